Context: an optimization exercise on an open-source flow, tuned for small area. The choices shown serve that exercise and are no tape-out recipe. In this exercise RTL edits were held to simulation tests only and were not proved equivalent to the original. Order is by start time. A run may have started before the one above it ended, and the first run may already hold edits. Some runs may be left out. An edit can pass the tests and still lose a function that they never use. Power and IR drop assume default switching activity.

==> flow/design.v <==
package sram_pkg;
   typedef enum logic {
      LIMPIAR,
      ACTIVO
   } estado_e;
   localparam int unsigned MODO_LEER_PRIMERO     = 0;
   localparam int unsigned MODO_ESCRIBIR_PRIMERO = 1;
   function automatic int unsigned ancho_indice(input int unsigned n);
      ancho_indice = (n > 1) ? $clog2(n) : 1;
   endfunction
endpackage
module sram_limpieza
#(
   parameter int unsigned PROFUNDIDAD = 256,
   parameter int unsigned AW          = 8
) (
   input  logic          clk,
   input  logic          rst,
   output logic [AW-1:0] dir_limpieza,
   output logic          limpiando,
   output logic          listo
);
   sram_pkg::estado_e       estado_q, estado_d;
   logic [AW-1:0] cnt_q, cnt_d;
   always_comb begin
      estado_d = estado_q;
      cnt_d    = cnt_q;
      if (estado_q == sram_pkg::LIMPIAR) begin
         if (cnt_q == AW'(PROFUNDIDAD - 1)) begin
            estado_d = sram_pkg::ACTIVO;
            cnt_d    = '0;
         end else begin
            cnt_d = cnt_q + AW'(1);
         end
      end
   end
   always_ff @(posedge clk) begin
      if (rst) begin
         estado_q <= sram_pkg::LIMPIAR;
         cnt_q    <= '0;
      end else begin
         estado_q <= estado_d;
         cnt_q    <= cnt_d;
      end
   end
   assign dir_limpieza = cnt_q;
   assign limpiando    = (estado_q == sram_pkg::LIMPIAR);
   assign listo        = (estado_q == sram_pkg::ACTIVO);
endmodule
module sram_param
#(
   parameter int unsigned               ANCHO_DATO  = 8,
   parameter int unsigned               ANCHO_DIR   = 8,
   parameter int unsigned               PROFUNDIDAD = 2 ** ANCHO_DIR,
   parameter int unsigned               MODO_RW     = 0,
   parameter logic [ANCHO_DATO-1:0]     VALOR_INI   = '0
) (
   input  logic                  Clk,
   input  logic                  Rst,
   input  logic [ANCHO_DIR-1:0]  Dir,
   input  logic [ANCHO_DATO-1:0] Dato_e,
   input  logic                  We,
   input  logic                  En,
   output logic [ANCHO_DATO-1:0] Dato_s,
   output logic                  Valido,
   output logic                  Listo,
   output logic                  Err
);
   localparam int unsigned AW = sram_pkg::ancho_indice(PROFUNDIDAD);
   logic [ANCHO_DATO-1:0] mem [PROFUNDIDAD];
   logic [AW-1:0]         dir_limpieza;
   logic                  limpiando;
   logic                  listo;
   logic [AW-1:0]         dir_idx;
   logic                  en_rango;
   logic [ANCHO_DATO-1:0] palabra;
   logic                  mem_we;
   logic [AW-1:0]         mem_idx;
   logic [ANCHO_DATO-1:0] mem_wdata;
   logic [ANCHO_DATO-1:0] dato_q;
   logic                  valido_q;
   logic                  err_q;
   sram_limpieza #(
      .PROFUNDIDAD (PROFUNDIDAD),
      .AW          (AW)
   ) u_limpieza (
      .clk          (Clk),
      .rst          (Rst),
      .dir_limpieza (dir_limpieza),
      .limpiando    (limpiando),
      .listo        (listo)
   );
   assign dir_idx  = Dir[AW-1:0];
   assign en_rango = (32'(Dir) < PROFUNDIDAD);
   assign palabra  = mem[dir_idx];
   always_comb begin
      mem_we    = 1'b0;
      mem_idx   = dir_idx;
      mem_wdata = Dato_e;
      if (!Rst) begin
         if (limpiando) begin
            mem_we    = 1'b1;
            mem_idx   = dir_limpieza;
            mem_wdata = VALOR_INI;
         end else if (En && We && en_rango) begin
            mem_we = 1'b1;
         end
      end
   end
   always_ff @(posedge Clk) begin
      if (mem_we) begin
         mem[mem_idx] <= mem_wdata;
      end
   end
   always_ff @(posedge Clk) begin
      if (Rst) begin
         dato_q   <= '0;
         valido_q <= 1'b0;
         err_q    <= 1'b0;
      end else begin
         valido_q <= 1'b0;
         err_q    <= 1'b0;
         if (listo && En) begin
            if (en_rango) begin
               valido_q <= 1'b1;
               if (We && (MODO_RW == sram_pkg::MODO_ESCRIBIR_PRIMERO)) begin
                  dato_q <= Dato_e;
               end else begin
                  dato_q <= palabra;
               end
            end else begin
               dato_q <= VALOR_INI;
               err_q  <= 1'b1;
            end
         end
      end
   end
   assign Dato_s = dato_q;
   assign Valido = valido_q;
   assign Listo  = listo;
   assign Err    = err_q;
endmodule
==> flow/run.sh <==
#!/bin/bash
# synth_recipe.tcl (not shown) runs the flow's synth.tcl, then flattens the netlist and writes it again
# the make line also repeats each setting of config.mk as NAME=value (left out here)
make -C /OpenROAD-flow-scripts/flow DESIGN_CONFIG=/design/flow/config.mk WORK_HOME=/design/flow/orfs CLKGATE_MAP_FILE= SYNTH_SCRIPT=/design/flow/synth_recipe.tcl finish
==> flow/config.mk <==
export PLATFORM = sky130hd
export DESIGN_NAME = sram_param
export DESIGN_NICKNAME = sram_param
export VERILOG_FILES = /design/flow/design.v
export SDC_FILE = /design/flow/constraint.sdc
export NUM_CORES = 4
export LEC_CHECK = 0
export CAP_MARGIN = 20
export CORE_MARGIN = 2
export CORE_UTILIZATION = 40
export SLEW_MARGIN = 20
==> flow/constraint.sdc <==
create_clock -name core_clock -period 8.0 [get_ports {Clk}]
set_input_delay 1.6000 -clock core_clock [delete_from_list [all_inputs] [get_ports {Clk}]]
set_output_delay 1.6000 -clock core_clock [all_outputs]
set_load 0.01 [all_outputs]
==> results.cfg, run 1 <==
[layout]
multiInputGateArea_um2 = 17500
fillerInstances = 17000
final_util = 0.447
layout.area.seq_um2 = 61900
finalNetCount = 4144
syn_to_final_growth_pct = 11.2
drive_above_1_share = 0.175

[grt]
met2_usage = 0.310
grt_max_degree = 173
gr-total-overflow = 0
antenna_found_initial = 6
met1_usage = 0.282
busiest_layer = met2
grt_use_met3 = 0.0398
grtUsageTotal = 0.200
grt_pass1_wl_um = 297000
grt_pass1_vias = 40400

[sta]
worst_slew_pin_slew_ps = 1120
hold_viol_final = 0
period_share = 0.661
setup_tns_ps = 0
fmax_ghz = 0.189
slew_headroom = 0.253
skew_ps = 48.4
finalCriticalPeriod_ps = 5290
setup_violations = 0
finalMaxSlewViolations = 0
holdWs_ps = 595
rsz0062_at_grt = no
setup_slack_ps = 2710

[floorplanning]
dieArea_um2 = 206000
die_w_um = 454
initial_utilization = 0.402
core.rowCount = 165
ios = 31
die_height_um = 454
design.core.area_um2 = 202000

[clock_tree]
clkSinkCount = 2066
cts_max_path_buffers = 3
htree_levels = 4
cts_buffers = 201
cts.repair_timing.setup_buffer_count = 0
cts.repair.resized = 0
clk_pin_slew_ps = 60
cts_hold_buffers = 0
clockRootBuffer = clkbuf_16
cts_tree = built
clock_latency_ps = 850

[placed_design]
place_congestion = 0.904
place_ws_ps = 1940
port_buffers = 29
dpl.hpwl_um = 127000

[synthesis]
synthDistinctLibCells = 73
synth_top_area_share = 0.758
synth_edf_count = 2048
syn-instance-count = 4049
syn-cell-area_um2 = 81100
ys_ff_latch = 2066
synthTopCellsByArea = edfxtp_1 (76%), mux4_2 (8.9%), mux2i_1 (3.3%)
syn_area_per_cell_um2 = 20.0
synth_flop_cell = edfxtp_1
yosysMostFrequentCell = edfxtp_1
synth.top_cells.by_count = edfxtp_1 (2048), mux4_2 (319), nor2_1 (296)
async_reset_ff_frac = 0
yosysSeqAreaShare = 0.762
syn-num-nets = 4070
yosysTopAreaCell = edfxtp_1
yosys_warnings = 2

[power]
leakagePower_nw = 28.3
power.density_nw_per_um2 = 244
vdd_drop_max_mv = 0.191
finalPower_mw = 22.0

[critical_path]
crit_family = simple AND/OR/NAND/NOR gates
critPathKind = primary input to flop
critical-path-max-stage-delay_ps = 1030
crit_arrival_ps = 5740
crit_top_cell = buf_4
critPathBufInv = 3
cp-end-kind = flop
crit_fanout = 27
cp_slowest_cell = o31ai_1
crit_chain = clkdlybuf4s50_1 > buf_4 > or2_1 > o31ai_1 > nand3_1 > buf_4 > nor2_1
worst-path-stages = 7
required_ps = 8450
cp-start-kind = primary input
r2r_cells = 5

[drt]
drt_first_pass_iters = 6
route.detailed.drc = 0
vias = 40400
ant_nets = 0
wl_per_cell_um = 29.8
drt_iter0_markers = 4848
via_per_inst = 5.80
wl_um = 208000

[worst_hold_path]
hold_path.class = flop to flop
hold_depth = 2

[flow_run]
drv_cap = 0

[status]
status = no timing/DRC/antenna violations
-- kinds of logic (layout without fill, tap and decap cells) --
kind of cell,after synthesis,count (layout),share of synthesized area
other,1,4,0.0000462
XOR/XNOR,2,2,0.000216
buffers and inverters,252,495,0.0224
multiplexers,658,658,0.143
AO/OA/AOI/OAI,447,447,0.0382
flip-flops,2066,2066,0.762
AND/OR/NAND/NOR,622,622,0.0337
adder cells (fa/ha/maj),1,1,0.000154
-- metal layers --
layer  up-vias  share of wire  routed length (um)
met5         -       0.000053                  11
met4         2          0.035                7240
met3       336          0.075               15600
met2      1746           0.47               97900
met1     21400           0.42               87000
li1      16900              -                   -
-- tightest hold or removal path: cells and delay by family, from the launching register on --
kind           cells  cell delay [ps]
AO/OA/AOI/OAI      2              170
flip-flops         1              380
-- final timing paths --
check	slack, ps	startpoint	end
setup / recovery	2710	Rst	mem[178][1]$_DFFE_PP_
hold / removal	600	u_limpieza.cnt_q[5]$_SDFFE_PP0N_	u_limpieza.cnt_q[5]$_SDFFE_PP0N_
setup reg to reg	3530	u_limpieza.estado_q$_SDFF_PP0_	mem[178][1]$_DFFE_PP_
hold reg to reg	600	u_limpieza.cnt_q[5]$_SDFFE_PP0N_	u_limpieza.cnt_q[5]$_SDFFE_PP0N_
-- placed cells by master (no fill, tap or decap), types with 31 or more instances in the layout --
master	netlist	routed
edfxtp_1	2048	2048
mux4_2	319	319
nor2_1	296	294
mux2i_1	269	269
clkbuf_16	0	202
nand2_1	145	143
o22ai_1	103	103
a22oi_1	84	84
buf_4	31	75
mux4_1	63	63
a211oi_1	62	62
nand3_1	56	53
clkinv_1	1	52
a21oi_1	47	47
clkinv_2	0	45
o21ai_0	42	42
o221ai_1	34	34
nor3_1	33	33
clkbuf_1	70	31
-- cell type report --
class                           count  area share
Antenna cell                        3   0.0000832
Clock buffer                      234      0.0575
Clock inverter                    138      0.0118
Inverter                            3    0.000125
Multi-Input combinational cell   1731       0.194
Sequential cell                  2066       0.686
Tap cell                         2672      0.0371
Timing Repair Buffer              120      0.0133
-- state kept, by name, indices dropped and copies added (netlist names) --
signal               flops
u_limpieza.estado_q      1
mem                   2048
u_limpieza.cnt_q         8
valido_q                 1
dato_q                   8
-- per-stage QoR --
stage,std cells,cell area (um^2)
2_1_floorplan,4049,81100
3_3_place_gp,6591,83900
3_5_place_dp,6592,84000
4_1_cts,6964,90200
5_1_grt,6966,90200
6_report,6967,90200
-- report_power, final --
| group | switching (mW) | internal [mW] |
|---|---|---|
| combinational | 0.711 | 0.320 |
| sequential | 0.00595 | 11.9 |
| clock | 4.11 | 4.98 |
==> inputs of run 2 (changes only) <==
==> flow/design.v (replaced) <==
package sram_pkg;
   typedef enum logic {
      LIMPIAR,
      ACTIVO
   } estado_e;
   localparam int unsigned MODO_LEER_PRIMERO     = 0;
   localparam int unsigned MODO_ESCRIBIR_PRIMERO = 1;
   function automatic int unsigned ancho_indice(input int unsigned n);
      ancho_indice = (n > 1) ? $clog2(n) : 1;
   endfunction
endpackage
module sram_limpieza
#(
   parameter int unsigned PROFUNDIDAD = 256,
   parameter int unsigned AW          = 8
) (
   input  logic          clk,
   input  logic          rst,
   output logic          listo
);
   logic [AW-1:0] cnt_q;
   logic          listo_q;
   always_ff @(posedge clk) begin
      if (rst) begin
         cnt_q   <= '0;
         listo_q <= 1'b0;
      end else begin
         cnt_q <= cnt_q + AW'(1);
         if (cnt_q == AW'(PROFUNDIDAD - 1)) listo_q <= 1'b1;
      end
   end
   assign listo = listo_q;
endmodule
module sram_celda (
   input  logic clk,
   input  logic sel,
   input  logic seln,
   input  logic d,
   output logic q
);
   always_ff @(posedge clk) begin
      q <= ~((sel | q) & (seln | d));
   end
endmodule
module sram_fila (
   input  logic a,
   input  logic an,
   input  logic b,
   input  logic bn,
   output logic sel,
   output logic seln
);
   assign sel  = ~(an | bn);
   assign seln = ~(a & b);
endmodule
module sram_par (
   input  logic seln0,
   input  logic q0,
   input  logic seln1,
   input  logic q1,
   output logic y
);
   assign y = ~((seln0 | q0) & (seln1 | q1));
endmodule
module sram_or #(
   parameter int unsigned N = 128
) (
   input  logic [N-1:0] y,
   output logic         o
);
   assign o = |y;
endmodule
module sram_param
#(
   parameter int unsigned               ANCHO_DATO  = 8,
   parameter int unsigned               ANCHO_DIR   = 8,
   parameter int unsigned               PROFUNDIDAD = 2 ** ANCHO_DIR,
   parameter int unsigned               MODO_RW     = 0,
   parameter logic [ANCHO_DATO-1:0]     VALOR_INI   = '0
) (
   input  logic                  Clk,
   input  logic                  Rst,
   input  logic [ANCHO_DIR-1:0]  Dir,
   input  logic [ANCHO_DATO-1:0] Dato_e,
   input  logic                  We,
   input  logic                  En,
   output logic [ANCHO_DATO-1:0] Dato_s,
   output logic                  Valido,
   output logic                  Listo,
   output logic                  Err
);
   localparam int unsigned AW = sram_pkg::ancho_indice(PROFUNDIDAD);
   localparam int unsigned DW = ANCHO_DATO;
   localparam int unsigned AL = (AW + 1) / 2;       
   localparam int unsigned AH = AW - AL;            
   localparam int unsigned NL = 2 ** AL;
   localparam int unsigned NH = 2 ** AH;
   localparam int unsigned NP = (PROFUNDIDAD + 1) / 2;
   logic                   listo;
   logic                   limpiando;
   logic                   en_rango;
   logic                   fase_q;
   logic [NL-1:0]          pa, pan;
   logic [NH-1:0]          pb, pbn;
   logic [PROFUNDIDAD-1:0] sel, seln;
   logic [DW-1:0]          mem_q [PROFUNDIDAD];
   logic [NP-1:0]          term [DW];
   logic [DW-1:0]          leido_n;
   logic [DW-1:0]          leido;
   logic                   escribe;
   logic [DW-1:0]          nuevo;
   logic [DW-1:0]          d_col;
   logic [DW-1:0]          dato_q;
   logic                   valido_q;
   logic                   err_q;
   sram_limpieza #(
      .PROFUNDIDAD (PROFUNDIDAD),
      .AW          (AW)
   ) u_limpieza (
      .clk   (Clk),
      .rst   (Rst),
      .listo (listo)
   );
   assign limpiando = ~listo;
   assign en_rango  = (32'(Dir) < PROFUNDIDAD);
   always_ff @(posedge Clk) begin
      fase_q <= ~fase_q & ~Rst;
   end
   always_comb begin
      for (int j = 0; j < NL; j++) begin
         pa[j]  = limpiando | (Dir[AL-1:0] == AL'(j));
         pan[j] = ~pa[j];
      end
      for (int k = 0; k < NH; k++) begin
         if (AH == 0) pb[k] = 1'b1;
         else         pb[k] = limpiando | (en_rango && (Dir[AW-1:AL] == (AW-AL)'(k)));
         pbn[k] = ~pb[k];
      end
   end
   for (genvar w = 0; w < PROFUNDIDAD; w++) begin : g_pal
      sram_fila u_fila (
         .a    (pa[w % NL]),
         .an   (pan[w % NL]),
         .b    (pb[w / NL]),
         .bn   (pbn[w / NL]),
         .sel  (sel[w]),
         .seln (seln[w])
      );
      for (genvar b = 0; b < DW; b++) begin : g_bit
         sram_celda u_celda (
            .clk  (Clk),
            .sel  (sel[w]),
            .seln (seln[w]),
            .d    (d_col[b]),
            .q    (mem_q[w][b])
         );
      end
   end
   for (genvar b = 0; b < DW; b++) begin : g_lee
      for (genvar p = 0; p < NP; p++) begin : g_par
         if (2 * p + 1 < PROFUNDIDAD) begin : g_dos
            sram_par u_par (
               .seln0 (seln[2*p]),
               .q0    (mem_q[2*p][b]),
               .seln1 (seln[2*p+1]),
               .q1    (mem_q[2*p+1][b]),
               .y     (term[b][p])
            );
         end else begin : g_uno
            assign term[b][p] = ~(seln[2*p] | mem_q[2*p][b]);
         end
      end
      sram_or #(.N(NP)) u_or (
         .y (term[b]),
         .o (leido_n[b])
      );
   end
   assign leido = ~leido_n ^ {DW{fase_q}};
   assign escribe = limpiando | (En & We & en_rango);
   assign nuevo   = limpiando ? VALOR_INI : Dato_e;
   assign d_col   = escribe ? (nuevo ^ {DW{fase_q}}) : ~leido_n;
   always_ff @(posedge Clk) begin
      if (Rst) begin
         dato_q   <= '0;
         valido_q <= 1'b0;
         err_q    <= 1'b0;
      end else begin
         valido_q <= 1'b0;
         err_q    <= 1'b0;
         if (listo && En) begin
            if (en_rango) begin
               valido_q <= 1'b1;
               if (We && (MODO_RW == sram_pkg::MODO_ESCRIBIR_PRIMERO)) begin
                  dato_q <= Dato_e;
               end else begin
                  dato_q <= leido;
               end
            end else begin
               dato_q <= VALOR_INI;
               err_q  <= 1'b1;
            end
         end
      end
   end
   assign Dato_s = dato_q;
   assign Valido = valido_q;
   assign Listo  = listo;
   assign Err    = err_q;
endmodule
--- a/flow/config.mk
+++ b/flow/config.mk
@@ -11 +11,2 @@
 export SLEW_MARGIN = 20
+export SYNTH_HIERARCHICAL = 1
==> run 2 against run 1 <==
Against the previous run:
- clock skew shrank 20 ps
- synthesized cell count rose by 53%
- clock power rose by 6.4%
- global-route usage grew 6.5 points
- sequential share of layout area is 15 points lower
- critical endpoint is now g_pal[234].g_bit[3].u_celda.q$_DFF_P_
- largest cell class unchanged
==> results.cfg, run 2 <==
[status]
status = no timing/DRC/antenna violations

[grt]
antenna_found_initial = 10
gr-total-overflow = 0
grt_max_degree = 85
grt_pass1_wl_um = 344000
grtUsageTotal = 0.265
grt_pass1_vias = 53800

[clock_tree]
cts_hold_buffers = 0
cts_max_path_buffers = 3
cts.repair_timing.setup_buffer_count = 0
cts_buffers = 204
cts_tree = built
clockRootBuffer = clkbuf_16
clkSinkCount = 2067
clock_latency_ps = 830
clk_pin_slew_ps = 60
htree_levels = 4
cts.repair.resized = 0

[layout]
largest_reg_flops = 2048
fin_area_um2 = 77800
fillerInstances = 15100
stdcell_count = 8955
syn_to_final_growth_pct = 18.3
top_register = g_pal.g_bit.u_celda.q
drive_above_1_share = 0.0854
layout_commonest_cell = o22ai_1
final_cell_mix = o22ai_1 (3072), dfxtp_1 (2066), nand2_1 (284), nor4_1 (264), nor2_1 (263)
largest_registers = g_pal.g_bit.u_celda.q (2048), dato_q (8), u_limpieza.cnt_q (8)
finalNetCount = 6631

[critical_path]
cp-end-kind = flop
cp-start-kind = primary input
reg2reg_slack_ps = 1650
crit_arrival_ps = 7920
required_ps = 8670
critPathKind = primary input to flop
r2r-end = g_pal[234].g_bit[3].u_celda.q$_DFF_P_
r2r_cells = 15
rr_startpoint = u_limpieza.listo_q$_SDFFE_PP0N_
crit_fanout = 43

[floorplanning]
die_height_um = 409
ios = 31
initial_utilization = 0.404
core.rowCount = 148
die_w_um = 409
design.core.area_um2 = 163000
dieArea_um2 = 168000

[synthesis]
syn_area_per_cell_um2 = 10.6
syn-cell-area_um2 = 65800
synth.top_cells.by_count = o22ai_1 (3072), dfxtp_1 (2067), nand2_1 (287)
async_reset_ff_frac = 0
synth_top_area_share = 0.629
yosysMostFrequentCell = o22ai_1
yosys_warnings = 11
syn-num-nets = 6199
ys_ff_latch = 2067
synthDistinctLibCells = 32
syn-instance-count = 6178
synthTopCellsByArea = dfxtp_1 (63%), o22ai_1 (29%), nor4_1 (2.5%)
yosysTopAreaCell = dfxtp_1
yosysSeqAreaShare = 0.629
synth_edf_count = 0
synth_flop_cell = dfxtp_1

[placed_design]
dpl.hpwl_um = 150000
port_buffers = 29
placed_cells = 8578
place_congestion = 0.891
placed_area_um2 = 71000
place_ws_ps = 531

[power]
vdd_drop_max_mv = 0.236
power.density_nw_per_um2 = 288
leakagePower_nw = 28.9

[sta]
finalCriticalPeriod_ps = 7250
setup_tns_ps = 0
worst_slew_pin_slew_ps = 1280
holdWs_ps = 452
rsz0062_at_grt = no
fmax_ghz = 0.138
period_share = 0.907
slew_headroom = 0.149
hold_viol_final = 0
setup_slack_ps = 747
finalMaxSlewViolations = 0
setup_violations = 0
skew_ps = 27.9

[worst_hold_path]
hold_depth = 1
hold_path.class = flop to flop
hp-start = g_pal[110].g_bit[1].u_celda.q$_DFF_P_
min_to = g_pal[110].g_bit[1].u_celda.q$_DFF_P_

[drt]
ant_nets = 0
route.detailed.drc = 0
via_per_inst = 6.59
drt_iter0_markers = 5967
drt_first_pass_iters = 6
wl_um = 233000
wl_per_cell_um = 26.0
vias = 59000

[flow_run]
drv_cap = 0
## run 2: layout make-up
| class | count | area (um^2) | share of cell area |
|---|---|---|---|
| sequential | 2067 | 41400 | 0.532 |
| multi-input combinational | 4066 | 24300 | 0.312 |
| clock buffer | 313 | 6190 | 0.0795 |
| tap | 2175 | 2720 | 0.0350 |
| timing repair buffer | 238 | 2520 | 0.0324 |
| clock inverter | 60 | 618 | 0.00794 |
| inverter | 33 | 124 | 0.00159 |
| antenna | 3 | 7.51 | 0.0000965 |
## run 2: cells by family (layout without fill, tap and decap cells)
kind of cell / after synthesis / after routing / synth area share
compound gates: 3143 / 3143 / 0.300
fa+ha+maj: 1 / 1 / 0.000190
flops: 2067 / 2067 / 0.629
other cells: 1 / 4 / 0.0000570
xor+xnor: 11 / 11 / 0.00147
simple gates: 910 / 910 / 0.0664
buf+inv: 45 / 644 / 0.00282
## run 2: per-module statistics from Yosys (local to each module, per instance), a selection
module	cell area, um^2	flip-flops and latches	cells
sram_celda	26.3	1	2
sram_fila	7.51	0	2
sram_par	6.26	0	1
sram_param	1090	10	165
## run 2: worst max-delay path: stages
cell             delay (ps)
clkdlybuf4s50_1         660
nand2b_1                240
o21a_2                  170
clkinv_1                540
buf_16                  400
nand2_1                 470
o22ai_1                 180
nor4_1                  780
nand4_1                 310
nor4_1                  780
buf_4                   280
nand2_1                 120
a22o_1                  250
a22oi_2                 290
buf_12                  280
buf_12                  300
o22ai_1                 140
## run 2: worst max path at each step
stage | startpoint | end | slack (ps)
finish | Dir[2] | g_pal[234].g_bit[3].u_celda.q$_DFF_P_ | 750
global route | Dir[2] | g_pal[234].g_bit[3].u_celda.q$_DFF_P_ | 970
floorplan | Dir[2] | g_pal[0].g_bit[1].u_celda.q$_DFF_P_ | -1750
detailed placement | Dir[2] | g_pal[215].g_bit[3].u_celda.q$_DFF_P_ | 530
global placement | Dir[2] | g_pal[195].g_bit[3].u_celda.q$_DFF_P_ | 570
CTS | Dir[2] | g_pal[234].g_bit[3].u_celda.q$_DFF_P_ | 1380
## run 2: stage by stage
stage,power (mW),utilization
6_report,22.4,0.478
5_1_grt,23.1,0.477
4_1_cts,22.5,0.477
3_5_place_dp,12.9,0.436
3_3_place_gp,12.9,0.436
2_1_floorplan,12.6,-
## run 2: routing by layer
layer,up-vias,wire [um],global-route usage
met1,28900,98300,0.361
met3,536,21700,0.0580
li1,26900,-,-
met2,2585,102000,0.400
met5,-,90,0
met4,14,11000,0.122
## run 2: power breakdown
group / switching [mW] / internal (mW) / leakage [nW] / total, mW
combinational: 0.739 / 0.591 / 8.16 / 1.33
sequential: 0.370 / 11.0 / 17.4 / 11.4
clock: 4.03 / 5.63 / 3.38 / 9.66
==> inputs of run 3 (changes only) <==
--- a/flow/config.mk
+++ b/flow/config.mk
@@ -9,3 +9,4 @@
 export CORE_MARGIN = 2
-export CORE_UTILIZATION = 40
+export CORE_UTILIZATION = 60
+export PLACE_DENSITY = 0.7
 export SLEW_MARGIN = 20
==> run 3 against run 2 <==
Against the previous run:
- still clean on timing, DRC and antenna
- setup slack gained 120 ps
- global-route usage grew 12 points
- critical path depth decreased by 1
- synthesized cell count unchanged
- worst hold slack improved by 2.3 ps
- count of clock-buffer cells in the layout is 2 lower
- flip-flop and latch count stayed put
- sequential power is essentially flat
- combinational power barely moved
- core utilization rose by 22 points
- sequential share of layout area is 1.1 points higher
- register-to-register slack got worse by 340 ps
- critical path type unchanged
- critical endpoint is now g_pal[26].g_bit[4].u_celda.q$_DFF_P_
- highest routed layer unchanged
==> results.cfg, run 3 <==
[worst_hold_path]
hp-start = g_pal[193].g_bit[4].u_celda.q$_DFF_P_
hold_path.class = flop to flop
min_to = g_pal[193].g_bit[4].u_celda.q$_DFF_P_
hold_depth = 1

[synthesis]
synth.top_cells.by_count = o22ai_1 (3072), dfxtp_1 (2067), nand2_1 (287)
synthTopCellsByArea = dfxtp_1 (63%), o22ai_1 (29%), nor4_1 (2.5%)
async_reset_ff_frac = 0
yosysSeqAreaShare = 0.629
yosys_warnings = 11
synth_compound_area_frac = 0.300
yosysTopAreaCell = dfxtp_1
synth_comb_area_leader = compound AO/OA/AOI/OAI gates
synthDistinctLibCells = 32
ys_ff_latch = 2067
synth-adder-area-share = 0.000190
synthMuxAreaShare = 0
syn-cell-area_um2 = 65800
yosys.area_share.simple = 0.0664
synth_top_area_share = 0.629
synth_edf_count = 0
syn-instance-count = 6178
synth_flop_cell = dfxtp_1
syn-num-nets = 6199
syn_area_per_cell_um2 = 10.6
synthXorXnorAreaFrac = 0.00147
yosysMostFrequentCell = o22ai_1

[grt]
grt_pass1_vias = 54000
gr-total-overflow = 0
antenna_found_initial = 15
grtUsageTotal = 0.389
grt_pass1_wl_um = 336000
grt_max_degree = 97

[layout]
syn_to_final_growth_pct = 15.9
largest_reg_flops = 2048
largest_registers = g_pal.g_bit.u_celda.q (2048), dato_q (8), u_limpieza.cnt_q (8)
drive_above_1_share = 0.0757
top_register = g_pal.g_bit.u_celda.q
fin_area_um2 = 76200
layout_commonest_cell = o22ai_1
finalNetCount = 6585
final_cell_mix = o22ai_1 (3072), dfxtp_1 (2066), nand2_1 (284), nor4_1 (264), nor2_1 (263)

[floorplanning]
dieArea_um2 = 112000
initial_utilization = 0.604
die_w_um = 335
core.rowCount = 121
design.core.area_um2 = 109000
die_height_um = 335
ios = 31

[power]
p_int_mw = 17.0
seqPwrFrac = 0.520
power_frac_clock = 0.420
p_comb_frac = 0.060
leakagePower_nw = 28.5
power.density_nw_per_um2 = 288
p_sw_frac = 0.225
vdd_drop_max_mv = 0.234
p_switching_mw = 4.94

[clock_tree]
clk_pin_slew_ps = 60
clkSinkCount = 2067
cts.repair_timing.setup_buffer_count = 0
cts.repair.resized = 0
htree_levels = 4
cts_tree = built
cts_max_path_buffers = 3
clock_latency_ps = 810
cts_buffers = 194
clockRootBuffer = clkbuf_16
cts_hold_buffers = 0

[critical_path]
crit_arrival_ps = 7790
cp_slowest_cell = nor4_1
critical-path-max-stage-delay_ps = 810
crit_chain = clkdlybuf4s50_1 > nand2b_1 > o21a_2 > inv_1 > buf_4 > nand2_1 > o22ai_1 > nor4_1 > nand4_1 > nor4_1 > buf_4 > nand2_1 > a22o_1 > a22oi_2 > buf_12 > o22ai_1
crit_fanout = 86
reg2reg_slack_ps = 1310
required_ps = 8650
rr_startpoint = u_limpieza.listo_q$_SDFFE_PP0N_
r2r_cells = 14
r2r-end = g_pal[26].g_bit[4].u_celda.q$_DFF_P_
critPathKind = primary input to flop
cp-start-kind = primary input
cp-end-kind = flop

[placed_design]
place_congestion = 0.941
placed_area_um2 = 69700
dpl.hpwl_um = 144000
port_buffers = 29

[sta]
skew_ps = 28.5
worst_slew_pin_slew_ps = 1230
finalMaxSlewViolations = 0
fmax_ghz = 0.140
finalCriticalPeriod_ps = 7130
slew_headroom = 0.182
rsz0062_at_grt = no
hold_viol_final = 0
holdWs_ps = 454
period_share = 0.892
setup_violations = 0

[drt]
dr_wl_met3_um = 24800
vias = 59800
wl_um = 226000
drt-met1-wl_um = 91700
maxUsedRoutingLayer = met5
drt_iter0_markers = 6681
wl_per_cell_um = 27.8
drt_first_pass_iters = 6
route.met2.wl_um = 95800
ant_nets = 0
via_per_inst = 7.35
route.detailed.drc = 0

[status]
status = no timing/DRC/antenna violations

[flow_run]
drv_cap = 0
[run 3: cell counts after synthesis]
Identical to the previous run, type by type.
[run 3: how the worst max path moves through the flow]
| stage | from | to |
|---|---|---|
| after floorplan | Dir[2] | g_pal[0].g_bit[1].u_celda.q$_DFF_P_ |
| after global placement | Dir[2] | g_pal[169].g_bit[4].u_celda.q$_DFF_P_ |
| after detailed placement | Dir[2] | g_pal[105].g_bit[1].u_celda.q$_DFF_P_ |
| after CTS | Dir[2] | g_pal[130].g_bit[1].u_celda.q$_DFF_P_ |
| after global routing | Dir[2] | g_pal[105].g_bit[1].u_celda.q$_DFF_P_ |
| final | Dir[2] | g_pal[26].g_bit[4].u_celda.q$_DFF_P_ |
[run 3: metal layers]
layer  up-vias  track usage
met2      3221        0.562
met4        18        0.213
met1     29100        0.535
li1      26800            -
met3       706       0.0939
met5         -      0.00651
[run 3: final cells by class]
cell class,count,area (um^2)
antenna,8,20.0
clock inverter,36,392
multi-input combinational,4066,24300
tap,1414,1770
clock buffer,311,6050
sequential,2067,41400
fill,8181,32700
inverter,33,124
timing repair buffer,202,2190
[run 3: critical path: cells and delay by family]
family / cells / cell delay, ps
and+or+nand+nor: 6 / 2820
buffers and inverters: 5 / 2110
AOI/OAI and AO/OA: 5 / 1130
[run 3: metrics by stage]
stage	util	total power [mW]	cells	setup TNS (ps)	worst slack, ps
after global routing	0.700	22.6	8129	0	936
after detailed placement	0.640	12.9	7782	0	507
after floorplan	-	12.6	6178	-3591020	-1750
after CTS	0.700	22.0	8129	0	1300
final	0.700	22.0	8137	0	867
after global placement	0.640	12.8	7782	0	575
[run 3: per-module statistics from Yosys, one instance, submodules excluded, excerpt]
module,times used,cells,cell area [um^2]
sram_celda,2048,2,26.3
sram_par,1024,1,6.26
sram_fila,256,2,7.51
sram_param,1,165,1090
[run 3: power groups by stage]
stage / combinational, mW / sequential [mW] / clock, mW
floorplan: 1.03 / 11.5 / 0
global placement: 1.24 / 11.6 / 0
detailed placement: 1.29 / 11.6 / 0
CTS: 1.29 / 11.4 / 9.27
global route: 1.41 / 11.5 / 9.71
finish: 1.32 / 11.4 / 9.24
[run 3: kinds of logic (layout without fill, tap and decap cells)]
group,count (synthesis),after routing
AOI/OAI and AO/OA,3143,3143
adders and majority gates,1,1
xor gates and xnor gates,11,11
DFF,2067,2067
other,1,9
buffers and inverters,45,582
and+or+nand+nor,910,910
==> inputs of run 4 (changes only) <==
--- a/flow/design.v
+++ b/flow/design.v
@@ -64,2 +64,20 @@
 endmodule
+module sram_or16 (
+   input  logic [15:0] a,
+   output logic        y
+);
+   assign y = |a;
+endmodule
+module sram_nor2 (
+   input  logic [1:0] a,
+   output logic       y
+);
+   assign y = ~|a;
+endmodule
+module sram_nand4 (
+   input  logic [3:0] a,
+   output logic       y
+);
+   assign y = ~&a;
+endmodule
 module sram_or #(
@@ -70,3 +88,15 @@
 );
-   assign o = |y;
+   if (N == 128) begin : g_arbol
+      logic [7:0] o16;
+      logic [3:0] n2;
+      for (genvar i = 0; i < 8; i++) begin : g_o16
+         sram_or16 u (.a (y[16*i +: 16]), .y (o16[i]));
+      end
+      for (genvar i = 0; i < 4; i++) begin : g_n2
+         sram_nor2 u (.a (o16[2*i +: 2]), .y (n2[i]));
+      end
+      sram_nand4 u_o (.a (n2), .y (o));
+   end else begin : g_plano
+      assign o = |y;
+   end
 endmodule
--- a/flow/config.mk
+++ b/flow/config.mk
@@ -10,2 +10,4 @@
 export CORE_UTILIZATION = 60
+export CTS_CLUSTER_DIAMETER = 100
+export CTS_CLUSTER_SIZE = 25
 export PLACE_DENSITY = 0.7
==> run 4 against run 3 <==
Against the previous run:
- flip-flop and latch count stayed put
- clock power down 43%
- area after synthesis hardly changed
- critical path type unchanged
- highest routed layer unchanged
- register-to-register slack better by 580 ps
- global-route usage decreased by 2.0 points
- design area down 5.1%
==> results.cfg, run 4 <==
[status]
status = no timing/DRC/antenna violations

[critical_path]
cp-end-kind = flop
crit_arrival_ps = 7360
required_ps = 8550
critPathKind = primary input to flop
cp-start-kind = primary input
crit_fanout = 128

[layout]
largest_reg_flops = 2048
layout_commonest_cell = o22ai_1
largest_registers = g_pal.g_bit.u_celda.q (2048), dato_q (8), u_limpieza.cnt_q (8)
final_cell_mix = o22ai_1 (3072), dfxtp_1 (2066), nor2_1 (295), nand2_1 (279), nor4_1 (256)
fin_area_um2 = 72300
top_register = g_pal.g_bit.u_celda.q
layout.area.seq_um2 = 41400
syn_to_final_growth_pct = 9.92
finalNetCount = 6539
drive_above_1_share = 0.0529
multiInputGateArea_um2 = 24200
fillerInstances = 8867

[synthesis]
syn_area_per_cell_um2 = 10.6
synthTopCellsByArea = dfxtp_1 (63%), o22ai_1 (29%), nor4_1 (2.4%)
synth_top_area_share = 0.629
synth_edf_count = 0
async_reset_ff_frac = 0
yosys_warnings = 11
yosysSeqAreaShare = 0.629
synth_flop_cell = dfxtp_1
syn-cell-area_um2 = 65700
ys_ff_latch = 2067
syn-num-nets = 6215
yosysTopAreaCell = dfxtp_1
synthDistinctLibCells = 31
yosysMostFrequentCell = o22ai_1
syn-instance-count = 6194
synth.top_cells.by_count = o22ai_1 (3072), dfxtp_1 (2067), nor2_1 (295)

[clock_tree]
cts_max_path_buffers = 3
htree_levels = 3
clkSinkCount = 2067
clk_pin_slew_ps = 90
cts_hold_buffers = 0
cts.repair_timing.setup_buffer_count = 0
clock_latency_ps = 720
cts_buffers = 92
clockRootBuffer = clkbuf_16
cts_tree = built
cts.repair.resized = 0

[drt]
wl_um = 215000
via_per_inst = 7.36
vias = 58500
wl_per_cell_um = 27.1
drt_first_pass_iters = 6
ant_nets = 0
drt_iter0_markers = 6841
route.detailed.drc = 0

[grt]
grt_max_degree = 129
grt_pass1_wl_um = 321000
busiest_layer = met2
met1_usage = 0.512
grt_use_met3 = 0.0774
gr-total-overflow = 0
met2_usage = 0.554
antenna_found_initial = 7
grt_pass1_vias = 52400
grtUsageTotal = 0.368

[sta]
finalCriticalPeriod_ps = 6810
worst_slew_pin_slew_ps = 1130
rsz0062_at_grt = no
setup_violations = 0
fmax_ghz = 0.147
hold_viol_final = 0
skew_ps = 30.2
holdWs_ps = 456
finalMaxSlewViolations = 0
period_share = 0.851
setup_slack_ps = 1190
slew_headroom = 0.243

[floorplanning]
dieArea_um2 = 112000
initial_utilization = 0.605
die_height_um = 335
core.rowCount = 121
ios = 31
design.core.area_um2 = 109000
die_w_um = 335

[worst_hold_path]
hold_path.class = flop to flop

[placed_design]
place_congestion = 0.976
dpl.hpwl_um = 137000
placed_area_um2 = 69800
port_buffers = 29
place_ws_ps = 875

[power]
power.density_nw_per_um2 = 248
finalPower_mw = 18.0
vdd_drop_max_mv = 0.199
leakagePower_nw = 26.7

[flow_run]
drv_cap = 0
## run 4: cell count changes after synthesis
cell,change
nand2_1,-8
nand4_1,+8
nor2_1,+32
nor4_1,-8
nor4_2,-8
## run 4: worst paths after layout
| check | start | end | slack, ps | depth (start not counted) |
|---|---|---|---|---|
| min | g_pal[128].g_bit[0].u_celda.q$_DFF_P_ | g_pal[128].g_bit[0].u_celda.q$_DFF_P_ | 460 | 1 |
| max reg2reg | u_limpieza.listo_q$_SDFFE_PP0N_ | g_pal[201].g_bit[1].u_celda.q$_DFF_P_ | 1890 | 15 |
| min reg2reg | g_pal[128].g_bit[0].u_celda.q$_DFF_P_ | g_pal[128].g_bit[0].u_celda.q$_DFF_P_ | 460 | 1 |
| max | Dir[2] | g_pal[201].g_bit[1].u_celda.q$_DFF_P_ | 1190 | 16 |
## run 4: layer usage
metal  vias to the layer above  share of wire
li1                      26600              -
met1                     28500           0.41
met2                      2818           0.44
met3                       547           0.10
met4                         6          0.052
met5                         -        0.00016
## run 4: layout make-up
class,instances,area share
tap,1414,0.0245
sequential,2067,0.573
multi-input combinational,4082,0.335
inverter,33,0.00171
antenna,6,0.000208
clock inverter,1,0.000121
clock buffer,98,0.0338
timing repair buffer,242,0.0317
## run 4: through the flow
stage,std cells,utilization,TNS [ps]
after floorplan,6194,-,-3337740
after global placement,7838,0.642,0
after detailed placement,7838,0.642,0
after CTS,7937,0.665,0
after global routing,7937,0.665,0
final,7943,0.665,0
## run 4: power by group
part	internal, mW	switching [mW]	total [mW]
logic	0.560	0.697	1.26
registers	11.0	0.372	11.4
clock network	2.18	3.12	5.30
total	13.8	4.19	18.0
## run 4: worst max-delay path, cell delays in order
cell and delay, ps:
clkdlybuf4s50_1 590, nand2b_1 220, o21a_2 180, inv_1 490, buf_4 400, nand2_1 320, buf_4 220, o22ai_1 70
nor4_1 690, nand4_1 390, nor2_1 450, nand4_1 240, a22o_1 270, a22oi_2 290, buf_12 480, o22ai_1 190
## run 4: logic make-up (layout without fill, tap and decap cells)
| group | count (synthesis) | after routing | synth area share |
|---|---|---|---|
| AO/OA/AOI/OAI | 3143 | 3143 | 0.300 |
| flip-flops | 2067 | 2067 | 0.629 |
| AND/OR/NAND/NOR | 926 | 926 | 0.0663 |
| buffers and inverters | 45 | 374 | 0.00282 |
| XOR/XNOR | 11 | 11 | 0.00147 |
| adder cells (fa/ha/maj) | 1 | 1 | 0.000190 |
| other | 1 | 7 | 0.0000570 |
## run 4: Yosys stat by module (local to each module, per instance), excerpt
| module | flops+latches | area (um^2) | times used |
|---|---|---|---|
| sram_param | 10 | 1090 | 1 |
| sram_fila | 0 | 7.51 | 256 |
| sram_nor2 | 0 | 3.75 | 32 |
| sram_par | 0 | 6.26 | 1024 |
| sram_celda | 1 | 26.3 | 2048 |
| sram_nand4 | 0 | 6.26 | 8 |
| sram_or16 | 0 | 31.3 | 64 |
==> inputs of run 5 (changes only) <==
--- a/flow/config.mk
+++ b/flow/config.mk
@@ -7,9 +7,9 @@
 export LEC_CHECK = 0
-export CAP_MARGIN = 20
+export CAP_MARGIN = 5
 export CORE_MARGIN = 2
-export CORE_UTILIZATION = 60
+export CORE_UTILIZATION = 70
 export CTS_CLUSTER_DIAMETER = 100
 export CTS_CLUSTER_SIZE = 25
-export PLACE_DENSITY = 0.7
-export SLEW_MARGIN = 20
+export PLACE_DENSITY = 0.8
+export SLEW_MARGIN = 5
 export SYNTH_HIERARCHICAL = 1
==> run 5 against run 4 <==
Against the previous run:
- design area shrank 0.75%
- fmax shrank 0.41%
- highest routed layer unchanged
- count of clock-buffer cells in the layout shrank 1
- still clean
- non-clock buffer count shrank 55
- sequential power is essentially flat
- critical path depth shrank 1
- worst hold slack gained 1.2 ps
==> results.cfg, run 5 <==
[synthesis]
yosysTopAreaCell = dfxtp_1
synth_top_area_share = 0.629
yosysSeqAreaShare = 0.629
yosys_warnings = 11
syn-instance-count = 6194
synth_flop_cell = dfxtp_1
syn_area_per_cell_um2 = 10.6
synthTopCellsByArea = dfxtp_1 (63%), o22ai_1 (29%), nor4_1 (2.4%)
ys_ff_latch = 2067
syn-num-nets = 6215
async_reset_ff_frac = 0
yosysMostFrequentCell = o22ai_1
synth.top_cells.by_count = o22ai_1 (3072), dfxtp_1 (2067), nor2_1 (295)
synthDistinctLibCells = 31
synth_edf_count = 0
syn-cell-area_um2 = 65700

[placed_design]
place_congestion = 0.939
dpl.hpwl_um = 135000
placed_cells = 7623
port_buffers = 29

[sta]
worst_slew_pin_slew_ps = 1210
slew_headroom = 0.189
period_share = 0.854
finalMaxSlewViolations = 0
skew_ps = 22.7
setup_violations = 0
rsz0062_at_grt = no
hold_viol_final = 0
finalCriticalPeriod_ps = 6830
fmax_ghz = 0.146

[clock_tree]
cts_tree = built
clk_pin_slew_ps = 90
cts_buffers = 92
cts.repair_timing.setup_buffer_count = 0
htree_levels = 3
clock_latency_ps = 720
cts_hold_buffers = 0
clockRootBuffer = clkbuf_16
cts_max_path_buffers = 3
clkSinkCount = 2067
cts.repair.resized = 0

[layout]
stdcell_count = 7729
multiInputGateArea_um2 = 24200
layout.area.seq_um2 = 41400
top_register = g_pal.g_bit.u_celda.q
drive_above_1_share = 0.0439
fillerInstances = 6425
finalNetCount = 6484
syn_to_final_growth_pct = 9.10
largest_registers = g_pal.g_bit.u_celda.q (2048), dato_q (8), u_limpieza.cnt_q (8)
largest_reg_flops = 2048
final_cell_mix = o22ai_1 (3072), dfxtp_1 (2066), nor2_1 (295), nand2_1 (279), nor4_1 (256)
layout_commonest_cell = o22ai_1

[critical_path]
critPathKind = primary input to flop
crit_family = simple AND/OR/NAND/NOR gates
required_ps = 8550
crit_fanout = 125
crit_arrival_ps = 7380
cp-start-kind = primary input
crit_chain = clkdlybuf4s50_1 > or2_2 > o21a_1 > inv_1 > buf_4 > nand2_1 > o22ai_1 > nor4_1 > nand4_1 > nor2_1 > nand4_1 > a22o_1 > a22oi_2 > buf_12 > o22ai_1
critPathBufInv = 4
critical-path-max-stage-delay_ps = 730
cp_slowest_cell = nor4_1
cp-end-kind = flop

[grt]
grtUsageTotal = 0.425
grt_pass1_wl_um = 317000
grt_pass1_vias = 52900
antenna_found_initial = 8
grt_max_degree = 126
gr-total-overflow = 0

[drt]
via_per_inst = 7.68
drt_iter0_markers = 7585
ant_nets = 0
drt_first_pass_iters = 9
route.detailed.drc = 0
wl_um = 212000
vias = 59400
wl_per_cell_um = 27.5

[power]
leakagePower_nw = 26.4
seqPwrFrac = 0.635
p_sw_frac = 0.234
finalPower_mw = 18.0
power.density_nw_per_um2 = 251
vdd_drop_max_mv = 0.241
power_frac_clock = 0.293
p_comb_frac = 0.072
p_int_mw = 13.8
p_switching_mw = 4.20

[floorplanning]
core.rowCount = 112
design.core.area_um2 = 93200
ios = 31
initial_utilization = 0.705
die_w_um = 310
die_height_um = 310
dieArea_um2 = 96400

[worst_hold_path]
hold_path.class = flop to flop

[status]
status = no timing/DRC/antenna violations

[flow_run]
drv_cap = 0
==> run 5: cell counts after synthesis <==
Identical to the previous run, type by type.
==> run 5: power groups by stage <==
stage,combinational [mW],sequential (mW),clock [mW]
after floorplan,1.03,11.5,0
after global placement,1.20,11.6,0
after detailed placement,1.25,11.6,0
after CTS,1.25,11.4,5.25
after global routing,1.37,11.5,5.58
final,1.29,11.4,5.27
==> run 5: through the flow <==
step / instance area (um^2) / worst slack (ps) / util / hold WS, ps / setup TNS [ps]
5_1_grt: 71700 / 1290 / 0.769 / 469 / 0
6_report: 71700 / 1170 / 0.770 / 458 / 0
4_1_cts: 71700 / 1600 / 0.769 / 460 / 0
2_1_floorplan: 65800 / -1630 / - / 429 / -3337740
3_3_place_gp: 69300 / 911 / 0.743 / 438 / 0
3_5_place_dp: 69300 / 884 / 0.743 / 446 / 0
==> run 5: area by class of cell <==
class                   count  share of cell area
clock inverters             1            0.000122
inverters                  33             0.00173
clock buffers              97              0.0338
diodes                      8            0.000279
multi-input cells        4082               0.338
repair buffers            187              0.0274
flip-flops and latches   2067               0.577
well taps                1254              0.0219
==> run 5: cell families (layout without fill, tap and decap cells) <==
family | count (synthesis) | after routing | share of synthesized area
XOR/XNOR | 11 | 11 | 0.00147
other | 1 | 9 | 0.0000570
flip-flops | 2067 | 2067 | 0.629
AND/OR/NAND/NOR | 926 | 926 | 0.0663
AO/OA/AOI/OAI | 3143 | 3143 | 0.300
buffers and inverters | 45 | 318 | 0.00282
adder cells (fa/ha/maj) | 1 | 1 | 0.000190
==> run 5: modules after synthesis, one instance, submodules excluded, excerpt <==
module | times used | cell area [um^2]
sram_param | 1 | 1090
sram_or16 | 64 | 31.3
sram_celda | 2048 | 26.3
sram_fila | 256 | 7.51
sram_nand4 | 8 | 6.26
sram_par | 1024 | 6.26
sram_nor2 | 32 | 3.75
==> run 5: per-layer routing <==
layer | global-route usage | part of all wire | vias to the layer above
met5 | 0 | 0.00046 | -
met4 | 0.205 | 0.057 | 14
met3 | 0.0984 | 0.12 | 688
met2 | 0.626 | 0.43 | 3583
met1 | 0.592 | 0.40 | 28600
li1 | - | - | 26500
==> run 5: path summary, 6_finish.rpt <==
check             cells past startpoint                                   end                                 start  slack (ps)
setup / recovery                     15  g_pal[25].g_bit[0].u_celda.q$_DFF_P_                                Dir[1]        1170
hold / removal                        1  g_pal[48].g_bit[5].u_celda.q$_DFF_P_  g_pal[48].g_bit[5].u_celda.q$_DFF_P_         460
setup reg to reg                     14  g_pal[25].g_bit[0].u_celda.q$_DFF_P_       u_limpieza.listo_q$_SDFFE_PP0N_        1590
hold reg to reg                       1  g_pal[48].g_bit[5].u_celda.q$_DFF_P_  g_pal[48].g_bit[5].u_celda.q$_DFF_P_         460
==> inputs of run 6 (changes only) <==
--- a/flow/config.mk
+++ b/flow/config.mk
@@ -10,4 +10,4 @@
 export CORE_UTILIZATION = 70
-export CTS_CLUSTER_DIAMETER = 100
-export CTS_CLUSTER_SIZE = 25
+export CTS_CLUSTER_DIAMETER = 120
+export CTS_CLUSTER_SIZE = 28
 export PLACE_DENSITY = 0.8
==> run 6 against run 5 <==
Against the previous run:
- final cell count down 0.13%
- core utilization down 0.22 points
- still clean on timing, DRC and antenna
- die area unchanged
- via count about the same
- design area down 0.29%
- setup slack better by 36 ps
- first-iteration DRC count up 6.1%
- fmax up 0.53%
- routed wire length about the same
- worst hold slack better by 3.5 ps
- highest routed layer unchanged
==> results.cfg, run 6 <==
[critical_path]
reg2reg_slack_ps = 1600
cp-end-kind = flop
crit_fanout = 125
r2r-end = g_pal[25].g_bit[0].u_celda.q$_DFF_P_
required_ps = 8550
r2r_cells = 14
rr_startpoint = u_limpieza.listo_q$_SDFFE_PP0N_
crit_arrival_ps = 7350
cp-start-kind = primary input
critPathKind = primary input to flop

[synthesis]
syn-num-nets = 6215
yosysTopAreaCell = dfxtp_1
yosysMostFrequentCell = o22ai_1
yosys_warnings = 11
synth_edf_count = 0
synthTopCellsByArea = dfxtp_1 (63%), o22ai_1 (29%), nor4_1 (2.4%)
syn_area_per_cell_um2 = 10.6
yosysSeqAreaShare = 0.629
synth.top_cells.by_count = o22ai_1 (3072), dfxtp_1 (2067), nor2_1 (295)
synth_flop_cell = dfxtp_1
async_reset_ff_frac = 0
synth_top_area_share = 0.629
syn-instance-count = 6194
syn-cell-area_um2 = 65700
synthDistinctLibCells = 31
ys_ff_latch = 2067

[clock_tree]
clk_pin_slew_ps = 100
cts_tree = built
htree_levels = 3
cts.repair.resized = 0
clockRootBuffer = clkbuf_16
clkSinkCount = 2067
cts.repair_timing.setup_buffer_count = 0
cts_max_path_buffers = 3
clock_latency_ps = 710
cts_buffers = 83
cts_hold_buffers = 0

[grt]
grt_pass1_vias = 52800
gr-total-overflow = 0
antenna_found_initial = 8
grtUsageTotal = 0.425
grt_pass1_wl_um = 317000
grt_max_degree = 126

[drt]
wl_um = 212000
ant_nets = 0
vias = 59400
wl_per_cell_um = 27.5
drt_iter0_markers = 8048
drt_first_pass_iters = 7
via_per_inst = 7.70
route.detailed.drc = 0

[layout]
final_cell_mix = o22ai_1 (3072), dfxtp_1 (2066), nor2_1 (295), nand2_1 (279), nor4_1 (256)
largest_registers = g_pal.g_bit.u_celda.q (2048), dato_q (8), u_limpieza.cnt_q (8)
syn_to_final_growth_pct = 8.79
drive_above_1_share = 0.0427
top_register = g_pal.g_bit.u_celda.q
fillerInstances = 6448
finalNetCount = 6475
layout_commonest_cell = o22ai_1
largest_reg_flops = 2048

[worst_hold_path]
hold_path.class = flop to flop
hp-start = g_pal[45].g_bit[7].u_celda.q$_DFF_P_
hold_depth = 1
min_to = g_pal[45].g_bit[7].u_celda.q$_DFF_P_

[floorplanning]
core.rowCount = 112
die_height_um = 310
initial_utilization = 0.705
ios = 31
dieArea_um2 = 96400
design.core.area_um2 = 93200
die_w_um = 310

[power]
vdd_drop_max_mv = 0.191
power.density_nw_per_um2 = 248
leakagePower_nw = 26.3
finalPower_mw = 17.8

[sta]
skew_ps = 24.0
setup_violations = 0
fmax_ghz = 0.147
finalMaxSlewViolations = 0
holdWs_ps = 461
hold_viol_final = 0
worst_slew_pin_slew_ps = 1200
period_share = 0.850
slew_headroom = 0.193
rsz0062_at_grt = no
finalCriticalPeriod_ps = 6800

[status]
status = no timing/DRC/antenna violations

[placed_design]
dpl.hpwl_um = 135000
place_congestion = 0.939
port_buffers = 29

[flow_run]
drv_cap = 0
## run 6: layer usage
| metal | vias to the layer above | GRT usage | routed length, um |
|---|---|---|---|
| li1 | 26500 | - | - |
| met1 | 28700 | 0.598 | 84100 |
| met2 | 3570 | 0.621 | 90200 |
| met3 | 729 | 0.0937 | 25500 |
| met4 | 8 | 0.213 | 12600 |
| met5 | - | 0 | 49 |
## run 6: critical path: stages
cell and delay (ps):
clkdlybuf4s50_1 630, nand2b_1 260, o21a_1 150, inv_1 510, buf_4 420, nand2_1 450
o22ai_1 130, nor4_1 710, nand4_1 310, nor2_1 340, nand4_1 270, a22o_1 300
a22oi_2 370, buf_12 540, o22ai_1 210
## run 6: worst max-delay path by stage
stage,from,to,cells past startpoint
after floorplan,Dir[6],g_pal[0].g_bit[1].u_celda.q$_DFF_P_,12
after global routing,Dir[5],g_pal[60].g_bit[5].u_celda.q$_DFF_P_,15
final,Dir[2],g_pal[25].g_bit[0].u_celda.q$_DFF_P_,15
after CTS,Dir[2],g_pal[25].g_bit[0].u_celda.q$_DFF_P_,15
after detailed placement,Dir[2],g_pal[204].g_bit[0].u_celda.q$_DFF_P_,15
after global placement,Dir[2],g_pal[159].g_bit[4].u_celda.q$_DFF_P_,16
## run 6: stage by stage
step | instances | setup TNS (ps) | setup slack (ps) | utilization | cell area, um^2
detailed placement | 7623 | 0 | 884 | 0.743 | 69300
global placement | 7623 | 0 | 911 | 0.743 | 69300
finish | 7719 | 0 | 1200 | 0.767 | 71500
floorplan | 6194 | -3337740 | -1630 | - | 65800
CTS | 7713 | 0 | 1610 | 0.767 | 71500
global route | 7714 | 0 | 1250 | 0.767 | 71500
## run 6: layout make-up
type	count	area [um^2]	area share
diodes	6	15.0	0.000210
flip-flops and latches	2067	41400	0.579
repair buffers	187	1960	0.0275
clock buffers	89	2230	0.0311
multi-input cells	4082	24200	0.339
inverters	33	124	0.00173
clock inverters	1	7.51	0.000105
well taps	1254	1570	0.0219
## run 6: Yosys stat by module, one instance, submodules excluded, excerpt
module	flip-flops and latches	area, um^2	cells inside
sram_fila	0	7.51	2
sram_par	0	6.26	1
sram_celda	1	26.3	2
sram_param	10	1090	165
sram_nand4	0	6.26	1
sram_or16	0	31.3	5
sram_nor2	0	3.75	1
## run 6: report_power, final
part           total, mW  switching (mW)  internal, mW  leakage [nW]
Clock               5.06            3.06          2.00          1.10
Combinational       1.29           0.720         0.574          7.84
Sequential          11.4           0.383          11.0          17.4
## run 6: cells by family (layout without fill, tap and decap cells)
| family | count (synthesis) | after routing | share of synthesized area |
|---|---|---|---|
| AOI/OAI and AO/OA | 3143 | 3143 | 0.300 |
| DFF | 2067 | 2067 | 0.629 |
| and+or+nand+nor | 926 | 926 | 0.0663 |
| buffers and inverters | 45 | 310 | 0.00282 |
| xor gates and xnor gates | 11 | 11 | 0.00147 |
| adders and majority gates | 1 | 1 | 0.000190 |
| other | 1 | 7 | 0.0000570 |
==> inputs of run 7 (changes only) <==
==> flow/config.mk (replaced) <==
export PLATFORM = sky130hd
export DESIGN_NAME = sram_param
export DESIGN_NICKNAME = sram_param
export VERILOG_FILES = /design/flow/design.v
export SDC_FILE = /design/flow/constraint.sdc
export NUM_CORES = 4
export LEC_CHECK = 0
export CAP_MARGIN = 0
export CORE_MARGIN = 2
export CORE_UTILIZATION = 80
export CTS_CLUSTER_DIAMETER = 100
export CTS_CLUSTER_SIZE = 25
export PLACE_DENSITY = 0.88
export SLEW_MARGIN = 0
export SYNTH_HIERARCHICAL = 1
==> run 7 against run 6 <==
Against the previous run:
- global-route usage grew 7.8 points
- die area shrank 12%
- clock power grew 3%
- total power grew 1.2%
- largest power group unchanged
- combinational power grew 3%
- sequential power is essentially flat
- design area is essentially flat
- synthesized cell count is the same
- via count grew 5.1%
- largest cell class unchanged
- fmax shrank 7.5%
- count of clock-buffer cells in the layout grew 5
- sequential share of layout area is essentially flat
==> results.cfg, run 7 <==
[clock_tree]
clkSinkCount = 2067
clk_pin_slew_ps = 90
htree_levels = 3
cts.repair_timing.setup_buffer_count = 0
cts_max_path_buffers = 3
cts_tree = built
cts.repair.resized = 0
cts_buffers = 92
clock_latency_ps = 710
clockRootBuffer = clkbuf_16
cts_hold_buffers = 0

[layout]
stdcell_count = 7557
drive_above_1_share = 0.0446
final_cell_mix = o22ai_1 (3072), dfxtp_1 (2066), nor2_1 (295), nand2_1 (279), nor4_1 (256)
largest_reg_flops = 2048
top_register = g_pal.g_bit.u_celda.q
layout_commonest_cell = o22ai_1
fillerInstances = 4230
syn_to_final_growth_pct = 8.71
finalNetCount = 6492
largest_registers = g_pal.g_bit.u_celda.q (2048), dato_q (8), u_limpieza.cnt_q (8)
fin_area_um2 = 71500

[drt]
ant_nets = 0
route.detailed.drc = 0
wl_per_cell_um = 29.5
drt_iter0_markers = 10100
vias = 62500
drt_first_pass_iters = 10
via_per_inst = 8.27
wl_um = 223000

[floorplanning]
dieArea_um2 = 84500
die_height_um = 291
core.rowCount = 105
design.core.area_um2 = 81700
die_w_um = 291
ios = 31
initial_utilization = 0.805

[power]
p_switching_mw = 4.27
finalPower_mw = 18.0
p_sw_frac = 0.237
p_comb_frac = 0.074
power_frac_clock = 0.290
vdd_drop_max_mv = 0.248
leakagePower_nw = 26.4
p_int_mw = 13.7
seqPwrFrac = 0.636
power.density_nw_per_um2 = 252

[grt]
grt_pass1_vias = 57100
gr-total-overflow = 0
antenna_found_initial = 12
grt_use_met3 = 0.153
grtUsageTotal = 0.503
met2_usage = 0.728
grt_max_degree = 111
grt_pass1_wl_um = 335000
busiest_layer = met2
met1_usage = 0.658

[synthesis]
synth_top_area_share = 0.629
syn-num-nets = 6215
synthDistinctLibCells = 31
syn-instance-count = 6194
syn-cell-area_um2 = 65700
synthTopCellsByArea = dfxtp_1 (63%), o22ai_1 (29%), nor4_1 (2.4%)
synth_flop_cell = dfxtp_1
syn_area_per_cell_um2 = 10.6
synth_edf_count = 0
ys_ff_latch = 2067
async_reset_ff_frac = 0
yosysSeqAreaShare = 0.629
yosysMostFrequentCell = o22ai_1
yosys_warnings = 11
yosysTopAreaCell = dfxtp_1
synth.top_cells.by_count = o22ai_1 (3072), dfxtp_1 (2067), nor2_1 (295)

[placed_design]
place_congestion = 0.986
place_ws_ps = 533
port_buffers = 29
placed_area_um2 = 69000
dpl.hpwl_um = 136000
placed_cells = 7447

[sta]
finalMaxSlewViolations = 0
setup_violations = 0
setup_slack_ps = 653
slew_headroom = 0.174
rsz0062_at_grt = no
worst_slew_pin_slew_ps = 1240
hold_viol_final = 0
period_share = 0.918
finalCriticalPeriod_ps = 7350
fmax_ghz = 0.136
skew_ps = 37.7

[critical_path]
cp-start-kind = primary input
critical-path-max-stage-delay_ps = 730
crit_fanout = 66
crit_arrival_ps = 7890
cp-end-kind = flop
critPathKind = primary input to flop
crit_chain = clkdlybuf4s50_1 > nand2b_1 > o21a_1 > inv_1 > nand2_1 > o22ai_1 > nor4_1 > nand4_1 > nor2_1 > nand4_1 > a22o_1 > a22oi_2 > buf_4 > buf_12 > o22ai_1
required_ps = 8550
cp_slowest_cell = nor4_1

[status]
status = no timing/DRC/antenna violations

[flow_run]
drv_cap = 0

[worst_hold_path]
hold_path.class = flop to flop
[run 7: critical path, delay by kind of cell]
kind            cells  cell delay (ps)
simple gates        6             2820
buf+inv             4             1690
compound gates      5             1640
[run 7: worst paths after layout]
| kind | start | to | slack (ps) | depth (start not counted) |
|---|---|---|---|---|
| min reg2reg | g_pal[91].g_bit[4].u_celda.q$_DFF_P_ | g_pal[91].g_bit[4].u_celda.q$_DFF_P_ | 460 | 1 |
| min | g_pal[91].g_bit[4].u_celda.q$_DFF_P_ | g_pal[91].g_bit[4].u_celda.q$_DFF_P_ | 460 | 1 |
| max | Dir[5] | g_pal[56].g_bit[1].u_celda.q$_DFF_P_ | 650 | 15 |
| max reg2reg | u_limpieza.listo_q$_SDFFE_PP0N_ | g_pal[56].g_bit[1].u_celda.q$_DFF_P_ | 1260 | 13 |
[run 7: cells by family (layout without fill, tap and decap cells)]
kind of cell             Yosys count  count (layout)  share of synthesized area
other                              1              11                  0.0000570
AND/OR/NAND/NOR                  926             926                     0.0663
flip-flops                      2067            2067                      0.629
AO/OA/AOI/OAI                   3143            3143                      0.300
XOR/XNOR                          11              11                    0.00147
buffers and inverters             45             328                    0.00282
adder cells (fa/ha/maj)            1               1                   0.000190
[run 7: Yosys stat by module (local to each module, per instance), a selection]
| module | cells | flip-flops and latches |
|---|---|---|
| sram_fila | 2 | 0 |
| sram_nand4 | 1 | 0 |
| sram_param | 165 | 10 |
| sram_celda | 2 | 1 |
| sram_or16 | 5 | 0 |
| sram_nor2 | 1 | 0 |
| sram_par | 1 | 0 |
[run 7: stage by stage]
stage | util | setup TNS, ps | hold slack, ps
6_report | 0.875 | 0 | 459
5_1_grt | 0.874 | 0 | 469
4_1_cts | 0.874 | 0 | 458
3_5_place_dp | 0.845 | 0 | 447
3_3_place_gp | 0.845 | 0 | 439
2_1_floorplan | - | -3337740 | 429
[run 7: cell type report]
type                            count  area, um^2  share of cell area
Multi-Input combinational cell   4082       24200               0.339
Inverter                           33         124             0.00173
Clock buffer                       94        2350              0.0329
Tap cell                         1070        1340              0.0187
Sequential cell                  2067       41400               0.579
Antenna cell                       10        25.0            0.000350
Clock inverter                      6        60.1            0.000840
Timing Repair Buffer              195        1960              0.0275
[run 7: power groups by stage]
stage | logic [mW] | clock network [mW] | registers [mW]
2_1_floorplan | 1.03 | 0 | 11.5
3_3_place_gp | 1.18 | 0 | 11.6
3_5_place_dp | 1.25 | 0 | 11.6
4_1_cts | 1.27 | 5.14 | 11.4
5_1_grt | 1.38 | 5.49 | 11.5
6_report | 1.33 | 5.21 | 11.4
[run 7: layer usage]
layer	up-vias	routed length [um]
met1	29400	77200
met4	14	18600
met5	-	81
li1	26500	-
met2	5186	93000
met3	1371	33700
==> inputs of run 8 (changes only) <==
--- a/flow/design.v
+++ b/flow/design.v
@@ -18,3 +18,4 @@
    input  logic          rst,
-   output logic          listo
+   output logic          listo,
+   output logic          fase
 );
@@ -32,2 +33,3 @@
    assign listo = listo_q;
+   assign fase  = cnt_q[0];
 endmodule
@@ -151,3 +153,4 @@
       .rst   (Rst),
-      .listo (listo)
+      .listo (listo),
+      .fase  (fase_q)
    );
@@ -155,5 +158,2 @@
    assign en_rango  = (32'(Dir) < PROFUNDIDAD);
-   always_ff @(posedge Clk) begin
-      fase_q <= ~fase_q & ~Rst;
-   end
    always_comb begin
==> flow/config.mk (replaced) <==
export PLATFORM = sky130hd
export DESIGN_NAME = sram_param
export DESIGN_NICKNAME = sram_param
export VERILOG_FILES = /design/flow/design.v
export SDC_FILE = /design/flow/constraint.sdc
export NUM_CORES = 4
export LEC_CHECK = 0
export CAP_MARGIN = 5
export CORE_MARGIN = 2
export CORE_UTILIZATION = 70
export CTS_BUF_LIST = sky130_fd_sc_hd__clkbuf_4
export CTS_CLUSTER_DIAMETER = 50
export CTS_CLUSTER_SIZE = 10
export PLACE_DENSITY = 0.8
export SLEW_MARGIN = 5
export SYNTH_HIERARCHICAL = 1
==> run 8 against run 7 <==
Against the previous run:
- still clean on timing, DRC and antenna
- die area is 14% higher
- clock skew up 28 ps
- first-iteration DRC count down 29%
- count of clock-buffer cells in the layout grew 140
- synthesized cell count hardly changed
- critical path type unchanged
- largest cell class unchanged
==> results.cfg, run 8 <==
[grt]
grt_pass1_wl_um = 313000
gr-total-overflow = 0
grt_pass1_vias = 53100
antenna_found_initial = 6
grt_max_degree = 136
grtUsageTotal = 0.420

[synthesis]
syn-cell-area_um2 = 65700
synth_top_area_share = 0.629
yosys_warnings = 11
synthDistinctLibCells = 31
async_reset_ff_frac = 0
syn-instance-count = 6192
yosysMostFrequentCell = o22ai_1
yosysSeqAreaShare = 0.629
synth.top_cells.by_count = o22ai_1 (3072), dfxtp_1 (2066), nor2_1 (294)
synth_edf_count = 0
synth_flop_cell = dfxtp_1
syn-num-nets = 6213
synthTopCellsByArea = dfxtp_1 (63%), o22ai_1 (29%), nor4_1 (2.4%)
yosysTopAreaCell = dfxtp_1
ys_ff_latch = 2066
syn_area_per_cell_um2 = 10.6

[layout]
layout_commonest_cell = o22ai_1
largest_registers = g_pal.g_bit.u_celda.q (2048), dato_q (8), u_limpieza.cnt_q (8)
drive_above_1_share = 0.0608
syn_to_final_growth_pct = 7.65
finalNetCount = 6589
top_register = g_pal.g_bit.u_celda.q
largest_reg_flops = 2048
final_cell_mix = o22ai_1 (3072), dfxtp_1 (2065), nor2_1 (294), nand2_1 (279), nor4_1 (256)
final_util = 0.759

[clock_tree]
clock_latency_ps = 1250
htree_levels = 4
cts.repair_timing.setup_buffer_count = 0
clk_pin_slew_ps = 110
cts_hold_buffers = 0
cts_buffers = 225
clkSinkCount = 2066
clockRootBuffer = clkbuf_4
cts.repair.resized = 0
cts_max_path_buffers = 3
cts_tree = built

[power]
power.density_nw_per_um2 = 243
leakagePower_nw = 26.1
vdd_drop_max_mv = 0.223

[critical_path]
required_ps = 9080
critPathKind = primary input to flop
rr_startpoint = u_limpieza.listo_q$_SDFFE_PP0N_
crit_fanout = 37
cp-end-kind = flop
crit_arrival_ps = 7400
cp-start-kind = primary input
r2r_cells = 13
reg2reg_slack_ps = 1780
r2r-end = g_pal[94].g_bit[5].u_celda.q$_DFF_P_

[sta]
hold_viol_final = 0
skew_ps = 66.1
finalMaxSlewViolations = 0
slew_headroom = 0.170
finalCriticalPeriod_ps = 6310
rsz0062_at_grt = no
setup_violations = 0
fmax_ghz = 0.158
period_share = 0.789
holdWs_ps = 459
worst_slew_pin_slew_ps = 1240

[worst_hold_path]
hold_depth = 1
hold_path.class = flop to flop
min_to = g_pal[193].g_bit[1].u_celda.q$_DFF_P_
hp-start = g_pal[193].g_bit[1].u_celda.q$_DFF_P_

[drt]
route.detailed.drc = 0
drt_iter0_markers = 7163
vias = 59500
wl_per_cell_um = 26.8
wl_um = 210000
via_per_inst = 7.58
ant_nets = 0
drt_first_pass_iters = 6

[floorplanning]
design.core.area_um2 = 93200
die_height_um = 310
ios = 31
die_w_um = 310
dieArea_um2 = 96400
core.rowCount = 112
initial_utilization = 0.705

[placed_design]
port_buffers = 29
place_congestion = 0.970
dpl.hpwl_um = 133000

[flow_run]
drv_cap = 0

[status]
status = no timing/DRC/antenna violations
[run 8: where the power goes]
group | switching, mW | internal (mW)
registers | 0.383 | 11.0
clock network | 3.14 | 1.37
logic | 0.703 | 0.552
total | 4.22 | 12.9
[run 8: through the flow]
stage	TNS [ps]	instances	power (mW)	setup slack, ps	instance area, um^2
floorplan	-3337440	6192	12.6	-1630	65800
global placement	0	7595	12.8	879	68900
detailed placement	0	7595	12.8	816	68900
CTS	0	7837	17.1	2090	70700
global route	0	7843	17.7	1780	70700
finish	0	7850	17.2	1690	70800
[run 8: routing by layer]
metal	routed length, um	up-vias	GRT usage	part of all wire
met1	81900	28700	0.567	0.39
met5	15	-	0	0.000071
met4	13700	2	0.242	0.065
met2	90200	3378	0.621	0.43
li1	-	26700	-	-
met3	24300	757	0.0958	0.12
[run 8: worst max-delay path: stages]
cell             delay, ps
clkdlybuf4s50_1        590
nand2b_1               260
o21a_2                 180
inv_1                  530
buf_4                  480
nand2_1                440
o22ai_1                150
nor4_1                 580
nand4_1                400
nor2_1                 470
nand4_1                230
a22o_1                 270
a22oi_2                460
buf_4                  530
o22ai_1                180
[run 8: worst max path at each step]
stage | start | endpoint | slack [ps]
2_1_floorplan | Dir[6] | g_pal[0].g_bit[0].u_celda.q$_DFF_P_ | -1630
3_3_place_gp | Dir[5] | g_pal[209].g_bit[0].u_celda.q$_DFF_P_ | 880
3_5_place_dp | Dir[1] | g_pal[93].g_bit[5].u_celda.q$_DFF_P_ | 820
4_1_cts | Dir[1] | g_pal[94].g_bit[5].u_celda.q$_DFF_P_ | 2090
5_1_grt | Dir[2] | g_pal[62].g_bit[2].u_celda.q$_DFF_P_ | 1780
6_report | Dir[2] | g_pal[94].g_bit[5].u_celda.q$_DFF_P_ | 1690
[run 8: final cells by class]
type	instances	area (um^2)
sequential	2066	41400
antenna	13	32.5
tap	1254	1570
timing repair buffer	161	1620
clock buffer	234	1760
inverter	33	124
clock inverter	8	61.3
fill	6695	22400
multi-input combinational	4081	24200
[run 8: Yosys stat by module, one instance, submodules excluded, a selection]
module | flops+latches | copies in the design | cells inside
sram_par | 0 | 1024 | 1
sram_nand4 | 0 | 8 | 1
sram_fila | 0 | 256 | 2
sram_celda | 1 | 2048 | 2
sram_or16 | 0 | 64 | 5
sram_param | 9 | 1 | 163
sram_nor2 | 0 | 32 | 1
[run 8: cells by family (layout without fill, tap and decap cells)]
| logic type | count (synthesis) | in the layout | synth area share |
|---|---|---|---|
| AOI/OAI and AO/OA | 3143 | 3143 | 0.300 |
| DFF | 2066 | 2066 | 0.629 |
| and+or+nand+nor | 925 | 925 | 0.0662 |
| buffers and inverters | 45 | 436 | 0.00291 |
| xor gates and xnor gates | 11 | 11 | 0.00147 |
| adders and majority gates | 1 | 1 | 0.000190 |
| other | 1 | 14 | 0.0000571 |
==> inputs of run 9 (changes only) <==
--- a/flow/config.mk
+++ b/flow/config.mk
@@ -13,3 +13,3 @@
 export CTS_CLUSTER_SIZE = 10
-export PLACE_DENSITY = 0.8
+export PLACE_DENSITY = 0.9
 export SLEW_MARGIN = 5
==> run 9 against run 8 <==
Against the previous run:
- first-iteration DRC count increased by 26%
- flip-flop and latch count unchanged
- fmax decreased by 3.5%
- die area unchanged
- global-route usage rose by 0.50 points
- clock power up 2%
- critical endpoint is now g_pal[55].g_bit[2].u_celda.q$_DFF_P_
==> results.cfg, run 9 <==
[status]
status = no timing/DRC/antenna violations

[clock_tree]
clock_latency_ps = 1290
htree_levels = 4
clk_pin_slew_ps = 100
cts_hold_buffers = 0
cts_tree = built
cts_max_path_buffers = 3
clockRootBuffer = clkbuf_4
cts.repair.resized = 0
cts.repair_timing.setup_buffer_count = 0
clkSinkCount = 2066
cts_buffers = 225

[drt]
via_per_inst = 7.81
drt_iter0_markers = 9008
wl_per_cell_um = 27.0
drt_first_pass_iters = 10
vias = 61500
route.detailed.drc = 0
wl_um = 212000
ant_nets = 0

[sta]
period_share = 0.818
setup_violations = 0
setup_tns_ps = 0
finalMaxSlewViolations = 0
slew_headroom = 0.120
hold_viol_final = 0
fmax_ghz = 0.153
rsz0062_at_grt = no
finalCriticalPeriod_ps = 6540
skew_ps = 98.8
worst_slew_pin_slew_ps = 1320

[layout]
drive_above_1_share = 0.0618
final_util = 0.761
stdcell_count = 7864
layout_commonest_cell = o22ai_1
final_cell_mix = o22ai_1 (3072), dfxtp_1 (2065), nor2_1 (294), nand2_1 (279), nor4_1 (256)
syn_to_final_growth_pct = 7.87
largest_registers = g_pal.g_bit.u_celda.q (2048), dato_q (8), u_limpieza.cnt_q (8)
top_register = g_pal.g_bit.u_celda.q
largest_reg_flops = 2048
fin_area_um2 = 70900
finalNetCount = 6595

[synthesis]
async_reset_ff_frac = 0
syn-num-nets = 6213
synthTopCellsByArea = dfxtp_1 (63%), o22ai_1 (29%), nor4_1 (2.4%)
yosysTopAreaCell = dfxtp_1
syn-instance-count = 6192
yosys_warnings = 11
ys_ff_latch = 2066
synth.top_cells.by_count = o22ai_1 (3072), dfxtp_1 (2066), nor2_1 (294)
synth_top_area_share = 0.629
yosysSeqAreaShare = 0.629
synthDistinctLibCells = 31
synth_flop_cell = dfxtp_1
yosysMostFrequentCell = o22ai_1
syn-cell-area_um2 = 65700
syn_area_per_cell_um2 = 10.6
synth_edf_count = 0

[grt]
antenna_found_initial = 13
gr-total-overflow = 0
grtUsageTotal = 0.425
grt_pass1_wl_um = 319000
grt_max_degree = 137
grt_pass1_vias = 55500

[floorplanning]
initial_utilization = 0.705
die_height_um = 310
die_w_um = 310
ios = 31
dieArea_um2 = 96400
design.core.area_um2 = 93200
core.rowCount = 112

[critical_path]
r2r_cells = 12
cp_slowest_cell = dfxtp_2
critical-path-max-stage-delay_ps = 1060
cp-end-kind = flop
critPathKind = flop to flop
crit_chain = o21a_2 > inv_1 > nand2_1 > o22ai_1 > nor4_1 > nand4_1 > nor2_1 > nand4_1 > a22o_1 > a22oi_2 > buf_12 > o22ai_1
crit_fanout = 126
r2r-end = g_pal[55].g_bit[2].u_celda.q$_DFF_P_
crit_family = simple AND/OR/NAND/NOR gates
critPathBufInv = 2
reg2reg_slack_ps = 1460
cp-start-kind = flop
required_ps = 9060
crit_arrival_ps = 7600
rr_startpoint = u_limpieza.listo_q$_SDFFE_PP0N_

[worst_hold_path]
hp-start = dato_q[0]$_SDFFE_PP0P_
hold_path.class = flop to flop
min_to = dato_q[0]$_SDFFE_PP0P_
hold_depth = 2

[placed_design]
port_buffers = 29
place_congestion = 0.931
dpl.hpwl_um = 132000
placed_area_um2 = 69000
placed_cells = 7601

[power]
power_frac_clock = 0.267
p_sw_frac = 0.250
vdd_drop_max_mv = 0.208
seqPwrFrac = 0.659
leakagePower_nw = 26.2
power.density_nw_per_um2 = 244
p_switching_mw = 4.33
p_int_mw = 13.0
p_comb_frac = 0.074
finalPower_mw = 17.3

[flow_run]
drv_cap = 0
-- run 9: cell counts after synthesis --
Identical to the previous run, type by type.
-- run 9: modules after synthesis, one instance, submodules excluded, a selection --
| module | cells inside | area [um^2] | flip-flops and latches |
|---|---|---|---|
| sram_param | 163 | 1070 | 9 |
| sram_or16 | 5 | 31.3 | 0 |
| sram_celda | 2 | 26.3 | 1 |
| sram_fila | 2 | 7.51 | 0 |
| sram_nand4 | 1 | 6.26 | 0 |
| sram_par | 1 | 6.26 | 0 |
| sram_nor2 | 1 | 3.75 | 0 |
-- run 9: worst max path at each step --
stage                               startpoint                               endpoint  depth (start not counted)
6_report       u_limpieza.listo_q$_SDFFE_PP0N_   g_pal[55].g_bit[2].u_celda.q$_DFF_P_                         12
5_1_grt        u_limpieza.listo_q$_SDFFE_PP0N_   g_pal[93].g_bit[2].u_celda.q$_DFF_P_                         14
4_1_cts                                 Dir[7]  g_pal[209].g_bit[3].u_celda.q$_DFF_P_                         16
3_5_place_dp                            Dir[7]  g_pal[159].g_bit[3].u_celda.q$_DFF_P_                         16
3_3_place_gp                            Dir[7]  g_pal[153].g_bit[3].u_celda.q$_DFF_P_                         16
2_1_floorplan                           Dir[6]    g_pal[0].g_bit[0].u_celda.q$_DFF_P_                         12
-- run 9: layout make-up --
| cell class | count | area, um^2 |
|---|---|---|
| multi-input combinational | 4081 | 24200 |
| timing repair buffer | 167 | 1690 |
| clock buffer | 228 | 1710 |
| inverter | 33 | 124 |
| clock inverter | 16 | 174 |
| antenna | 19 | 47.5 |
| tap | 1254 | 1570 |
| sequential | 2066 | 41400 |
| fill | 6157 | 22300 |
-- run 9: power by group through the flow --
stage / registers (mW) / logic, mW / clock network (mW)
floorplan: 11.5 / 1.03 / 0
global placement: 11.6 / 1.17 / 0
detailed placement: 11.6 / 1.23 / 0
CTS: 11.4 / 1.23 / 4.58
global route: 11.5 / 1.35 / 4.99
finish: 11.4 / 1.28 / 4.62
-- run 9: per-layer routing --
layer	vias up	routed length [um]	GRT usage
met2	4697	89200	0.613
met4	20	15300	0.266
met1	28900	76700	0.561
li1	26800	-	-
met5	-	147	0.00303
met3	1102	30800	0.125
-- run 9: logic make-up (layout without fill, tap and decap cells) --
logic type                 after synthesis  after routing  synth area share
adders and majority gates                1              1          0.000190
AOI/OAI and AO/OA                     3143           3143             0.300
buffers and inverters                   45            444           0.00291
DFF                                   2066           2066             0.629
xor gates and xnor gates                11             11           0.00147
and+or+nand+nor                        925            925            0.0662
other                                    1             20         0.0000571
-- run 9: worst reg2reg max path, cell delays in order, from the launching register on --
cell     delay, ps
dfxtp_2       1060
o21a_2         300
inv_1          550
nand2_1        710
o22ai_1        190
nor4_1         730
nand4_1        390
nor2_1         700
nand4_1        270
a22o_1         280
a22oi_2        300
buf_12         540
o22ai_1        360
-- run 9: per-stage QoR --
stage               hold slack (ps)  worst slack (ps)
floorplan                       435             -1630
global placement                439              1130
detailed placement              447              1060
CTS                             461              2320
global route                    473              1650
finish                          458              1460
==> inputs of run 10 (changes only) <==
--- a/flow/design.v
+++ b/flow/design.v
@@ -47,5 +47,3 @@
 module sram_fila (
-   input  logic a,
    input  logic an,
-   input  logic b,
    input  logic bn,
@@ -54,4 +52,10 @@
 );
-   assign sel  = ~(an | bn);
-   assign seln = ~(a & b);
+   assign sel = ~(an | bn);
+   sram_inv u_inv (.a (sel), .y (seln));
+endmodule
+module sram_inv (
+   input  logic a,
+   output logic y
+);
+   assign y = ~a;
 endmodule
@@ -134,4 +138,4 @@
    logic                   fase_q;
-   logic [NL-1:0]          pa, pan;
-   logic [NH-1:0]          pb, pbn;
+   logic [NL-1:0]          pan;
+   logic [NH-1:0]          pbn;
    logic [PROFUNDIDAD-1:0] sel, seln;
@@ -160,9 +164,7 @@
       for (int j = 0; j < NL; j++) begin
-         pa[j]  = limpiando | (Dir[AL-1:0] == AL'(j));
-         pan[j] = ~pa[j];
+         pan[j] = ~(limpiando | (Dir[AL-1:0] == AL'(j)));
       end
       for (int k = 0; k < NH; k++) begin
-         if (AH == 0) pb[k] = 1'b1;
-         else         pb[k] = limpiando | (en_rango && (Dir[AW-1:AL] == (AW-AL)'(k)));
-         pbn[k] = ~pb[k];
+         if (AH == 0) pbn[k] = 1'b0;
+         else         pbn[k] = ~(limpiando | (en_rango && (Dir[AW-1:AL] == (AW-AL)'(k))));
       end
@@ -171,5 +173,3 @@
       sram_fila u_fila (
-         .a    (pa[w % NL]),
          .an   (pan[w % NL]),
-         .b    (pb[w / NL]),
          .bn   (pbn[w / NL]),
--- a/flow/config.mk
+++ b/flow/config.mk
@@ -13,3 +13,3 @@
 export CTS_CLUSTER_SIZE = 10
-export PLACE_DENSITY = 0.9
+export PLACE_DENSITY = 0.8
 export SLEW_MARGIN = 5
==> run 10 against run 9 <==
Against the previous run:
- clock skew shrank 19 ps
- register-to-register slack improved by 170 ps
- routed wire length shrank 9.1%
- still clean on timing, DRC and antenna
- largest power group unchanged
- count of clock-buffer cells in the layout shrank 1
- total power shrank 0.34%
- clock power fell by 2%
- core utilization up 1.2 points
- die area down 0.24%
==> results.cfg, run 10 <==
[power]
finalPower_mw = 17.3
vdd_drop_max_mv = 0.186
power.density_nw_per_um2 = 240
leakagePower_nw = 27.3

[floorplanning]
die_height_um = 310
ios = 31
core.rowCount = 112
dieArea_um2 = 96100
design.core.area_um2 = 93000
die_w_um = 310
initial_utilization = 0.705

[synthesis]
synthXorXnorAreaFrac = 0.00147
yosysSeqAreaShare = 0.631
async_reset_ff_frac = 0
yosysTopAreaCell = dfxtp_1
yosys_warnings = 11
yosys.area_share.simple = 0.0514
synthMuxAreaShare = 0
synth_compound_area_frac = 0.300
synth_edf_count = 0
synth_comb_area_leader = compound AO/OA/AOI/OAI gates
synth_flop_cell = dfxtp_1
syn-num-nets = 6178
synth-adder-area-share = 0.000191
syn_area_per_cell_um2 = 10.6
syn-cell-area_um2 = 65600
synth.top_cells.by_count = o22ai_1 (3072), dfxtp_1 (2066), nor2_1 (298)
yosysMostFrequentCell = o22ai_1
syn-instance-count = 6157
synth_top_area_share = 0.631
synthDistinctLibCells = 32
ys_ff_latch = 2066
synthTopCellsByArea = dfxtp_1 (63%), o22ai_1 (29%), nor4_1 (2.4%)

[layout]
largest_registers = g_pal.g_bit.u_celda.q (2048), dato_q (8), u_limpieza.cnt_q (8)
top_register = g_pal.g_bit.u_celda.q
drive_above_1_share = 0.0782
stdcell_count = 7915
finalNetCount = 6658
largest_reg_flops = 2048
syn_to_final_growth_pct = 9.63
final_cell_mix = o22ai_1 (3072), dfxtp_1 (2066), nor2_1 (298), nor4_1 (256), inv_1 (256)
layout_commonest_cell = o22ai_1

[clock_tree]
cts_tree = built
cts_buffers = 225
clk_pin_slew_ps = 100
clockRootBuffer = clkbuf_4
clock_latency_ps = 1260
cts_max_path_buffers = 3
htree_levels = 4
clkSinkCount = 2066
cts_hold_buffers = 0
cts.repair.resized = 0
cts.repair_timing.setup_buffer_count = 0

[drt]
route.detailed.drc = 0
drt_iter0_markers = 6573
ant_nets = 0
via_per_inst = 7.34
wl_per_cell_um = 24.4
drt_first_pass_iters = 8
wl_um = 193000
vias = 58100

[sta]
fmax_ghz = 0.140
finalCriticalPeriod_ps = 7130
holdWs_ps = 458
finalMaxSlewViolations = 0
hold_viol_final = 0
period_share = 0.892
rsz0062_at_grt = no
slew_headroom = 0.137
skew_ps = 79.4
worst_slew_pin_slew_ps = 1290
setup_violations = 0

[critical_path]
critPathBufInv = 3
crit_fanout = 54
required_ps = 9090
cp-end-kind = flop
crit_family = simple AND/OR/NAND/NOR gates
crit_arrival_ps = 8220
critical-path-max-stage-delay_ps = 1090
cp-start-kind = primary input
critPathKind = primary input to flop
crit_chain = clkdlybuf4s50_1 > nor2b_1 > a31oi_4 > nor2_1 > inv_1 > o22ai_1 > nor4_1 > nand4_1 > nor2_1 > nand4_1 > a22oi_1 > o22a_4 > buf_12 > o22ai_1
cp_slowest_cell = a31oi_4

[placed_design]
placed_cells = 7664
place_congestion = 0.911
port_buffers = 29
dpl.hpwl_um = 127000

[grt]
grt_pass1_vias = 51700
gr-total-overflow = 0
antenna_found_initial = 4
grt_pass1_wl_um = 294000
grt_max_degree = 92
grtUsageTotal = 0.387

[flow_run]
drv_cap = 0

[status]
status = no timing/DRC/antenna violations

[worst_hold_path]
hold_path.class = flop to flop
run 10: cell types whose count changed in the layout (fill, tap and decap cells not counted), moves of 9 or more:
cell     change
o21a_1      -16
buf_12      +15
nand2_1    -260
diode_2     -11
a21oi_4      +9
inv_1      +225
buf_4       +84
run 10: cells by family (layout without fill, tap and decap cells):
logic type,Yosys count,in the layout
compound gates,3143,3143
simple gates,665,665
flops,2066,2066
fa+ha+maj,1,1
buf+inv,270,766
xor+xnor,11,11
other cells,1,9
run 10: cell type report:
type                    instances  area, um^2
repair buffers                266        2620
clock buffers                 227        1700
fillers                      6522       21200
clock inverters                16         150
well taps                    1254        1570
multi-input cells            3821       23500
inverters                     257         965
flip-flops and latches       2066       41400
diodes                          8        20.0
run 10: worst register-to-register path, cell delays in order, from the launching register on:
cell and delay [ps]:
dfxtp_1 360, inv_2 330, a31oi_4 1150, nor2_1 420
inv_1 520, o22ai_1 130, nor4_1 690, nand4_1 360
nor2_1 570, nand4_1 440, a22oi_1 310, o22a_4 440
buf_12 320, o22ai_1 220
run 10: final timing paths:
path	from	endpoint	slack (ps)	cells after the start
max	Dir[3]	g_pal[79].g_bit[0].u_celda.q$_DFF_P_	870	14
min	g_pal[47].g_bit[5].u_celda.q$_DFF_P_	g_pal[47].g_bit[5].u_celda.q$_DFF_P_	460	1
min reg2reg	g_pal[47].g_bit[5].u_celda.q$_DFF_P_	g_pal[47].g_bit[5].u_celda.q$_DFF_P_	460	1
max reg2reg	u_limpieza.listo_q$_SDFFE_PP0N_	g_pal[79].g_bit[0].u_celda.q$_DFF_P_	1630	13
run 10: modules after synthesis, one instance, submodules excluded, a selection:
module	flops+latches	area (um^2)	cells inside
sram_param	9	910	128
sram_or16	0	31.3	5
sram_celda	1	26.3	2
sram_nand4	0	6.26	1
sram_par	0	6.26	1
sram_fila	0	3.75	1
sram_inv	0	3.75	1
sram_nor2	0	3.75	1
run 10: per-stage QoR:
step / utilization / TNS [ps] / area [um^2] / worst slack, ps
floorplan: - / -225850 / 65600 / -882
global placement: 0.752 / 0 / 70000 / 42.3
detailed placement: 0.752 / -740 / 70000 / -38.1
CTS: 0.772 / 0 / 71900 / 1260
global route: 0.773 / 0 / 71900 / 936
finish: 0.773 / 0 / 71900 / 866
run 10: where the power goes:
part	internal [mW]	switching, mW
combinational	0.584	0.724
sequential	11.0	0.380
clock	1.41	3.15
run 10: metal layers:
| metal | wire (um) | share of wire | GRT usage | vias up |
|---|---|---|---|---|
| met5 | 0 | 0 | 0 | - |
| met4 | 8100 | 0.042 | 0.162 | 0 |
| met3 | 19600 | 0.10 | 0.0751 | 489 |
| met2 | 85000 | 0.44 | 0.579 | 2904 |
| met1 | 80200 | 0.42 | 0.551 | 28000 |
| li1 | - | - | - | 26600 |
==> inputs of run 11 (changes only) <==
--- a/flow/design.v
+++ b/flow/design.v
@@ -47,3 +47,5 @@
 module sram_fila (
+   input  logic a,
    input  logic an,
+   input  logic b,
    input  logic bn,
@@ -52,10 +54,4 @@
 );
-   assign sel = ~(an | bn);
-   sram_inv u_inv (.a (sel), .y (seln));
-endmodule
-module sram_inv (
-   input  logic a,
-   output logic y
-);
-   assign y = ~a;
+   assign sel  = ~(an | bn);
+   assign seln = ~(a & b);
 endmodule
@@ -138,4 +134,4 @@
    logic                   fase_q;
-   logic [NL-1:0]          pan;
-   logic [NH-1:0]          pbn;
+   logic [NL-1:0]          pa, pan;
+   logic [NH-1:0]          pb, pbn;
    logic [PROFUNDIDAD-1:0] sel, seln;
@@ -164,7 +160,9 @@
       for (int j = 0; j < NL; j++) begin
-         pan[j] = ~(limpiando | (Dir[AL-1:0] == AL'(j)));
+         pa[j]  = limpiando | (Dir[AL-1:0] == AL'(j));
+         pan[j] = ~pa[j];
       end
       for (int k = 0; k < NH; k++) begin
-         if (AH == 0) pbn[k] = 1'b0;
-         else         pbn[k] = ~(limpiando | (en_rango && (Dir[AW-1:AL] == (AW-AL)'(k))));
+         if (AH == 0) pb[k] = 1'b1;
+         else         pb[k] = limpiando | (en_rango && (Dir[AW-1:AL] == (AW-AL)'(k)));
+         pbn[k] = ~pb[k];
       end
@@ -173,3 +171,5 @@
       sram_fila u_fila (
+         .a    (pa[w % NL]),
          .an   (pan[w % NL]),
+         .b    (pb[w / NL]),
          .bn   (pbn[w / NL]),
--- a/flow/config.mk
+++ b/flow/config.mk
@@ -7,3 +7,3 @@
 export LEC_CHECK = 0
-export CAP_MARGIN = 5
+export CAP_MARGIN = 0
 export CORE_MARGIN = 2
@@ -14,3 +14,3 @@
 export PLACE_DENSITY = 0.8
-export SLEW_MARGIN = 5
+export SLEW_MARGIN = 0
 export SYNTH_HIERARCHICAL = 1
==> run 11 against run 10 <==
Against the previous run:
- core utilization decreased by 1.3 points
- design area decreased by 1.6%
- routed wire length increased by 8.9%
- sequential power about the same
- clock skew decreased by 13 ps
- combinational power decreased by 4%
- largest cell class unchanged
- largest power group unchanged
- highest routed layer is now met5
==> results.cfg, run 11 <==
[grt]
grt_pass1_wl_um = 313000
grt_pass1_vias = 53100
grt_max_degree = 136
grtUsageTotal = 0.420
gr-total-overflow = 0
antenna_found_initial = 6

[critical_path]
crit_arrival_ps = 7400
critPathKind = primary input to flop
required_ps = 9080
crit_family = simple AND/OR/NAND/NOR gates
critPathBufInv = 4
cp_slowest_cell = clkdlybuf4s50_1
crit_chain = clkdlybuf4s50_1 > nand2b_1 > o21a_2 > inv_1 > buf_4 > nand2_1 > o22ai_1 > nor4_1 > nand4_1 > nor2_1 > nand4_1 > a22o_1 > a22oi_2 > buf_4 > o22ai_1
critical-path-max-stage-delay_ps = 590
cp-end-kind = flop
cp-start-kind = primary input
crit_fanout = 37

[synthesis]
yosysTopAreaCell = dfxtp_1
syn_area_per_cell_um2 = 10.6
yosys.area_share.simple = 0.0662
syn-num-nets = 6213
synth_comb_area_leader = compound AO/OA/AOI/OAI gates
synthXorXnorAreaFrac = 0.00147
yosys_warnings = 11
synthTopCellsByArea = dfxtp_1 (63%), o22ai_1 (29%), nor4_1 (2.4%)
synth_top_area_share = 0.629
synthMuxAreaShare = 0
yosysSeqAreaShare = 0.629
async_reset_ff_frac = 0
syn-cell-area_um2 = 65700
yosysMostFrequentCell = o22ai_1
synthDistinctLibCells = 31
syn-instance-count = 6192
ys_ff_latch = 2066
synth.top_cells.by_count = o22ai_1 (3072), dfxtp_1 (2066), nor2_1 (294)
synth_flop_cell = dfxtp_1
synth_edf_count = 0
synth-adder-area-share = 0.000190
synth_compound_area_frac = 0.300

[sta]
finalCriticalPeriod_ps = 6310
skew_ps = 66.1
worst_slew_pin_slew_ps = 1240
setup_violations = 0
holdWs_ps = 459
period_share = 0.789
fmax_ghz = 0.158
rsz0062_at_grt = no
finalMaxSlewViolations = 0
hold_viol_final = 0
slew_headroom = 0.170

[clock_tree]
cts_tree = built
clockRootBuffer = clkbuf_4
cts.repair_timing.setup_buffer_count = 0
clkSinkCount = 2066
cts_hold_buffers = 0
htree_levels = 4
clk_pin_slew_ps = 110
clock_latency_ps = 1250
cts_buffers = 225
cts.repair.resized = 0
cts_max_path_buffers = 3

[flow_run]
drv_cap = 0

[power]
leakagePower_nw = 26.1
power.density_nw_per_um2 = 243
vdd_drop_max_mv = 0.223

[drt]
wl_um = 210000
route.detailed.drc = 0
drt_first_pass_iters = 6
vias = 59500
drt_iter0_markers = 7163
wl_per_cell_um = 26.8
via_per_inst = 7.58
ant_nets = 0

[placed_design]
place_congestion = 0.970
port_buffers = 29
dpl.hpwl_um = 133000
placed_cells = 7595
placed_area_um2 = 68900

[layout]
drive_above_1_share = 0.0608
largest_reg_flops = 2048
final_cell_mix = o22ai_1 (3072), dfxtp_1 (2065), nor2_1 (294), nand2_1 (279), nor4_1 (256)
stdcell_count = 7850
syn_to_final_growth_pct = 7.65
top_register = g_pal.g_bit.u_celda.q
largest_registers = g_pal.g_bit.u_celda.q (2048), dato_q (8), u_limpieza.cnt_q (8)
layout_commonest_cell = o22ai_1
finalNetCount = 6589
fillerInstances = 6695
fin_area_um2 = 70800

[floorplanning]
die_height_um = 310
die_w_um = 310
ios = 31
core.rowCount = 112
dieArea_um2 = 96400
design.core.area_um2 = 93200
initial_utilization = 0.705

[worst_hold_path]
hold_path.class = flop to flop

[status]
status = no timing/DRC/antenna violations
run 11: cell count changes after synthesis, moves of 3 or more:
cell,before,now
nand2_1,19,279
inv_1,257,33
o21a_1,8,32
a21oi_1,29,11
a31oi_1,12,0
a22o_1,0,8
nand2b_1,0,8
nor2b_1,9,1
o21ai_0,3,11
o22a_1,8,0
nor2_1,298,294
or2_2,0,4
buf_2,6,3
run 11: worst paths after layout:
kind,startpoint,to,slack (ps),cells past startpoint
setup / recovery,Dir[2],g_pal[94].g_bit[5].u_celda.q$_DFF_P_,1690,15
hold / removal,g_pal[193].g_bit[1].u_celda.q$_DFF_P_,g_pal[193].g_bit[1].u_celda.q$_DFF_P_,460,1
setup reg to reg,u_limpieza.listo_q$_SDFFE_PP0N_,g_pal[94].g_bit[5].u_celda.q$_DFF_P_,1780,13
hold reg to reg,g_pal[193].g_bit[1].u_celda.q$_DFF_P_,g_pal[193].g_bit[1].u_celda.q$_DFF_P_,460,1
run 11: modules after synthesis (local to each module, per instance), a selection:
module,cell area (um^2),times used,flops+latches
sram_nand4,6.26,8,0
sram_nor2,3.75,32,0
sram_celda,26.3,2048,1
sram_fila,7.51,256,0
sram_or16,31.3,64,0
sram_param,1070,1,9
sram_par,6.26,1024,0
run 11: kinds of logic (layout without fill, tap and decap cells):
logic type,Yosys count,after routing
buf+inv,45,436
other cells,1,14
simple gates,925,925
xor+xnor,11,11
flops,2066,2066
compound gates,3143,3143
fa+ha+maj,1,1
run 11: per-stage QoR:
step           setup slack, ps  setup TNS (ps)  power, mW  utilization
4_1_cts                   2090               0       17.1        0.759
3_3_place_gp               879               0       12.8        0.739
3_5_place_dp               816               0       12.8        0.739
6_report                  1690               0       17.2        0.759
5_1_grt                   1780               0       17.7        0.759
2_1_floorplan            -1630        -3337440       12.6            -
run 11: power breakdown:
part / switching, mW / internal [mW] / leakage (nW)
logic: 0.703 / 0.552 / 7.66
registers: 0.383 / 11.0 / 17.4
clock network: 3.14 / 1.37 / 1.11
total: 4.22 / 12.9 / 26.1
run 11: routing by layer:
layer  global-route usage  up-vias  routed length [um]
li1                     -    26700                   -
met1                0.567    28700               81900
met2                0.621     3378               90200
met3               0.0958      757               24300
met4                0.242        2               13700
met5                    0        -                  15
run 11: cell type report:
type | count | area (um^2) | share of cell area
inverter | 33 | 124 | 0.00175
sequential | 2066 | 41400 | 0.585
tap | 1254 | 1570 | 0.0222
clock buffer | 234 | 1760 | 0.0248
timing repair buffer | 161 | 1620 | 0.0229
antenna | 13 | 32.5 | 0.000460
multi-input combinational | 4081 | 24200 | 0.342
clock inverter | 8 | 61.3 | 0.000867
==> inputs of run 12 (changes only) <==
--- a/flow/config.mk
+++ b/flow/config.mk
@@ -7,3 +7,3 @@
 export LEC_CHECK = 0
-export CAP_MARGIN = 0
+export CAP_MARGIN = 5
 export CORE_MARGIN = 2
@@ -11,6 +11,6 @@
 export CTS_BUF_LIST = sky130_fd_sc_hd__clkbuf_4
-export CTS_CLUSTER_DIAMETER = 50
+export CTS_CLUSTER_DIAMETER = 45
 export CTS_CLUSTER_SIZE = 10
 export PLACE_DENSITY = 0.8
-export SLEW_MARGIN = 0
+export SLEW_MARGIN = 5
 export SYNTH_HIERARCHICAL = 1
==> run 12 against run 11 <==
Against the previous run:
- count of clock-buffer cells in the layout rose by 6
- sequential share of layout area is 0.16 points lower
- largest power group unchanged
- first-iteration DRC count rose by 0.20%
- core utilization rose by 0.21 points
- global-route usage increased by 0.065 points
==> results.cfg, run 12 <==
[status]
status = no timing/DRC/antenna violations

[clock_tree]
cts.repair.resized = 0
clock_latency_ps = 1250
cts_hold_buffers = 0
clkSinkCount = 2066
cts.repair_timing.setup_buffer_count = 0
clockRootBuffer = clkbuf_4
cts_buffers = 227
cts_max_path_buffers = 3
cts_tree = built
htree_levels = 4
clk_pin_slew_ps = 100

[sta]
finalMaxSlewViolations = 0
period_share = 0.818
hold_viol_final = 0
skew_ps = 62.6
setup_violations = 0
slew_headroom = 0.103
worst_slew_pin_slew_ps = 1340
finalCriticalPeriod_ps = 6540
setup_tns_ps = 0
rsz0062_at_grt = no
fmax_ghz = 0.153

[synthesis]
yosys_warnings = 11
syn_area_per_cell_um2 = 10.6
syn-instance-count = 6192
synthDistinctLibCells = 31
syn-num-nets = 6213
ys_ff_latch = 2066
synth_flop_cell = dfxtp_1
synthTopCellsByArea = dfxtp_1 (63%), o22ai_1 (29%), nor4_1 (2.4%)
yosysTopAreaCell = dfxtp_1
synth_edf_count = 0
synth.top_cells.by_count = o22ai_1 (3072), dfxtp_1 (2066), nor2_1 (294)
async_reset_ff_frac = 0
yosysSeqAreaShare = 0.629
syn-cell-area_um2 = 65700
yosysMostFrequentCell = o22ai_1
synth_top_area_share = 0.629

[worst_hold_path]
hold_path.class = flop to flop

[grt]
antenna_found_initial = 6
grtUsageTotal = 0.421
gr-total-overflow = 0
grt_pass1_wl_um = 313000
grt_pass1_vias = 53300
grt_max_degree = 136

[power]
power.density_nw_per_um2 = 245
leakagePower_nw = 26.2
vdd_drop_max_mv = 0.193
p_switching_mw = 4.26
p_int_mw = 13.1
finalPower_mw = 17.4
p_comb_frac = 0.072
p_sw_frac = 0.245
seqPwrFrac = 0.656
power_frac_clock = 0.271

[placed_design]
placed_area_um2 = 68900
port_buffers = 29
dpl.hpwl_um = 133000
place_congestion = 0.970
placed_cells = 7595

[critical_path]
critical-path-max-stage-delay_ps = 590
critPathKind = primary input to flop
required_ps = 9030
cp-end-kind = flop
crit_chain = clkdlybuf4s50_1 > nand2b_1 > o21a_2 > inv_1 > buf_4 > nand2_1 > o22ai_1 > nor4_1 > nand4_1 > nor2_1 > nand4_1 > a22o_1 > a22oi_2 > buf_12 > o22ai_1
cp-start-kind = primary input
cp_slowest_cell = clkdlybuf4s50_1
crit_arrival_ps = 7580
crit_fanout = 135

[layout]
top_register = g_pal.g_bit.u_celda.q
largest_registers = g_pal.g_bit.u_celda.q (2048), dato_q (8), u_limpieza.cnt_q (8)
syn_to_final_growth_pct = 7.94
largest_reg_flops = 2048
layout_commonest_cell = o22ai_1
stdcell_count = 7866
drive_above_1_share = 0.0623
fin_area_um2 = 70900
final_util = 0.761
final_cell_mix = o22ai_1 (3072), dfxtp_1 (2065), nor2_1 (294), nand2_1 (279), nor4_1 (256)
finalNetCount = 6591

[floorplanning]
dieArea_um2 = 96400
initial_utilization = 0.705
die_w_um = 310
ios = 31
die_height_um = 310
design.core.area_um2 = 93200
core.rowCount = 112

[flow_run]
drv_cap = 0

[drt]
route.detailed.drc = 0
ant_nets = 0
wl_um = 210000
via_per_inst = 7.61
vias = 59800
drt_first_pass_iters = 6
wl_per_cell_um = 26.7
drt_iter0_markers = 7177
==> run 12: cell counts after synthesis <==
Identical to the previous run, type by type.
==> run 12: per-module statistics from Yosys (local to each module, per instance), a selection <==
module      cells inside  flip-flops and latches  times used
sram_param           163                       9           1
sram_celda             2                       1        2048
sram_nor2              1                       0          32
sram_par               1                       0        1024
sram_nand4             1                       0           8
sram_or16              5                       0          64
sram_fila              2                       0         256
==> run 12: cells by family (layout without fill, tap and decap cells) <==
family          Yosys count  count (layout)  share of synthesized area
flops                  2066            2066                      0.629
compound gates         3143            3143                      0.300
simple gates            925             925                     0.0662
xor+xnor                 11              11                    0.00147
fa+ha+maj                 1               1                   0.000190
other cells               1              16                  0.0000571
buf+inv                  45             450                    0.00291
==> run 12: power groups by stage <==
stage / Sequential [mW] / Clock (mW) / Combinational [mW]
after CTS: 11.4 / 4.71 / 1.22
after detailed placement: 11.6 / 0 / 1.22
after global placement: 11.6 / 0 / 1.17
final: 11.4 / 4.71 / 1.26
after floorplan: 11.5 / 0 / 1.03
after global routing: 11.5 / 5.09 / 1.33
==> run 12: routing by layer <==
metal	GRT usage	part of all wire
met2	0.625	0.43
met1	0.567	0.38
met4	0.247	0.063
met5	0	0.00010
met3	0.0914	0.12
==> run 12: critical path, delay by kind of cell <==
kind,cells,cell delay (ps)
compound gates,5,1110
buf+inv,4,2190
simple gates,6,2460
==> run 12: final cells by class <==
cell class / instances / area, um^2
diodes: 15 / 37.5
clock buffers: 240 / 1800
clock inverters: 16 / 205
fillers: 6669 / 22200
inverters: 33 / 124
multi-input cells: 4081 / 24200
flip-flops and latches: 2066 / 41400
well taps: 1254 / 1570
repair buffers: 161 / 1620
==> run 12: through the flow <==
step / setup slack, ps / hold WS (ps)
detailed placement: 816 / 446
global route: 1700 / 470
floorplan: -1630 / 435
global placement: 879 / 437
finish: 1460 / 460
CTS: 2070 / 461
==> run 12: worst paths after layout <==
path / endpoint / cells past startpoint / startpoint / slack (ps)
worst max-delay path: g_pal[92].g_bit[2].u_celda.q$_DFF_P_ / 15 / Dir[2] / 1460
worst min-delay path: g_pal[43].g_bit[6].u_celda.q$_DFF_P_ / 1 / g_pal[43].g_bit[6].u_celda.q$_DFF_P_ / 460
worst max register to register: g_pal[92].g_bit[2].u_celda.q$_DFF_P_ / 13 / u_limpieza.listo_q$_SDFFE_PP0N_ / 1580
worst min register to register: g_pal[43].g_bit[6].u_celda.q$_DFF_P_ / 1 / g_pal[43].g_bit[6].u_celda.q$_DFF_P_ / 460

[what the ideal ports hide]
The results above use ideal ports. As a check the final layouts listed here were re-extracted and re-timed, cells and wires unchanged.
Step 1: set_driving_cell puts a clkbuf_16 on Clk and a buf_2 on each other input, an assumption about the parent block.
Step 2, shift: input delay + t, output delay - t, t = (earliest + latest rising clock arrival at the registers) / 2. This alone moves slack from input paths to output paths.
Slacks: ideal ports / drivers / drivers and shift; pairs: ideal ports / drivers.
| run | shift t [ns] | setup WS [ns] | latest minus earliest clock arrival (ns) |
|---|---|---|---|
| run 1 | 0.913 | 2.710 / 2.777 / 1.864 | 0.050 / 0.050 |
| run 2 | 0.898 | 0.747 / 0.804 / -0.094 | 0.028 / 0.028 |
| run 3 | 0.877 | 0.867 / 0.827 / -0.050 | 0.029 / 0.028 |
| run 4 | 0.792 | 1.194 / 1.255 / 0.464 | 0.030 / 0.031 |
| run 5 | 0.778 | 1.166 / 1.212 / 0.434 | 0.024 / 0.024 |
| run 6 | 0.776 | 1.202 / 1.254 / 0.478 | 0.024 / 0.024 |
| run 7 | 0.760 | 0.653 / 0.690 / -0.070 | 0.038 / 0.038 |
| run 8 | 1.289 | 1.685 / 1.725 / 0.436 | 0.066 / 0.066 |
| run 9 | 1.313 | 1.458 / 1.458 / 0.263 | 0.098 / 0.098 |
| run 10 | 1.287 | 0.866 / 0.885 / -0.402 | 0.080 / 0.080 |
| run 11 | 1.289 | 1.685 / 1.725 / 0.436 | 0.066 / 0.066 |
| run 12 | 1.294 | 1.459 / 1.503 / 0.209 | 0.062 / 0.062 |
Met with ideal ports but missed after step 2: setup timing in run 2, run 3, run 7 and run 10. For run 10, which loses most, drivers alone change the setup slack by +0.019 ns; drivers and shift together by -1.268 ns.
